From an optimization exercise on the open Yosys and OpenROAD flow, aimed at small area; shortcuts taken in it are not production practice. The RTL was checked by simulation tests, not by an equivalence proof against the original design. The runs stand in the order in which they began. Some may have run side by side, so a run need not build on the results above it, and the first need not be the original design. The series may have gaps, and a smaller design here may also do less where the tests do not look. No activity file was given, so power comes from the tool's default toggle rates.

==> design.v <==
package reg_file_pkg;
    typedef enum logic [0:0] {
        ST_INIT = 1'b0,    
        ST_RUN  = 1'b1     
    } state_t;
    localparam int ZERO_REG = 0;
endpackage
import reg_file_pkg::*;
module reg_file_scoreboard
#(
    parameter int ADDR_WIDTH = 4,
    parameter int BYPASS     = 1
) (
    input  logic                  clk,
    input  logic                  rst,
    input  logic                  set_en,
    input  logic [ADDR_WIDTH-1:0] set_addr,
    input  logic                  clr_en,
    input  logic [ADDR_WIDTH-1:0] clr_addr,
    input  logic [ADDR_WIDTH-1:0] r0addr,
    input  logic [ADDR_WIDTH-1:0] r1addr,
    output logic                  r0busy,
    output logic                  r1busy
);
    localparam int DEPTH = 1 << ADDR_WIDTH;
    localparam logic [ADDR_WIDTH-1:0] ZERO = ZERO_REG;
    logic [DEPTH-1:0] pending;
    always_ff @(posedge clk) begin
        if (rst) begin
            pending <= '0;
        end else begin
            if (clr_en && clr_addr != ZERO) begin
                pending[clr_addr] <= 1'b0;
            end
            if (set_en && set_addr != ZERO) begin
                pending[set_addr] <= 1'b1;
            end
        end
    end
    always_comb begin
        r0busy = pending[r0addr];
        r1busy = pending[r1addr];
        if (BYPASS != 0 && clr_en && clr_addr == r0addr) begin
            r0busy = 1'b0;
        end
        if (BYPASS != 0 && clr_en && clr_addr == r1addr) begin
            r1busy = 1'b0;
        end
        if (r0addr == ZERO) begin
            r0busy = 1'b0;
        end
        if (r1addr == ZERO) begin
            r1busy = 1'b0;
        end
    end
endmodule
import reg_file_pkg::*;
module reg_file_sb
#(
    parameter int DATA_WIDTH = 64,
    parameter int ADDR_WIDTH = 4,
    parameter int BYPASS     = 1
) (
    input  logic                  clk,
    input  logic                  rst,
    output logic                  ready,
    input  logic                  wena,
    input  logic [ADDR_WIDTH-1:0] waddr,
    input  logic [DATA_WIDTH-1:0] wdata,
    input  logic                  resv_en,
    input  logic [ADDR_WIDTH-1:0] resv_addr,
    input  logic [ADDR_WIDTH-1:0] r0addr,
    input  logic [ADDR_WIDTH-1:0] r1addr,
    output logic [DATA_WIDTH-1:0] r0data,
    output logic [DATA_WIDTH-1:0] r1data,
    output logic                  r0busy,
    output logic                  r1busy,
    output reg_file_pkg::state_t  state_dbg
);
    localparam int DEPTH = 1 << ADDR_WIDTH;
    localparam logic [ADDR_WIDTH-1:0] ZERO = ZERO_REG;
    localparam logic [ADDR_WIDTH-1:0] LAST = DEPTH - 1;
    logic [DATA_WIDTH-1:0] regs [0:DEPTH-1];
    reg_file_pkg::state_t  state;
    logic [ADDR_WIDTH-1:0] idx;
    logic                  ready_q;
    logic                  wr_en;
    logic                  rs_en;
    logic                  sb_r0busy;
    logic                  sb_r1busy;
    always_ff @(posedge clk) begin
        if (rst) begin
            state   <= ST_INIT;
            idx     <= {{(ADDR_WIDTH-1){1'b0}}, 1'b1};
            ready_q <= 1'b0;
        end else begin
            case (state)
                ST_INIT: begin
                    if (idx == LAST) begin
                        state   <= ST_RUN;
                        ready_q <= 1'b1;
                    end else begin
                        idx <= idx + 1'b1;
                    end
                end
                ST_RUN: begin
                    ready_q <= 1'b1;
                end
                default: begin
                    state   <= ST_INIT;
                    idx     <= {{(ADDR_WIDTH-1){1'b0}}, 1'b1};
                    ready_q <= 1'b0;
                end
            endcase
        end
    end
    assign ready     = ready_q;
    assign state_dbg = state;
    assign wr_en = ready_q && wena    && (waddr     != ZERO);
    assign rs_en = ready_q && resv_en && (resv_addr != ZERO);
    always_ff @(posedge clk) begin
        if (!rst) begin
            if (state == ST_INIT) begin
                regs[idx] <= '0;
            end else if (wr_en) begin
                regs[waddr] <= wdata;
            end
        end
    end
    always_comb begin
        r0data = '0;
        r1data = '0;
        if (ready_q && r0addr != ZERO) begin
            if (BYPASS != 0 && wr_en && waddr == r0addr) begin
                r0data = wdata;
            end else begin
                r0data = regs[r0addr];
            end
        end
        if (ready_q && r1addr != ZERO) begin
            if (BYPASS != 0 && wr_en && waddr == r1addr) begin
                r1data = wdata;
            end else begin
                r1data = regs[r1addr];
            end
        end
    end
    reg_file_scoreboard #(
        .ADDR_WIDTH (ADDR_WIDTH),
        .BYPASS     (BYPASS)
    ) u_sb (
        .clk      (clk),
        .rst      (rst),
        .set_en   (rs_en),
        .set_addr (resv_addr),
        .clr_en   (wr_en),
        .clr_addr (waddr),
        .r0addr   (r0addr),
        .r1addr   (r1addr),
        .r0busy   (sb_r0busy),
        .r1busy   (sb_r1busy)
    );
    assign r0busy = ready_q && sb_r0busy;
    assign r1busy = ready_q && sb_r1busy;
endmodule
==> run.sh <==
#!/bin/bash
# synth_recipe.tcl (not shown) runs the flow's synth.tcl, then flattens the netlist and writes it again
# the make line also repeats each setting of config.mk as NAME=value (left out here)
make -C /OpenROAD-flow-scripts/flow DESIGN_CONFIG=/design/flow/config.mk WORK_HOME=/design/flow/orfs CLKGATE_MAP_FILE= SYNTH_SCRIPT=/design/flow/synth_recipe.tcl finish
==> config.mk <==
export PLATFORM = sky130hd
export DESIGN_NAME = reg_file_sb
export DESIGN_NICKNAME = reg_file_sb
export VERILOG_FILES = /design/flow/design.v
export SDC_FILE = /design/flow/constraint.sdc
export NUM_CORES = 4
export LEC_CHECK = 0
export CAP_MARGIN = 20
export CORE_MARGIN = 2
export CORE_UTILIZATION = 40
export SLEW_MARGIN = 20
==> constraint.sdc <==
create_clock -name core_clock -period 7.0 [get_ports {clk}]
set_input_delay 1.4000 -clock core_clock [delete_from_list [all_inputs] [get_ports {clk}]]
set_output_delay 1.4000 -clock core_clock [all_outputs]
set_load 0.01 [all_outputs]
==> flow_summary.toml, run 1 <==
[sta]
hold_ws_ns = 0.490
min_period_ns = 6.35
finClkSkew_ns = 0.0268
setup_viol = 0
slew_violations = 0
slew_headroom = 0.293
finalHoldViolations = 0
worstMarginPinSlew_ns = 1.06
finalSetupTns_ns = 0
max_clock_freq_mhz = 158
rsz0062_at_grt = "false"
finalCritPeriodShare = 0.907

[logic_synthesis]
yosys.area_share.simple = 0.0168
synth_cell_type_count = 50
synth_comb_area_leader = "multiplexers"
synthXorXnorAreaFrac = 0.00274
synth-compound-area-share = 0.0291
ys_ff_latch = 1046
synth_top_flop_cell = "edfxtp_1"
synth-adder-area-share = 0.00222
synth_edf_count = 1024
synthMuxAreaShare = 0.308
synth.cell_area_sq_mm = 0.0507
synth-async-reset-ratio = 0
synth.yosys.warnings = 2
synthesis.nets = 2620
seq_area_frac_synth = 0.615
postSynthAreaPerCell_sq_um = 20.1
synthCells = 2527

[layout]
final_common_cell = "edfxtp_1"
seq_area_sq_mm = 0.0312
insertedDiodeCount = 0
final_nets = 2819
area_delta_synth_final_pct = 14.8
drive_gt1_frac = 0.277
multi_input_area_sq_mm = 0.0183
fillers = 10400
most-common-layout-cells = "1024 x edfxtp_1, 520 x mux4_2, 388 x mux2i_1"
stdcell_count = 4463

[route]
drt-total-wl_um = 141000
routed_via_density = 6.21
antenna_left = 0
drc_errors = 0
first_pass_iters = 5
wl_per_cell_um = 31.7
vias = 27700
drtIter0Drc = 2378

[critical_path]
critPathMaxFanout = 19
path_buf_inv = 4
slowest_delay_ns = 0.66
cp-end-kind = "output port"
arrival_ns = 4.95
crit_top_cell = "clkdlybuf4s50_1"
required_ns = 5.60
path_cells = "clkdlybuf4s50_1 > inv_1 > ha_1 > or3b_1 > nand2_4 > o31a_2 > buf_4 > a22o_1 > clkdlybuf4s50_1"
cp_slowest_cell = "clkdlybuf4s50_1"
startpoint_type = "input port"
crit_family = "buffers and inverters"
worst-setup-path-type = "input port to output port"

[floorplanning]
die_y_um = 360
ios = 216
die_w_um = 360
core_area_sq_mm = 0.126
initial_core_util = 0.403
row_count = 130
die-area_sq_mm = 0.130

[clocking]
post-cts-setup-buffers = 0
cts_resized = 0
cts_buffer_depth = 3
cts_tree = "built"
htree_levels = 3
clkSinkCount = 1046
clk_latency_ns = 0.70
cts_buffers = 110
path_clk_slew_ns = 0.06
hold_buffers = 0
root_buffer = "clkbuf_16"

[global_routing]
grt_max_degree = 82
antenna_found_initial = 4
grt_first_pass_wirelength_um = 206000
grt_pass1_vias = 29600
overflow = 0
grt.total_usage = 0.217

[placement]
placed_cells = 4264
dpl.hpwl_um = 78800
gp_congestion = 0.802
portBuffers = 215

[min_path]
worst_hold_path_type = "register to register"

[power_and_ir_drop]
power_per_cell_area_mw_per_mm2 = 232
p_leak_nw = 20.4
peakVddDrop_mv = 0.209

[job]
max_cap_viol_count = 0

[run_status]
status = "finished clean"
-- cell families after synthesis --
| family | count (synthesis) |
|---|---|
| compound gates | 183 |
| xor+xnor | 15 |
| fa+ha+maj | 9 |
| buf+inv | 218 |
| flops | 1046 |
| mux | 910 |
| simple gates | 146 |
-- state kept, by name, indices dropped and copies added, names as in the netlist --
register,cells
idx,4
ready_q,1
regs,1024
state,1
u_sb.pending,16
-- layout make-up --
class                   instances  area share
flip-flops and latches       1046       0.536
multi-input cells            1263       0.315
repair buffers                293      0.0546
clock buffers                 134      0.0489
well taps                    1650      0.0355
clock inverters                65     0.00871
inverters                      12    0.000774
-- metal layers --
metal / share of wire / global-route usage / vias up
li1: - / - / 11300
met1: 0.41 / 0.296 / 15200
met2: 0.49 / 0.361 / 1012
met3: 0.064 / 0.0340 / 207
met4: 0.028 / 0.0652 / 6
met5: 0.00028 / 0 / -
-- power breakdown --
group          total (mW)  switching (mW)  internal, mW
clock                5.54            2.41          3.13
combinational        1.08           0.604         0.474
sequential           6.91          0.0337          6.88
-- per-stage QoR --
stage	power, mW	area [sq um]	util	setup WS [ns]
floorplan	7.75	50700	-	1.03
global placement	8.12	54800	0.436	0.868
detailed placement	8.13	54800	0.436	0.715
CTS	13.6	58200	0.463	0.698
global route	13.9	58200	0.463	0.500
finish	13.5	58200	0.463	0.654
-- path summary, 6_finish.rpt --
check | start | end | slack (ns) | cells past startpoint
worst max-delay path | waddr[0] | r0data[7] | 0.65 | 9
worst min-delay path | u_sb.pending[0]$_SDFF_PP0_ | u_sb.pending[0]$_SDFF_PP0_ | 0.49 | 1
worst max register to register | ready_q$_SDFFE_PP0N_ | regs[11][43]$_DFFE_PP_ | 3.27 | 6
worst min register to register | u_sb.pending[0]$_SDFF_PP0_ | u_sb.pending[0]$_SDFF_PP0_ | 0.49 | 1
-- synth_stat cells (2+ instances only) --
cell type  instances  area, sq um
edfxtp_1        1024        30700
mux4_2           520        11700
mux2i_1          388         3880
a22o_1           128         1120
buf_2             98          490
and2_1            65          407
clkbuf_1          37          139
buf_6             35          394
buf_4             24          180
nor2_1            24         90.1
dfxtp_1           22          440
a21oi_1           18         90.1
o21ai_0           14         70.1
buf_1             12         45.0
inv_1             12         45.0
nand3_1           12         60.1
ha_1               9          113
nand2_1            8         30.0
xnor2_1            8         70.1
a31oi_1            7         43.8
nand4_1            7         43.8
xor2_1             6         52.6
nor3b_1            5         37.5
nand2b_1           4         25.0
nor3_1             4         20.0
nor4_1             4         25.0
nor2b_1            3         18.8
mux2_2             2         22.5
o211a_1            2         20.0
o31a_1             2         17.5
o31ai_1            2         15.0
o41ai_2            2         32.5
or3b_1             2         17.5
==> run 2, diff against run 1 <==
==> design.v (replaced) <==
package reg_file_pkg;
    typedef enum logic [0:0] {
        ST_INIT = 1'b0,    
        ST_RUN  = 1'b1     
    } state_t;
    localparam int ZERO_REG = 0;
endpackage
module reg_file_scoreboard
#(
    parameter int DEPTH = 16
) (
    input  logic             rst,
    input  logic [DEPTH-1:1] set_oh,    
    input  logic [DEPTH-1:1] clr_oh,    
    input  logic [DEPTH-1:1] pending,
    output logic [DEPTH-1:1] pending_d
);
    assign pending_d = rst ? '0 : ((pending & ~clr_oh) | set_oh);
endmodule
import reg_file_pkg::*;
module reg_file_sb
#(
    parameter int DATA_WIDTH = 64,
    parameter int ADDR_WIDTH = 4,
    parameter int BYPASS     = 1
) (
    input  logic                  clk,
    input  logic                  rst,
    output logic                  ready,
    input  logic                  wena,
    input  logic [ADDR_WIDTH-1:0] waddr,
    input  logic [DATA_WIDTH-1:0] wdata,
    input  logic                  resv_en,
    input  logic [ADDR_WIDTH-1:0] resv_addr,
    input  logic [ADDR_WIDTH-1:0] r0addr,
    input  logic [ADDR_WIDTH-1:0] r1addr,
    output logic [DATA_WIDTH-1:0] r0data,
    output logic [DATA_WIDTH-1:0] r1data,
    output logic                  r0busy,
    output logic                  r1busy,
    output reg_file_pkg::state_t  state_dbg
);
    localparam int DEPTH = 1 << ADDR_WIDTH;
    logic [ADDR_WIDTH-1:0] cnt;
    logic                  rdy;
    assign rdy = &cnt;
    always_ff @(posedge clk) begin
        if (rst)       cnt <= '0;
        else if (!rdy) cnt <= cnt + 1'b1;
    end
    assign ready     = rdy;
    assign state_dbg = reg_file_pkg::state_t'(rdy);
    logic [DEPTH-1:1] w_oh, s_oh, a_oh, b_oh;
    always_comb begin
        for (int i = 1; i < DEPTH; i++) begin
            w_oh[i] = wena    && (waddr     == i);
            s_oh[i] = resv_en && (resv_addr == i) && rdy;
            a_oh[i] = (r0addr == i);
            b_oh[i] = (r1addr == i);
        end
    end
    logic [DATA_WIDTH-1:0] regs [1:DEPTH-1];
    logic [DEPTH-1:1]      valid;
    always_ff @(posedge clk) begin
        for (int i = 1; i < DEPTH; i++)
            if (w_oh[i]) regs[i] <= wdata;
    end
    always_ff @(posedge clk) begin
        if (rst || !rdy) valid <= '0;
        else             valid <= valid | w_oh;
    end
    logic [DEPTH-1:1] pending, pending_d;
    reg_file_scoreboard #(.DEPTH(DEPTH)) u_sb (
        .rst       (rst),
        .set_oh    (s_oh),
        .clr_oh    (w_oh),
        .pending   (pending),
        .pending_d (pending_d)
    );
    always_ff @(posedge clk) pending <= pending_d;
    logic [DEPTH-1:1] a_sel, b_sel;
    logic             a_byp, b_byp;
    assign a_byp = rdy && |(a_oh & w_oh);
    assign b_byp = rdy && |(b_oh & w_oh);
    assign a_sel = {(DEPTH-1){rdy}} & a_oh & ~w_oh & valid;
    assign b_sel = {(DEPTH-1){rdy}} & b_oh & ~w_oh & valid;
    for (genvar b = 0; b < DATA_WIDTH; b++) begin : g_bit
        logic [DEPTH-1:1] col;
        for (genvar i = 1; i < DEPTH; i++) begin : g_col
            assign col[i] = regs[i][b];
        end
        reg_file_rdbit #(.N(DEPTH-1)) u_r0 (
            .sel (a_sel), .d (col), .byp (a_byp), .wd (wdata[b]), .y (r0data[b])
        );
        reg_file_rdbit #(.N(DEPTH-1)) u_r1 (
            .sel (b_sel), .d (col), .byp (b_byp), .wd (wdata[b]), .y (r1data[b])
        );
    end
    assign r0busy = rdy && |(a_oh & ~w_oh & pending);
    assign r1busy = rdy && |(b_oh & ~w_oh & pending);
endmodule
module reg_file_rdbit
#(
    parameter int N = 15
) (
    input  logic [N-1:0] sel,
    input  logic [N-1:0] d,
    input  logic         byp,
    input  logic         wd,
    output logic         y
);
    logic [4:0] t_n;    
    logic       b_n;    
    logic       lo;     
    for (genvar g = 0; g < 5; g++) begin : g_aoi
        reg_file_aoi222 u_aoi (
            .a0 (sel[3*g]),   .b0 (d[3*g]),
            .a1 (sel[3*g+1]), .b1 (d[3*g+1]),
            .a2 (sel[3*g+2]), .b2 (d[3*g+2]),
            .y  (t_n[g])
        );
    end
    reg_file_nand2 u_byp (.a (byp), .b (wd), .y (b_n));
    reg_file_nand3 u_lo  (.a (t_n[0]), .b (t_n[1]), .c (t_n[2]), .y (lo));
    reg_file_nand4b u_out (.a_n (lo), .b (t_n[3]), .c (t_n[4]), .d (b_n), .y (y));
endmodule
module reg_file_aoi222 (
    input  logic a0, b0, a1, b1, a2, b2,
    output logic y
);
    assign y = ~((a0 & b0) | (a1 & b1) | (a2 & b2));
endmodule
module reg_file_nand2 (
    input  logic a, b,
    output logic y
);
    assign y = ~(a & b);
endmodule
module reg_file_nand3 (
    input  logic a, b, c,
    output logic y
);
    assign y = ~(a & b & c);
endmodule
module reg_file_nand4b (
    input  logic a_n, b, c, d,
    output logic y
);
    assign y = ~(~a_n & b & c & d);
endmodule
--- a/config.mk
+++ b/config.mk
@@ -9,3 +9,4 @@
 export CORE_MARGIN = 2
 export CORE_UTILIZATION = 40
 export SLEW_MARGIN = 20
+export SYNTH_HIERARCHICAL = 1
==> run 2 against run 1 <==
Via count grew 10%; combinational power shrank 74%; synthesized area shrank 21%; non-clock buffer count grew 68; clock power shrank 7.2%; final area shrank 16%; count of clock-buffer cells in the layout shrank 2; critical path type unchanged; critical path depth is the same; first-iteration DRC count grew to 3.1 times the previous value; worst hold slack lost 0.025 ns; wire length grew 4.6%.
==> flow_summary.toml, run 2 <==
[sta]
max_clock_freq_mhz = 148
rsz0062_at_grt = "false"
setup_viol = 0
slew_headroom = 0.243
finalHoldViolations = 0
worstMarginPinSlew_ns = 1.13
finClkSkew_ns = 0.0125
finalCritPeriodShare = 0.968
min_period_ns = 6.78
slew_violations = 0
finalSetupTns_ns = 0

[layout]
top_regs = "regs (960), pending (15), valid (15)"
multi_input_area_sq_mm = 0.0107
largest_reg_flops = 960
final_util = 0.489
final_nets = 2863
final_common_cell = "edfxtp_1"
drive_gt1_frac = 0.116
fin_area_sq_mm = 0.0487
regMostFlops = "regs"
area_delta_synth_final_pct = 21.7
seq_area_sq_mm = 0.0295
fillers = 8282
most-common-layout-cells = "960 x edfxtp_1, 640 x a222oi_1, 215 x clkdlybuf4s50_1"

[clocking]
cts_buffer_depth = 3
clkSinkCount = 994
htree_levels = 3
root_buffer = "clkbuf_16"
clk_latency_ns = 0.67
path_clk_slew_ns = 0.06
cts_tree = "built"
post-cts-setup-buffers = 0
hold_buffers = 0
cts_resized = 0
cts_buffers = 101

[logic_synthesis]
synth_top_cells_by_area = "edfxtp_1 72%, a222oi_1 16%, nand4b_1 2.8%, nand3_1 1.8%, dfxtp_1 1.7%"
yosysMostFrequentCell = "edfxtp_1"
synth_area_leader_cell = "edfxtp_1"
seq_area_frac_synth = 0.737
synth_cell_type_count = 53
synth.cell_area_sq_mm = 0.0400
synthCells = 2340
synth.yosys.warnings = 8
yosysTopAreaCellShare = 0.720
yosys-top-cells-count = "960 x edfxtp_1, 640 x a222oi_1, 153 x nand2_1"
synth-async-reset-ratio = 0
synth_edf_count = 960
ys_ff_latch = 994
synthesis.nets = 2425
synth_top_flop_cell = "edfxtp_1"
postSynthAreaPerCell_sq_um = 17.1

[power_and_ir_drop]
power_per_cell_area_mw_per_mm2 = 249
peakVddDrop_mv = 0.172
p_leak_nw = 15.1
power_mw = 12.1

[critical_path]
slowest_delay_ns = 0.78
cp-end-kind = "output port"
crit_family = "simple AND/OR/NAND/NOR gates"
critPathMaxFanout = 21
arrival_ns = 5.38
worst-setup-path-type = "input port to output port"
reg2reg_depth = 8
r2r-end = "pending[3]$_DFF_P_"
crit_top_cell = "clkdlybuf4s50_1"
startpoint_type = "input port"
required_ns = 5.60
path_buf_inv = 3
regToRegStartpoint = "cnt[0]$_SDFFE_PP0N_"
r2r_slack_ns = 4.61
cp_slowest_cell = "nor4_4"
path_cells = "clkdlybuf4s50_1 > nor2b_1 > nand2_1 > nor4_4 > buf_4 > a222oi_1 > nand3_1 > nand4b_1 > clkdlybuf4s50_1"

[route]
first_pass_iters = 12
antenna_left = 0
vias = 30600
drtIter0Drc = 7406
drc_errors = 0
drt-total-wl_um = 148000
wl_per_cell_um = 35.6
routed_via_density = 7.35

[min_path]
hold_depth = 1
worstHoldEndpoint = "valid[9]$_SDFF_PP0_"
hold_start = "valid[9]$_SDFF_PP0_"
worst_hold_path_type = "register to register"

[placement]
gp_congestion = 0.915
dpl_cell_area_sq_mm = 0.0456
portBuffers = 215
dpl.hpwl_um = 80400

[global_routing]
antenna_found_initial = 10
grt.total_usage = 0.279
grt_use_met1 = 0.377
grt_use_met2 = 0.426
grt_util_met3 = 0.0756
grt-busiest-layer = "met2"
grt_pass1_vias = 30800
overflow = 0
grt_max_degree = 65
grt_first_pass_wirelength_um = 210000

[floorplanning]
core_area_sq_mm = 0.0996
die-area_sq_mm = 0.103
ios = 216
die_y_um = 320
die_w_um = 320
row_count = 116
initial_core_util = 0.402

[job]
max_cap_viol_count = 0

[run_status]
status = "finished clean"
[run 2: cell types whose count changed after synthesis, sizes merged, moves of 35 or more]
| cell | before | now |
|---|---|---|
| mux4 | 520 | 0 |
| a22o | 128 | 1 |
| buf | 169 | 17 |
| edfxtp | 1024 | 960 |
| nand3 | 12 | 143 |
| nand2 | 9 | 153 |
| mux2i | 388 | 0 |
| nor3 | 4 | 39 |
| a222oi | 0 | 640 |
| nand4b | 1 | 130 |
| and2 | 65 | 1 |
[run 2: cell families after synthesis]
logic type / share of synthesized area
XOR/XNOR: 0.00109
flip-flops: 0.737
AO/OA/AOI/OAI: 0.176
adder cells (fa/ha/maj): 0.000313
AND/OR/NAND/NOR: 0.0785
buffers and inverters: 0.00619
[run 2: modules after synthesis (local to each module, per instance), a selection]
module	cells	area, sq um	flops+latches
reg_file_nand3	1	5.00	0
reg_file_nand2	1	3.75	0
reg_file_nand4b	1	8.76	0
reg_file_aoi222	1	10.0	0
reg_file_sb	1270	31100	994
[run 2: metal layers]
metal | share of wire | wire (um)
met4 | 0.040 | 5930
met5 | 0.00033 | 49
met1 | 0.37 | 54500
met2 | 0.45 | 66300
met3 | 0.14 | 21100
[run 2: worst max-delay path by stage]
stage                          from         to  slack [ns]  depth (start not counted)
after floorplan            waddr[1]     r0busy       -0.05                          7
after global placement    r1addr[2]  r1data[5]        0.38                          9
after global routing      r1addr[2]  r1data[5]        0.16                          9
final                     r1addr[2]  r1data[5]        0.22                          9
after detailed placement  r1addr[2]  r1data[5]        0.36                          9
after CTS                 r1addr[2]  r1data[5]        0.35                          9
[run 2: cell type report]
type                            count  area share
Multi-Input combinational cell   1301       0.221
Clock inverter                     49     0.00807
Timing Repair Buffer              361      0.0750
Inverter                           19     0.00146
Clock buffer                      132      0.0552
Sequential cell                   994       0.606
Tap cell                         1298      0.0334
Antenna cell                        5    0.000257
[run 2: worst reg2reg max path: stages (launching register included)]
cell	delay, ns
dfxtp_1	0.38
ha_1	0.25
nand3_1	0.30
inv_1	0.61
nand2_1	0.20
nor3_1	0.21
and3_1	0.21
inv_1	0.05
a21oi_1	0.10
[run 2: where the power goes]
group	leakage (nW)	switching [mW]	internal [mW]
clock	1.50	2.23	2.91
sequential	8.95	0.0541	6.65
combinational	4.69	0.208	0.0697
[run 2: per-stage QoR]
step	worst slack [ns]	hold WS [ns]	std cells
after floorplan	-0.0499	0.434	2340
after global placement	0.382	0.445	3971
after detailed placement	0.358	0.451	3973
after CTS	0.354	0.466	4154
after global routing	0.155	0.480	4156
final	0.222	0.465	4159
==> run 3, diff against run 2 <==
==> flow/run.sh (new file) <==
#!/bin/bash
# Standard layout with two changes:
#  - port buffers use the smallest buffer (buf_1) instead of the resizer's pick
#  - CTS: clkbuf_16 with larger sink clusters and no dummy loads
cp standard.sh standard_sh.log
export BUFFER_PORTS_ARGS="-buffer_cell sky130_fd_sc_hd__buf_1"
export CTS_ARGS="-sink_clustering_enable -repair_clock_nets -buf_list sky130_fd_sc_hd__clkbuf_16 -sink_clustering_size 30 -sink_clustering_max_diameter 100 -dont_use_dummy_load"
bash standard.sh > standard.log 2>&1
==> standard.sh (new file) <==
#!/bin/bash
# synth_recipe.tcl (not shown) runs the flow's synth.tcl, then flattens the netlist and writes it again
# the make line also repeats each setting of config.mk as NAME=value (left out here)
make -C /OpenROAD-flow-scripts/flow DESIGN_CONFIG=/design/flow/config.mk WORK_HOME=/design/flow/orfs CLKGATE_MAP_FILE= SYNTH_SCRIPT=/design/flow/synth_recipe.tcl "${@:-finish}"
removed: run.sh
==> run 3 against run 2 <==
Critical path depth unchanged; count of clock-buffer cells in the layout down 91; global-route usage down 0.086 points; maximum frequency up 10%; sequential share of layout area up 5.2 points; non-clock buffer count down 44; clock power down 46%; utilization down 3.8 points; wire length up 0.79%; register-to-register slack worse by 0.02 ns; sequential cell count unchanged; critical endpoint is now r1data[28]; largest power group unchanged; highest routed layer unchanged.
==> flow_summary.toml, run 3 <==
[critical_path]
required_ns = 5.60
startpoint_type = "input port"
arrival_ns = 4.76
cp-end-kind = "output port"
worst-setup-path-type = "input port to output port"
critPathMaxFanout = 43

[logic_synthesis]
seq_area_frac_synth = 0.737
synth_area_leader_cell = "edfxtp_1"
synth-async-reset-ratio = 0
synth_cell_type_count = 53
synthCells = 2340
synth_top_cells_by_area = "edfxtp_1 72%, a222oi_1 16%, nand4b_1 2.8%, nand3_1 1.8%, dfxtp_1 1.7%"
yosysTopAreaCellShare = 0.720
synth.cell_area_sq_mm = 0.0400
synth_top_flop_cell = "edfxtp_1"
postSynthAreaPerCell_sq_um = 17.1
synth.yosys.warnings = 8
ys_ff_latch = 994
synth_edf_count = 960
yosysMostFrequentCell = "edfxtp_1"
synthesis.nets = 2425
yosys-top-cells-count = "960 x edfxtp_1, 640 x a222oi_1, 153 x nand2_1"

[sta]
min_period_ns = 6.16
hold_ws_ns = 0.475
slew_headroom = 0.219
finClkSkew_ns = 0.0451
finalCritPeriodShare = 0.881
slew_violations = 0
max_clock_freq_mhz = 162
rsz0062_at_grt = "false"
layout_setup_ws_ns = 0.836
worstMarginPinSlew_ns = 1.17
setup_viol = 0
finalHoldViolations = 0
finalSetupTns_ns = 0

[layout]
top_regs = "regs (960), pending (15), valid (15)"
fillers = 8672
fin_area_sq_mm = 0.0449
final_nets = 2759
drive_gt1_frac = 0.0726
final_common_cell = "edfxtp_1"
most-common-layout-cells = "960 x edfxtp_1, 640 x a222oi_1, 215 x buf_1"
seq_area_sq_mm = 0.0295
multi_input_area_sq_mm = 0.0107
regMostFlops = "regs"
stdcell_count = 3978
area_delta_synth_final_pct = 12.1
largest_reg_flops = 960
final_util = 0.451

[floorplanning]
initial_core_util = 0.402
die_w_um = 320
core_area_sq_mm = 0.0996
die-area_sq_mm = 0.103
row_count = 116
die_y_um = 320
ios = 216

[global_routing]
grt.total_usage = 0.278
grt_first_pass_wirelength_um = 208000
grt_max_degree = 65
overflow = 0
antenna_found_initial = 13
grt_pass1_vias = 29800

[route]
first_pass_iters = 12
vias = 30000
drt-total-wl_um = 149000
wl_per_cell_um = 37.5
drtIter0Drc = 7625
antenna_left = 0
routed_via_density = 7.54
drc_errors = 0

[clocking]
path_clk_slew_ns = 0.11
cts_tree = "built"
clk_latency_ns = 0.62
hold_buffers = 0
cts_buffer_depth = 3
cts_resized = 0
root_buffer = "clkbuf_16"
htree_levels = 2
cts_buffers = 41
clkSinkCount = 994
post-cts-setup-buffers = 0

[placement]
dp_slack_ns = 0.988
placed_cells = 3929
gp_congestion = 0.884
dpl.hpwl_um = 75500
dpl_cell_area_sq_mm = 0.0438
portBuffers = 215

[job]
max_cap_viol_count = 0

[min_path]
worst_hold_path_type = "register to register"

[power_and_ir_drop]
power_per_cell_area_mw_per_mm2 = 216
p_leak_nw = 13.4
peakVddDrop_mv = 0.169
power_mw = 9.71

[run_status]
status = "finished clean"
## run 3: cell types whose count changed in the layout (fill, tap and decap cells not counted), sizes merged
cell	previous run	this run
bufinv	6	0
diode	5	8
clkbuf	132	41
inv	22	19
clkinv	37	0
clkinvlp	3	0
clkdlybuf4s50	215	0
buf	146	317
## run 3: final timing paths
check	start	endpoint	slack, ns	cells past startpoint
setup / recovery	waddr[0]	r1data[28]	0.84	9
hold / removal	valid[5]$_SDFF_PP0_	valid[5]$_SDFF_PP0_	0.47	1
setup reg to reg	cnt[0]$_SDFFE_PP0N_	pending[4]$_DFF_P_	4.59	9
hold reg to reg	valid[5]$_SDFF_PP0_	valid[5]$_SDFF_PP0_	0.47	1
## run 3: layout make-up
class / count / area share
Multi-Input combinational cell: 1301 / 0.239
Timing Repair Buffer: 317 / 0.0417
Antenna cell: 8 / 0.000446
Tap cell: 1298 / 0.0362
Inverter: 19 / 0.00159
Sequential cell: 994 / 0.658
Clock buffer: 41 / 0.0229
## run 3: modules after synthesis (local to each module, per instance), excerpt
module,flops+latches,cell area (sq um)
reg_file_nand3,0,5.00
reg_file_sb,994,31100
reg_file_nand2,0,3.75
reg_file_nand4b,0,8.76
reg_file_aoi222,0,10.0
## run 3: metal layers
layer,vias up,global-route usage,wire [um]
li1,11800,-,-
met1,15200,0.375,54100
met2,2564,0.435,68500
met3,386,0.0719,20900
met4,12,0.102,5510
met5,-,0,75
## run 3: critical path, stage by stage
cell      delay, ns
buf_1          0.56
nand2_1        0.32
o21ai_0        0.63
nor3_4         0.12
buf_4          0.41
a222oi_1       0.45
nand3_1        0.14
nand4b_1       0.45
buf_1          0.24
## run 3: logic make-up (layout without fill, tap and decap cells)
logic type / count (synthesis) / after routing / synth area share
AND/OR/NAND/NOR: 559 / 559 / 0.0785
buffers and inverters: 45 / 377 / 0.00619
other: 0 / 8 / 0
adder cells (fa/ha/maj): 1 / 1 / 0.000313
flip-flops: 994 / 994 / 0.737
AO/OA/AOI/OAI: 736 / 736 / 0.176
XOR/XNOR: 5 / 5 / 0.00109
## run 3: report_power, final
part | switching [mW] | total [mW] | internal [mW]
logic | 0.201 | 0.235 | 0.0339
clock network | 1.72 | 2.78 | 1.06
registers | 0.0538 | 6.69 | 6.64
==> run 4, diff against run 3 <==
--- a/design.v
+++ b/design.v
@@ -9,13 +9,14 @@
 #(
     parameter int DEPTH = 16
 ) (
-    input  logic             rst,
-    input  logic [DEPTH-1:1] set_oh,    
-    input  logic [DEPTH-1:1] clr_oh,    
     input  logic [DEPTH-1:1] pending,
-    output logic [DEPTH-1:1] pending_d
+    input  logic [DEPTH-1:1] a_q,
+    input  logic [DEPTH-1:1] b_q,
+    output logic             a_busy,
+    output logic             b_busy
 );
-    assign pending_d = rst ? '0 : ((pending & ~clr_oh) | set_oh);
+    assign a_busy = |(a_q & pending);
+    assign b_busy = |(b_q & pending);
 endmodule
 import reg_file_pkg::*;
 module reg_file_sb
@@ -50,54 +51,83 @@
     end
     assign ready     = rdy;
     assign state_dbg = reg_file_pkg::state_t'(rdy);
-    logic [DEPTH-1:1] w_oh, s_oh, a_oh, b_oh;
+    logic [DEPTH-1:1] w_oh, s_oh;
     always_comb begin
         for (int i = 1; i < DEPTH; i++) begin
             w_oh[i] = wena    && (waddr     == i);
             s_oh[i] = resv_en && (resv_addr == i) && rdy;
-            a_oh[i] = (r0addr == i);
-            b_oh[i] = (r1addr == i);
         end
     end
     logic [DATA_WIDTH-1:0] regs [1:DEPTH-1];
     logic [DEPTH-1:1]      valid;
+    logic [DEPTH-1:1]      pending;
+    localparam int HALF = DATA_WIDTH / 2;
+    logic [DEPTH-1:1] w_lo, w_hi;
+    for (genvar i = 1; i < DEPTH; i++) begin : g_we
+        reg_file_and2 u_lo (.a (wena), .b (waddr == i), .y (w_lo[i]));
+        reg_file_and2 u_hi (.a (wena), .b (waddr == i), .y (w_hi[i]));
+    end
     always_ff @(posedge clk) begin
-        for (int i = 1; i < DEPTH; i++)
-            if (w_oh[i]) regs[i] <= wdata;
+        for (int i = 1; i < DEPTH; i++) begin
+            if (w_lo[i]) regs[i][HALF-1:0]          <= wdata[HALF-1:0];
+            if (w_hi[i]) regs[i][DATA_WIDTH-1:HALF] <= wdata[DATA_WIDTH-1:HALF];
+        end
     end
     always_ff @(posedge clk) begin
         if (rst || !rdy) valid <= '0;
         else             valid <= valid | w_oh;
     end
-    logic [DEPTH-1:1] pending, pending_d;
+    always_ff @(posedge clk) begin
+        if (rst) pending <= '0;
+        else     pending <= (pending & ~w_oh) | s_oh;
+    end
+    logic             a_hit, b_hit, a_en, b_en, a_byp, b_byp;
+    logic [DEPTH-1:1] a_q, b_q;
+    assign a_hit = wena && (waddr == r0addr);
+    assign b_hit = wena && (waddr == r1addr);
+    assign a_en  = rdy && !a_hit;
+    assign b_en  = rdy && !b_hit;
+    assign a_byp = a_hit && (r0addr != '0);
+    assign b_byp = b_hit && (r1addr != '0);
+    always_comb begin
+        for (int i = 1; i < DEPTH; i++) begin
+            a_q[i] = a_en && (r0addr == i);
+            b_q[i] = b_en && (r1addr == i);
+        end
+    end
+    logic [DEPTH-1:1] a_sel_lo, a_sel_hi, b_sel_lo, b_sel_hi;
+    logic             a_byp_lo, a_byp_hi, b_byp_lo, b_byp_hi;
+    for (genvar i = 1; i < DEPTH; i++) begin : g_sel
+        reg_file_and2 u_a_lo (.a (a_q[i]), .b (valid[i]), .y (a_sel_lo[i]));
+        reg_file_and2 u_a_hi (.a (a_q[i]), .b (valid[i]), .y (a_sel_hi[i]));
+        reg_file_and2 u_b_lo (.a (b_q[i]), .b (valid[i]), .y (b_sel_lo[i]));
+        reg_file_and2 u_b_hi (.a (b_q[i]), .b (valid[i]), .y (b_sel_hi[i]));
+    end
+    reg_file_and2 u_ab_lo (.a (rdy), .b (a_byp), .y (a_byp_lo));
+    reg_file_and2 u_ab_hi (.a (rdy), .b (a_byp), .y (a_byp_hi));
+    reg_file_and2 u_bb_lo (.a (rdy), .b (b_byp), .y (b_byp_lo));
+    reg_file_and2 u_bb_hi (.a (rdy), .b (b_byp), .y (b_byp_hi));
     reg_file_scoreboard #(.DEPTH(DEPTH)) u_sb (
-        .rst       (rst),
-        .set_oh    (s_oh),
-        .clr_oh    (w_oh),
-        .pending   (pending),
-        .pending_d (pending_d)
+        .pending (pending),
+        .a_q     (a_q),
+        .b_q     (b_q),
+        .a_busy  (r0busy),
+        .b_busy  (r1busy)
     );
-    always_ff @(posedge clk) pending <= pending_d;
-    logic [DEPTH-1:1] a_sel, b_sel;
-    logic             a_byp, b_byp;
-    assign a_byp = rdy && |(a_oh & w_oh);
-    assign b_byp = rdy && |(b_oh & w_oh);
-    assign a_sel = {(DEPTH-1){rdy}} & a_oh & ~w_oh & valid;
-    assign b_sel = {(DEPTH-1){rdy}} & b_oh & ~w_oh & valid;
     for (genvar b = 0; b < DATA_WIDTH; b++) begin : g_bit
         logic [DEPTH-1:1] col;
         for (genvar i = 1; i < DEPTH; i++) begin : g_col
             assign col[i] = regs[i][b];
         end
         reg_file_rdbit #(.N(DEPTH-1)) u_r0 (
-            .sel (a_sel), .d (col), .byp (a_byp), .wd (wdata[b]), .y (r0data[b])
+            .sel (b < HALF ? a_sel_lo : a_sel_hi), .d (col),
+            .byp (b < HALF ? a_byp_lo : a_byp_hi), .wd (wdata[b]), .y (r0data[b])
         );
         reg_file_rdbit #(.N(DEPTH-1)) u_r1 (
-            .sel (b_sel), .d (col), .byp (b_byp), .wd (wdata[b]), .y (r1data[b])
+            .sel (b < HALF ? b_sel_lo : b_sel_hi), .d (col),
+            .byp (b < HALF ? b_byp_lo : b_byp_hi), .wd (wdata[b]), .y (r1data[b])
         );
     end
-    assign r0busy = rdy && |(a_oh & ~w_oh & pending);
-    assign r1busy = rdy && |(b_oh & ~w_oh & pending);
 endmodule
 module reg_file_rdbit
 #(
@@ -130,6 +160,12 @@
 );
     assign y = ~((a0 & b0) | (a1 & b1) | (a2 & b2));
 endmodule
+module reg_file_and2 (
+    input  logic a, b,
+    output logic y
+);
+    assign y = a & b;
+endmodule
 module reg_file_nand2 (
     input  logic a, b,
     output logic y
==> flow/run.sh (replaced) <==
#!/bin/bash
# Standard layout (standard.sh) with three changes, passed as ORFS variables:
#  - port buffers use the smallest buffer (buf_1) instead of the resizer's pick
#  - CTS: clkbuf_16 only, larger sink clusters, no dummy loads
#  - after global route, downsize gates on paths with positive slack
# Each ORFS step writes its full log under orfs/logs/; make's output goes to
# standard.log.
cp standard.sh standard_sh.log
export BUFFER_PORTS_ARGS="-buffer_cell sky130_fd_sc_hd__buf_1"
export CTS_ARGS="-sink_clustering_enable -repair_clock_nets -buf_list sky130_fd_sc_hd__clkbuf_16 -sink_clustering_size 30 -sink_clustering_max_diameter 100 -dont_use_dummy_load"
export RECOVER_POWER=100
bash standard.sh > standard.log 2>&1
==> run 4 against run 3 <==
Setup slack worse by 0.55 ns; first-iteration DRC count hardly changed; cell count is 0.33% higher; maximum frequency is 8.2% lower; power is 0.21% higher; the layout now fails its checks (max-capacitance violations, max-slew violations); non-clock buffer count is 2 lower; largest power group unchanged; sequential power hardly changed; worst hold slack better by 0.039 ns.
==> flow_summary.toml, run 4 <==
[floorplanning]
initial_core_util = 0.403
die-area_sq_mm = 0.103
row_count = 116
die_y_um = 321
die_w_um = 321
core_area_sq_mm = 0.100
ios = 216

[placement]
dpl.hpwl_um = 81900
gp_congestion = 0.966
portBuffers = 215
dp_slack_ns = 0.723

[logic_synthesis]
synth_top_cells_by_area = "edfxtp_1 72%, a222oi_1 16%, nand4b_1 2.8%, nand3_1 1.8%, dfxtp_1 1.7%"
synth-async-reset-ratio = 0
yosysMostFrequentCell = "edfxtp_1"
synth.yosys.warnings = 8
yosys-top-cells-count = "960 x edfxtp_1, 642 x a222oi_1, 147 x nand3_1"
synth.cell_area_sq_mm = 0.0403
seq_area_frac_synth = 0.733
synthesis.nets = 2444
synth_cell_type_count = 41
synth_area_leader_cell = "edfxtp_1"
synthCells = 2359
synth_edf_count = 960
yosysTopAreaCellShare = 0.716
ys_ff_latch = 994
postSynthAreaPerCell_sq_um = 17.1
synth_top_flop_cell = "edfxtp_1"

[clocking]
htree_levels = 2
clk_latency_ns = 0.66
cts_buffer_depth = 3
cts_buffers = 41
cts_resized = 0
path_clk_slew_ns = 0.06
post-cts-setup-buffers = 0
clkSinkCount = 994
cts_tree = "built"
root_buffer = "clkbuf_16"
hold_buffers = 0

[critical_path]
startpoint_type = "input port"
regToRegStartpoint = "cnt[0]$_SDFFE_PP0N_"
worst-setup-path-type = "input port to output port"
critPathMaxFanout = 16
required_ns = 5.60
r2r_slack_ns = 4.77
reg2reg_depth = 4
r2r-end = "pending[11]$_SDFF_PP0_"
cp-startpoint = "waddr[0]"
arrival_ns = 5.32
slowest_delay_ns = 0.72
cp-end-kind = "output port"
path_cells = "clkbuf_1 > xor2_1 > nor3_4 > a21oi_1 > and2_0 > buf_4 > a222oi_1 > nand3_1 > nand4b_1 > buf_1"
cp_slowest_cell = "clkbuf_1"

[layout]
regMostFlops = "regs"
top_regs = "regs (960), pending (15), valid (15)"
drive_gt1_frac = 0.0566
final_common_cell = "edfxtp_1"
largest_reg_flops = 960
area_delta_synth_final_pct = 9.82
most-common-layout-cells = "960 x edfxtp_1, 642 x a222oi_1, 148 x buf_1"
final_nets = 2772

[sta]
layout_setup_ws_ns = 0.283
rsz0062_at_grt = "false"
finalSetupTns_ns = 0
max_clock_freq_mhz = 149
worstMarginPinSlew_ns = 3.58
finalHoldViolations = 0
finalCritPeriodShare = 0.960
setup_viol = 0
slew_violations = 882
slew_headroom = -1.39
finClkSkew_ns = 0.0671
min_period_ns = 6.72

[global_routing]
grt_max_degree = 35
grt_first_pass_wirelength_um = 201000
overflow = 0
grt.total_usage = 0.267
antenna_found_initial = 19
grt_pass1_vias = 29000

[route]
drtIter0Drc = 7622
wl_per_cell_um = 36.2
antenna_left = 0
routed_via_density = 7.49
drc_errors = 0
first_pass_iters = 14
vias = 29900
drt-total-wl_um = 144000

[power_and_ir_drop]
peakVddDrop_mv = 0.189
power_per_cell_area_mw_per_mm2 = 220
p_leak_nw = 13.1

[run_status]
status = "failed layout checks"
violations = "max-capacitance violations, max-slew violations"

[min_path]
worstHoldEndpoint = "pending[11]$_SDFF_PP0_"
hold_start = "pending[11]$_SDFF_PP0_"
hold_depth = 2
worst_hold_path_type = "register to register"

[job]
max_cap_viol_count = 31
## run 4: cell count changes in the layout (fill, tap and decap cells not counted), sizes merged, moves of 7 or more
cell / before / now
and2: 1 / 96
o21ai: 15 / 0
nand4: 5 / 15
buf: 317 / 216
nand2b: 27 / 6
nand2: 153 / 138
o211ai: 7 / 0
clkbuf: 41 / 140
nor2: 36 / 21
nor3: 39 / 19
o32ai: 2 / 15
## run 4: worst max path at each step
stage	end	slack, ns
floorplan	r1data[0]	2.25
global placement	r1data[12]	0.75
detailed placement	r0data[18]	0.72
CTS	r0data[18]	0.71
global route	r1data[19]	0.24
finish	r0data[14]	0.28
## run 4: final cells by class
| class | count | area (sq um) |
|---|---|---|
| fill | 8719 | 55800 |
| multi-input combinational | 1319 | 10500 |
| clock buffer | 41 | 1030 |
| tap | 1298 | 1620 |
| antenna | 8 | 20.0 |
| timing repair buffer | 315 | 1440 |
| sequential | 994 | 29500 |
| inverter | 16 | 60.1 |
## run 4: layer usage
metal	vias to the layer above	global-route usage	wire [um]
li1	11900	-	-
met1	14800	0.352	50000
met2	2762	0.416	65000
met3	435	0.0706	22700
met4	22	0.114	6600
met5	-	0.00426	178
## run 4: cell families (layout without fill, tap and decap cells)
family / after synthesis / after routing / synth area share
DFF: 994 / 994 / 0.733
buffers and inverters: 46 / 372 / 0.00653
other: 0 / 8 / 0
muxes: 1 / 1 / 0.000249
xor gates and xnor gates: 9 / 9 / 0.00196
adders and majority gates: 1 / 1 / 0.000311
AOI/OAI and AO/OA: 716 / 716 / 0.172
and+or+nand+nor: 592 / 592 / 0.0858
## run 4: modules after synthesis, one instance, submodules excluded, excerpt
module / cell area [sq um] / cells inside
reg_file_and2: 6.26 / 1
reg_file_aoi222: 10.0 / 1
reg_file_nand2: 3.75 / 1
reg_file_nand3: 5.00 / 1
reg_file_nand4b: 8.76 / 1
reg_file_sb: 30900 / 1223
## run 4: critical path, delay by kind of cell
kind                      cells  cell delay [ns]
AOI/OAI and AO/OA             2             0.62
xor gates and xnor gates      1             0.22
buffers and inverters         3             1.29
and+or+nand+nor               4             1.74
## run 4: stage by stage
step	area, sq um	hold slack (ns)	cells	power (mW)	util
2_1_floorplan	40300	0.465	2359	6.88	-
3_3_place_gp	43300	0.488	3942	7.02	0.433
3_5_place_dp	43300	0.497	3942	7.04	0.433
4_1_cts	44300	0.507	3983	9.74	0.443
5_1_grt	44200	0.538	3986	9.96	0.442
6_report	44200	0.513	3991	9.73	0.442
## run 4: power breakdown
part / internal (mW) / total, mW / switching, mW
logic: 0.0280 / 0.219 / 0.191
clock network: 1.06 / 2.81 / 1.75
registers: 6.64 / 6.70 / 0.0560
total: 7.73 / 9.73 / 2.00
==> run 5, diff against run 4 <==
==> design.v (replaced) <==
package reg_file_pkg;
    typedef enum logic [0:0] {
        ST_INIT = 1'b0,    
        ST_RUN  = 1'b1     
    } state_t;
    localparam int ZERO_REG = 0;
endpackage
module reg_file_scoreboard
#(
    parameter int DEPTH = 16
) (
    input  logic [DEPTH-1:1] pending,
    input  logic [3:0]       lo,
    input  logic [3:0]       hi,
    output logic             busy
);
    logic [DEPTH-1:0] p;
    assign p = {pending, 1'b0};
    always_comb begin
        busy = 1'b0;
        for (int k = 0; k < 4; k++)
            for (int j = 0; j < 4; j++)
                busy = busy | (hi[k] & lo[j] & p[4*k+j]);
    end
endmodule
import reg_file_pkg::*;
module reg_file_sb
#(
    parameter int DATA_WIDTH = 64,
    parameter int ADDR_WIDTH = 4,
    parameter int BYPASS     = 1
) (
    input  logic                  clk,
    input  logic                  rst,
    output logic                  ready,
    input  logic                  wena,
    input  logic [ADDR_WIDTH-1:0] waddr,
    input  logic [DATA_WIDTH-1:0] wdata,
    input  logic                  resv_en,
    input  logic [ADDR_WIDTH-1:0] resv_addr,
    input  logic [ADDR_WIDTH-1:0] r0addr,
    input  logic [ADDR_WIDTH-1:0] r1addr,
    output logic [DATA_WIDTH-1:0] r0data,
    output logic [DATA_WIDTH-1:0] r1data,
    output logic                  r0busy,
    output logic                  r1busy,
    output reg_file_pkg::state_t  state_dbg
);
    localparam int DEPTH = 16;
    logic [3:0] cnt;
    logic       rdy;
    assign rdy = &cnt;
    always_ff @(posedge clk) begin
        if (rst)       cnt <= '0;
        else if (!rdy) cnt <= cnt + 1'b1;
    end
    assign ready     = rdy;
    assign state_dbg = reg_file_pkg::state_t'(rdy);
    logic       a_hit, b_hit, a_en, b_en, a_byp, b_byp;
    logic [3:0] w_lo, w_hi, s_lo, s_hi, a_lo, a_hi, b_lo, b_hi;
    assign a_hit = wena && (waddr == r0addr);
    assign b_hit = wena && (waddr == r1addr);
    assign a_en  = rdy && !a_hit;
    assign b_en  = rdy && !b_hit;
    assign a_byp = a_hit && (r0addr != '0);
    assign b_byp = b_hit && (r1addr != '0);
    assign w_lo = {4{wena}}          & (4'b0001 << waddr[1:0]);
    assign w_hi =                      (4'b0001 << waddr[3:2]);
    assign s_lo = {4{resv_en & rdy}} & (4'b0001 << resv_addr[1:0]);
    assign s_hi =                      (4'b0001 << resv_addr[3:2]);
    assign a_lo = {4{a_en}}          & (4'b0001 << r0addr[1:0]);
    assign a_hi =                      (4'b0001 << r0addr[3:2]);
    assign b_lo = {4{b_en}}          & (4'b0001 << r1addr[1:0]);
    assign b_hi =                      (4'b0001 << r1addr[3:2]);
    logic [DATA_WIDTH-1:0] regs [1:DEPTH-1];
    logic [DEPTH-1:1]      valid;
    logic [DEPTH-1:1]      pending;
    localparam int HALF = DATA_WIDTH / 2;
    logic [DEPTH-1:1] we_lo, we_hi;
    logic [DEPTH-1:1] a_sel_lo, a_sel_hi, b_sel_lo, b_sel_hi;
    for (genvar i = 1; i < DEPTH; i++) begin : g_reg
        reg_file_and2 u_we_lo (.a (w_lo[i%4]), .b (w_hi[i/4]), .y (we_lo[i]));
        reg_file_and2 u_we_hi (.a (w_lo[i%4]), .b (w_hi[i/4]), .y (we_hi[i]));
        reg_file_and3 u_a_lo (.a (a_lo[i%4]), .b (a_hi[i/4]), .c (valid[i]), .y (a_sel_lo[i]));
        reg_file_and3 u_a_hi (.a (a_lo[i%4]), .b (a_hi[i/4]), .c (valid[i]), .y (a_sel_hi[i]));
        reg_file_and3 u_b_lo (.a (b_lo[i%4]), .b (b_hi[i/4]), .c (valid[i]), .y (b_sel_lo[i]));
        reg_file_and3 u_b_hi (.a (b_lo[i%4]), .b (b_hi[i/4]), .c (valid[i]), .y (b_sel_hi[i]));
    end
    always_ff @(posedge clk) begin
        for (int i = 1; i < DEPTH; i++) begin
            if (we_lo[i]) regs[i][HALF-1:0]          <= wdata[HALF-1:0];
            if (we_hi[i]) regs[i][DATA_WIDTH-1:HALF] <= wdata[DATA_WIDTH-1:HALF];
        end
    end
    always_ff @(posedge clk) begin
        for (int i = 1; i < DEPTH; i++) begin
            valid[i]   <= !rst && rdy && (valid[i] || we_lo[i]);
            pending[i] <= !rst && ((pending[i] && !we_lo[i]) || (s_lo[i%4] && s_hi[i/4]));
        end
    end
    reg_file_scoreboard #(.DEPTH(DEPTH)) u_sb0 (
        .pending (pending), .lo (a_lo), .hi (a_hi), .busy (r0busy)
    );
    reg_file_scoreboard #(.DEPTH(DEPTH)) u_sb1 (
        .pending (pending), .lo (b_lo), .hi (b_hi), .busy (r1busy)
    );
    logic a_byp_lo, a_byp_hi, b_byp_lo, b_byp_hi;
    reg_file_and2 u_ab_lo (.a (a_byp), .b (rdy), .y (a_byp_lo));
    reg_file_and2 u_ab_hi (.a (a_byp), .b (rdy), .y (a_byp_hi));
    reg_file_and2 u_bb_lo (.a (b_byp), .b (rdy), .y (b_byp_lo));
    reg_file_and2 u_bb_hi (.a (b_byp), .b (rdy), .y (b_byp_hi));
    for (genvar b = 0; b < DATA_WIDTH; b++) begin : g_bit
        logic [DEPTH-1:1] col;
        for (genvar i = 1; i < DEPTH; i++) begin : g_col
            assign col[i] = regs[i][b];
        end
        reg_file_rdbit #(.N(DEPTH-1)) u_r0 (
            .sel (b < HALF ? a_sel_lo : a_sel_hi), .d (col),
            .byp (b < HALF ? a_byp_lo : a_byp_hi), .wd (wdata[b]), .y (r0data[b])
        );
        reg_file_rdbit #(.N(DEPTH-1)) u_r1 (
            .sel (b < HALF ? b_sel_lo : b_sel_hi), .d (col),
            .byp (b < HALF ? b_byp_lo : b_byp_hi), .wd (wdata[b]), .y (r1data[b])
        );
    end
endmodule
module reg_file_rdbit
#(
    parameter int N = 15
) (
    input  logic [N-1:0] sel,
    input  logic [N-1:0] d,
    input  logic         byp,
    input  logic         wd,
    output logic         y
);
    logic [4:0] t_n;    
    logic       b_n;    
    logic       lo;     
    for (genvar g = 0; g < 5; g++) begin : g_aoi
        reg_file_aoi222 u_aoi (
            .a0 (sel[3*g]),   .b0 (d[3*g]),
            .a1 (sel[3*g+1]), .b1 (d[3*g+1]),
            .a2 (sel[3*g+2]), .b2 (d[3*g+2]),
            .y  (t_n[g])
        );
    end
    reg_file_nand2 u_byp (.a (byp), .b (wd), .y (b_n));
    reg_file_nand3 u_lo  (.a (t_n[0]), .b (t_n[1]), .c (t_n[2]), .y (lo));
    reg_file_nand4b u_out (.a_n (lo), .b (t_n[3]), .c (t_n[4]), .d (b_n), .y (y));
endmodule
module reg_file_aoi222 (
    input  logic a0, b0, a1, b1, a2, b2,
    output logic y
);
    assign y = ~((a0 & b0) | (a1 & b1) | (a2 & b2));
endmodule
module reg_file_and2 (
    input  logic a, b,
    output logic y
);
    assign y = a & b;
endmodule
module reg_file_nand2 (
    input  logic a, b,
    output logic y
);
    assign y = ~(a & b);
endmodule
module reg_file_nand3 (
    input  logic a, b, c,
    output logic y
);
    assign y = ~(a & b & c);
endmodule
module reg_file_nand4b (
    input  logic a_n, b, c, d,
    output logic y
);
    assign y = ~(~a_n & b & c & d);
endmodule
module reg_file_and3 (
    input  logic a, b, c,
    output logic y
);
    assign y = a & b & c;
endmodule
==> flow/run.sh (replaced) <==
#!/bin/bash
# Standard layout (standard.sh) with these changes, passed as ORFS variables:
#  - before global placement, flow/upsize.tcl gives the small AND gates that
#    drive the read selects and write enables (fanout >= 12) x2 strength
#  - port buffers use the smallest buffer (buf_1) instead of the resizer's pick
cp standard.sh standard_sh.log
export PRE_GLOBAL_PLACE_TCL="$(pwd)/flow/upsize.tcl"
export BUFFER_PORTS_ARGS="-buffer_cell sky130_fd_sc_hd__buf_1"
export CTS_ARGS="-sink_clustering_enable -repair_clock_nets -buf_list sky130_fd_sc_hd__clkbuf_16 -sink_clustering_size 30 -sink_clustering_max_diameter 100 -dont_use_dummy_load"
bash standard.sh > standard.log 2>&1
==> flow/upsize.tcl (new file) <==
# Upsize small drivers of high-fanout nets (read selects, write enables)
# to the x2 strength of the same cell, before global placement.
set n 0
foreach inst [[ord::get_db_block] getInsts] {
  set m [[$inst getMaster] getName]
  if {![regexp {^sky130_fd_sc_hd__(and2|and3)_[01]$} $m -> base]} continue
  foreach it [$inst getITerms] {
    if {[$it isOutputSignal] && [$it getNet] ne "NULL"} {
      set fo [expr {[llength [[$it getNet] getITerms]] - 1}]
      if {$fo >= 12} {
        replace_cell [$inst getName] sky130_fd_sc_hd__${base}_2
        incr n
      }
    }
  }
}
puts "upsize.tcl: upsized $n drivers"
--- a/config.mk
+++ b/config.mk
@@ -8,5 +8,6 @@
 export CAP_MARGIN = 20
 export CORE_MARGIN = 2
 export CORE_UTILIZATION = 40
+export GPL_TIMING_DRIVEN = 0
 export SLEW_MARGIN = 20
 export SYNTH_HIERARCHICAL = 1
==> run 5 against run 4 <==
Now clean on timing, DRC and antenna; final area shrank 1.6%; non-clock buffer count shrank 91; global-route usage grew 0.39 points; combinational power shrank 5%; register-to-register slack gained 0.55 ns; wire length grew 0.32%; utilization is essentially flat; maximum frequency grew 2.9%.
==> flow_summary.toml, run 5 <==
[logic_synthesis]
synth_top_flop_cell = "edfxtp_1"
yosysMostFrequentCell = "edfxtp_1"
synth_top_cells_by_area = "edfxtp_1 72%, a222oi_1 16%, nand4b_1 2.8%, dfxtp_1 1.7%, nand3_1 1.7%"
synth-async-reset-ratio = 0
synth_area_leader_cell = "edfxtp_1"
ys_ff_latch = 994
synth.yosys.warnings = 9
yosys-top-cells-count = "960 x edfxtp_1, 646 x a222oi_1, 135 x nand2_1"
synthCells = 2280
seq_area_frac_synth = 0.742
synthesis.nets = 2365
yosysTopAreaCellShare = 0.725
synth_edf_count = 960
synth.cell_area_sq_mm = 0.0398
synth_cell_type_count = 39
postSynthAreaPerCell_sq_um = 17.4

[power_and_ir_drop]
power.switching_mw = 1.95
seq_power_share = 0.693
peakVddDrop_mv = 0.174
power_per_cell_area_mw_per_mm2 = 222
p_int_mw = 7.70
power_switching_share = 0.202
clkPwrFrac = 0.285
power_mw = 9.65
p_leak_nw = 12.9
comb_power_share = 0.021

[floorplanning]
row_count = 115
core_area_sq_mm = 0.0984
die_w_um = 319
die-area_sq_mm = 0.102
ios = 216
initial_core_util = 0.404
die_y_um = 319

[sta]
finalHoldViolations = 0
finalCritPeriodShare = 0.933
setup_viol = 0
max_clock_freq_mhz = 153
slew_violations = 0
worstMarginPinSlew_ns = 1.26
slew_headroom = 0.161
finClkSkew_ns = 0.0561
min_period_ns = 6.53
rsz0062_at_grt = "false"

[clocking]
cts_tree = "built"
clk_latency_ns = 0.62
htree_levels = 2
cts_resized = 0
post-cts-setup-buffers = 0
root_buffer = "clkbuf_16"
cts_buffers = 40
clkSinkCount = 994
hold_buffers = 0
path_clk_slew_ns = 0.10
cts_buffer_depth = 3

[layout]
most-common-layout-cells = "960 x edfxtp_1, 646 x a222oi_1, 215 x buf_1"
final_common_cell = "edfxtp_1"
drive_gt1_frac = 0.0630
regMostFlops = "regs"
largest_reg_flops = 960
final_nets = 2627
area_delta_synth_final_pct = 9.37
fin_area_sq_mm = 0.0435
top_regs = "regs (960), pending (15), valid (15)"

[route]
wl_per_cell_um = 37.8
first_pass_iters = 13
drtIter0Drc = 7014
drt-total-wl_um = 145000
antenna_left = 0
routed_via_density = 7.61
drc_errors = 0
vias = 29100

[critical_path]
regToRegStartpoint = "cnt[0]$_SDFFE_PP0P_"
crit_top_cell = "buf_1"
required_ns = 5.60
cp_slowest_cell = "and3_2"
critPathMaxFanout = 32
cp-startpoint = "waddr[3]"
arrival_ns = 5.13
worst-setup-path-type = "input port to output port"
startpoint_type = "input port"
path_cells = "buf_1 > xor2_1 > nor4_1 > nor2_1 > and3_2 > a222oi_1 > nand3_1 > nand4b_1 > buf_1"
slowest_delay_ns = 1.20
cp-end-kind = "output port"

[min_path]
worst_hold_path_type = "register to register"
hold_start = "cnt[1]$_SDFFE_PP0P_"

[placement]
gp_congestion = 0.792
dpl_cell_area_sq_mm = 0.0424
portBuffers = 215
dpl.hpwl_um = 71000

[global_routing]
overflow = 0
grt_max_degree = 35
antenna_found_initial = 12
grt_pass1_vias = 28900
grt.total_usage = 0.270
grt_first_pass_wirelength_um = 201000

[job]
max_cap_viol_count = 0

[run_status]
status = "finished clean"
-- run 5: worst max-delay path, delay by kind of cell --
| family | cells | cell delay, ns |
|---|---|---|
| simple gates | 5 | 2.41 |
| xor+xnor | 1 | 0.29 |
| compound gates | 1 | 0.26 |
| buf+inv | 2 | 0.74 |
-- run 5: power groups by stage --
stage / clock (mW) / combinational, mW / sequential (mW)
final: 2.75 / 0.207 / 6.69
after CTS: 2.77 / 0.202 / 6.69
after floorplan: 0 / 0.0557 / 6.81
after detailed placement: 0 / 0.202 / 6.82
after global placement: 0 / 0.183 / 6.81
after global routing: 2.97 / 0.220 / 6.70
-- run 5: area by class of cell --
class	instances	area [sq um]
Inverter	8	30.0
Timing Repair Buffer	220	880
Sequential cell	994	29500
Antenna cell	3	7.51
Clock buffer	40	1000
Tap cell	1287	1610
Buffer	4	27.5
Multi-Input combinational cell	1274	10400
Fill cell	8660	54900
-- run 5: per-stage QoR --
step                 util  worst slack [ns]  std cells  hold slack (ns)  TNS, ns
CTS                 0.441             0.753       3825            0.511        0
detailed placement  0.431             0.722       3785            0.494        0
finish              0.442             0.472       3830            0.510        0
global placement    0.430           -0.0999       3782            0.471   -0.246
global route        0.442             0.479       3829            0.527        0
floorplan               -              1.92       2280            0.463        0
-- run 5: worst paths after layout --
kind	to	cells past startpoint	slack, ns
max	r1data[62]	9	0.47
min	cnt[1]$_SDFFE_PP0P_	2	0.51
max reg2reg	valid[2]$_DFF_P_	6	5.32
min reg2reg	cnt[1]$_SDFFE_PP0P_	2	0.51
-- run 5: kinds of logic (layout without fill, tap and decap cells) --
| kind of cell | count (synthesis) | count (layout) | share of synthesized area |
|---|---|---|---|
| other | 0 | 3 | 0 |
| and+or+nand+nor | 587 | 587 | 0.0851 |
| buffers and inverters | 12 | 272 | 0.00145 |
| AOI/OAI and AO/OA | 678 | 678 | 0.170 |
| DFF | 994 | 994 | 0.742 |
| adders and majority gates | 1 | 1 | 0.000314 |
| xor gates and xnor gates | 8 | 8 | 0.00176 |
-- run 5: per-module statistics from Yosys, one instance, submodules excluded, excerpt --
module,area (sq um),flip-flops and latches,cells,times used
reg_file_nand3,5.00,0,1,128
reg_file_sb,30400,994,1138,1
reg_file_nand2,3.75,0,1,128
reg_file_nand4b,8.76,0,1,128
reg_file_and2,6.26,0,1,34
reg_file_and3,6.26,0,1,60
reg_file_aoi222,10.0,0,1,640
-- run 5: routing by layer --
metal / vias to the layer above / part of all wire / global-route usage
li1: 11500 / - / -
met1: 14700 / 0.35 / 0.348
met2: 2537 / 0.47 / 0.442
met3: 405 / 0.14 / 0.0629
met4: 20 / 0.038 / 0.110
met5: - / 0.00094 / 0
==> run 6, diff against run 5 <==
--- a/flow/run.sh
+++ b/flow/run.sh
@@ -6,5 +6,5 @@
 cp standard.sh standard_sh.log
 export PRE_GLOBAL_PLACE_TCL="$(pwd)/flow/upsize.tcl"
 export BUFFER_PORTS_ARGS="-buffer_cell sky130_fd_sc_hd__buf_1"
-export CTS_ARGS="-sink_clustering_enable -repair_clock_nets -buf_list sky130_fd_sc_hd__clkbuf_16 -sink_clustering_size 30 -sink_clustering_max_diameter 100 -dont_use_dummy_load"
+export CTS_ARGS="-sink_clustering_enable -repair_clock_nets -buf_list sky130_fd_sc_hd__clkbuf_8 -sink_clustering_size 18 -sink_clustering_max_diameter 100 -dont_use_dummy_load"
 bash standard.sh > standard.log 2>&1
==> run 6 against run 5 <==
Worst hold slack improved by 0.0013 ns; sequential power is essentially flat; synthesized cell count unchanged; maximum frequency up 0.41%; wire length is 0.45% higher; count of clock-buffer cells in the layout up 26; global-route usage rose by 0.28 points; first-iteration DRC count increased by 1.8%; critical endpoint unchanged.
==> flow_summary.toml, run 6 <==
[route]
vias = 29300
wl_per_cell_um = 37.7
drt-total-wl_um = 146000
antenna_left = 0
drc_errors = 0
first_pass_iters = 13
drtIter0Drc = 7140
routed_via_density = 7.59

[global_routing]
antenna_found_initial = 12
grt_pass1_vias = 29300
overflow = 0
grt.total_usage = 0.273
grt_first_pass_wirelength_um = 202000
grt_max_degree = 35

[layout]
most-common-layout-cells = "960 x edfxtp_1, 646 x a222oi_1, 215 x buf_1"
drive_gt1_frac = 0.0728
regMostFlops = "regs"
area_delta_synth_final_pct = 9.18
final_common_cell = "edfxtp_1"
final_nets = 2654
top_regs = "regs (960), pending (15), valid (15)"
largest_reg_flops = 960
final_util = 0.441

[floorplanning]
die_y_um = 319
row_count = 115
core_area_sq_mm = 0.0984
die_w_um = 319
initial_core_util = 0.404
die-area_sq_mm = 0.102
ios = 216

[clocking]
cts_buffer_depth = 3
clkSinkCount = 994
post-cts-setup-buffers = 0
htree_levels = 3
clk_latency_ns = 0.72
hold_buffers = 0
cts_resized = 0
cts_buffers = 66
root_buffer = "clkbuf_8"
cts_tree = "built"
path_clk_slew_ns = 0.11

[power_and_ir_drop]
power_per_cell_area_mw_per_mm2 = 219
power_mw = 9.52
p_leak_nw = 12.9
peakVddDrop_mv = 0.153

[critical_path]
crit_top_cell = "buf_1"
startpoint_type = "input port"
cp-startpoint = "waddr[3]"
critPathMaxFanout = 32
arrival_ns = 5.10
cp-end-kind = "output port"
required_ns = 5.60
regToRegStartpoint = "cnt[0]$_SDFFE_PP0P_"
cp_slowest_cell = "and3_2"
path_cells = "buf_1 > xor2_1 > nor4_1 > nor2_1 > and3_2 > a222oi_1 > nand3_1 > nand4b_1 > buf_1"
crit_path_end = "r1data[62]"
worst-setup-path-type = "input port to output port"
r2r_slack_ns = 5.31
slowest_delay_ns = 1.18
reg2reg_depth = 6
r2r-end = "valid[9]$_DFF_P_"

[placement]
dpl.hpwl_um = 71000
dp_slack_ns = 0.722
gp_congestion = 0.792
portBuffers = 215

[sta]
rsz0062_at_grt = "false"
slew_violations = 0
finalHoldViolations = 0
max_clock_freq_mhz = 154
worstMarginPinSlew_ns = 1.29
finClkSkew_ns = 0.0117
layout_setup_ws_ns = 0.499
finalCritPeriodShare = 0.929
min_period_ns = 6.50
setup_viol = 0
slew_headroom = 0.141

[logic_synthesis]
synth_top_cells_by_area = "edfxtp_1 72%, a222oi_1 16%, nand4b_1 2.8%, dfxtp_1 1.7%, nand3_1 1.7%"
synthesis.nets = 2365
seq_area_frac_synth = 0.742
ys_ff_latch = 994
synth_area_leader_cell = "edfxtp_1"
yosysMostFrequentCell = "edfxtp_1"
yosysTopAreaCellShare = 0.725
synth-async-reset-ratio = 0
postSynthAreaPerCell_sq_um = 17.4
yosys-top-cells-count = "960 x edfxtp_1, 646 x a222oi_1, 135 x nand2_1"
synthCells = 2280
synth_cell_type_count = 39
synth.cell_area_sq_mm = 0.0398
synth.yosys.warnings = 9
synth_edf_count = 960
synth_top_flop_cell = "edfxtp_1"

[run_status]
status = "finished clean"

[min_path]
hold_depth = 2
worst_hold_path_type = "register to register"

[job]
max_cap_viol_count = 0
run 6: cell types whose count changed in the layout (fill, tap and decap cells not counted), sizes merged:
cell	delta
buf	+1
clkbuf	+26
diode	+2
run 6: modules after synthesis (local to each module, per instance), a selection:
module,cells,flops+latches,times used
reg_file_nand3,1,0,128
reg_file_nand4b,1,0,128
reg_file_and3,1,0,60
reg_file_sb,1138,994,1
reg_file_aoi222,1,0,640
reg_file_nand2,1,0,128
reg_file_and2,1,0,34
run 6: kinds of logic after synthesis:
kind of cell	Yosys count	synth area share
flops	994	0.742
buf+inv	12	0.00145
simple gates	587	0.0851
xor+xnor	8	0.00176
compound gates	678	0.170
fa+ha+maj	1	0.000314
run 6: through the flow:
stage / setup TNS, ns / std cells / area, sq um / hold WS, ns
CTS: 0 / 3851 / 43300 / 0.512
finish: 0 / 3859 / 43400 / 0.511
global placement: -0.246 / 3782 / 42300 / 0.471
detailed placement: 0 / 3785 / 42400 / 0.494
global route: 0 / 3857 / 43400 / 0.528
floorplan: 0 / 2280 / 39800 / 0.463
run 6: worst max-delay path, delay by kind of cell:
kind	cells	cell delay, ns
AND/OR/NAND/NOR	5	2.40
AO/OA/AOI/OAI	1	0.25
XOR/XNOR	1	0.29
buffers and inverters	2	0.73
run 6: final cells by class:
class                   count  area (sq um)
diodes                      5          12.5
plain buffers               4          27.5
clock buffers              66           908
fillers                  8671         55000
inverters                   8          30.0
multi-input cells        1274         10400
flip-flops and latches    994         29500
well taps                1287          1610
repair buffers            221           900
run 6: how the worst min path moves through the flow:
stage                              startpoint                   to  slack, ns
after global placement    cnt[1]$_SDFFE_PP0P_  cnt[1]$_SDFFE_PP0P_       0.47
final                     cnt[1]$_SDFFE_PP0P_  cnt[1]$_SDFFE_PP0P_       0.51
after floorplan           cnt[1]$_SDFFE_PP0P_  cnt[1]$_SDFFE_PP0P_       0.46
after detailed placement   pending[2]$_DFF_P_   pending[2]$_DFF_P_       0.49
after CTS                 cnt[1]$_SDFFE_PP0P_  cnt[1]$_SDFFE_PP0P_       0.51
after global routing      cnt[1]$_SDFFE_PP0P_  cnt[1]$_SDFFE_PP0P_       0.53
run 6: power breakdown:
| group | internal (mW) | switching [mW] |
|---|---|---|
| clock | 0.855 | 1.77 |
| sequential | 6.64 | 0.0543 |
| combinational | 0.0297 | 0.177 |
| total | 7.52 | 2.00 |
run 6: layer usage:
| layer | wire [um] | share of wire | GRT usage | vias up |
|---|---|---|---|---|
| met5 | 127 | 0.00087 | 0 | - |
| li1 | - | - | - | 11500 |
| met3 | 20500 | 0.14 | 0.0683 | 422 |
| met1 | 50900 | 0.35 | 0.351 | 14800 |
| met2 | 68400 | 0.47 | 0.441 | 2532 |
| met4 | 5560 | 0.038 | 0.116 | 18 |
==> run 7, diff against run 6 <==
--- a/design.v
+++ b/design.v
@@ -68,10 +68,10 @@
     assign w_hi =                      (4'b0001 << waddr[3:2]);
     assign s_lo = {4{resv_en & rdy}} & (4'b0001 << resv_addr[1:0]);
     assign s_hi =                      (4'b0001 << resv_addr[3:2]);
-    assign a_lo = {4{a_en}}          & (4'b0001 << r0addr[1:0]);
-    assign a_hi =                      (4'b0001 << r0addr[3:2]);
-    assign b_lo = {4{b_en}}          & (4'b0001 << r1addr[1:0]);
-    assign b_hi =                      (4'b0001 << r1addr[3:2]);
+    assign a_lo =                      (4'b0001 << r0addr[1:0]);
+    assign a_hi = {4{a_en}}          & (4'b0001 << r0addr[3:2]);
+    assign b_lo =                      (4'b0001 << r1addr[1:0]);
+    assign b_hi = {4{b_en}}          & (4'b0001 << r1addr[3:2]);
     logic [DATA_WIDTH-1:0] regs [1:DEPTH-1];
     logic [DEPTH-1:1]      valid;
     logic [DEPTH-1:1]      pending;
==> run 7 against run 6 <==
Count of clock-buffer cells in the layout shrank 5; non-clock buffer count up 2; first-iteration DRC count rose by 0.60%; sequential cell count stayed put; maximum frequency rose by 0.95%; largest cell class unchanged.
==> flow_summary.toml, run 7 <==
[critical_path]
required_ns = 5.60
startpoint_type = "input port"
slowest_delay_ns = 1.14
cp-end-kind = "output port"
cp_slowest_cell = "and3_2"
arrival_ns = 5.04
crit_top_cell = "buf_1"
worst-setup-path-type = "input port to output port"
path_cells = "buf_1 > xor2_1 > nor4_1 > nor3_1 > and3_2 > a222oi_1 > nand4b_1 > buf_1"
r2r_slack_ns = 5.38
critPathMaxFanout = 32

[global_routing]
grt_max_degree = 35
grt_first_pass_wirelength_um = 200000
grt_pass1_vias = 29300
antenna_found_initial = 13
overflow = 0
grt.total_usage = 0.269

[floorplanning]
ios = 216
die_w_um = 319
initial_core_util = 0.404
die_y_um = 319
die-area_sq_mm = 0.102
row_count = 115
core_area_sq_mm = 0.0984

[layout]
multi_input_area_sq_mm = 0.0104
seq_area_sq_mm = 0.0295
regMostFlops = "regs"
largest_reg_flops = 960
final_common_cell = "edfxtp_1"
area_delta_synth_final_pct = 8.86
drive_gt1_frac = 0.0711
final_util = 0.440
most-common-layout-cells = "960 x edfxtp_1, 646 x a222oi_1, 214 x buf_1"
fillers = 8628
final_nets = 2647
top_regs = "regs (960), pending (15), valid (15)"

[sta]
worstMarginPinSlew_ns = 1.27
slew_violations = 0
min_period_ns = 6.44
setup_viol = 0
slew_headroom = 0.154
finalSetupTns_ns = 0
rsz0062_at_grt = "false"
finalCritPeriodShare = 0.920
max_clock_freq_mhz = 155
finClkSkew_ns = 0.00418
finalHoldViolations = 0

[clocking]
htree_levels = 2
clkSinkCount = 994
root_buffer = "clkbuf_8"
post-cts-setup-buffers = 0
cts_resized = 0
path_clk_slew_ns = 0.12
hold_buffers = 0
cts_buffer_depth = 3
cts_buffers = 61
cts_tree = "built"
clk_latency_ns = 0.78

[logic_synthesis]
synthesis.nets = 2364
synth.cell_area_sq_mm = 0.0398
synth_top_cells_by_area = "edfxtp_1 73%, a222oi_1 16%, nand4b_1 2.8%, dfxtp_1 1.7%, nand3_1 1.6%"
synth-async-reset-ratio = 0
postSynthAreaPerCell_sq_um = 17.4
yosysMostFrequentCell = "edfxtp_1"
synth.yosys.warnings = 9
yosysTopAreaCellShare = 0.725
yosys-top-cells-count = "960 x edfxtp_1, 646 x a222oi_1, 137 x nand2_1"
synth_top_flop_cell = "edfxtp_1"
synth_edf_count = 960
ys_ff_latch = 994
synth_cell_type_count = 39
synthCells = 2279
seq_area_frac_synth = 0.742
synth_area_leader_cell = "edfxtp_1"

[power_and_ir_drop]
power_per_cell_area_mw_per_mm2 = 218
power_switching_share = 0.210
p_int_mw = 7.44
clkPwrFrac = 0.268
p_leak_nw = 12.8
peakVddDrop_mv = 0.185
seq_power_share = 0.710
comb_power_share = 0.022
power.switching_mw = 1.98

[job]
max_cap_viol_count = 0

[run_status]
status = "finished clean"

[placement]
dpl.hpwl_um = 71200
portBuffers = 214
gp_congestion = 0.815

[route]
first_pass_iters = 10
drc_errors = 0
routed_via_density = 7.57
antenna_left = 0
drt-total-wl_um = 144000
vias = 29200
drtIter0Drc = 7183
wl_per_cell_um = 37.4

[min_path]
worst_hold_path_type = "register to register"
## run 7: cell type report
class                   count  area share
multi-input cells        1275       0.240
clock buffers              61      0.0194
plain buffers               7     0.00113
repair buffers            220      0.0196
diodes                      9    0.000520
well taps                1287      0.0372
inverters                   3    0.000260
flip-flops and latches    994       0.682
## run 7: power groups by stage
stage | clock network (mW) | registers [mW] | logic (mW)
2_1_floorplan | 0 | 6.81 | 0.0547
3_3_place_gp | 0 | 6.81 | 0.185
3_5_place_dp | 0 | 6.82 | 0.201
4_1_cts | 2.54 | 6.69 | 0.201
5_1_grt | 2.73 | 6.70 | 0.220
6_report | 2.53 | 6.69 | 0.206
## run 7: critical path, delay by kind of cell
kind            cells  cell delay [ns]
compound gates      1             0.25
xor+xnor            1             0.27
buf+inv             2             0.48
simple gates        4             2.54
## run 7: worst paths after layout
| path | start | endpoint | depth (start not counted) |
|---|---|---|---|
| setup / recovery | waddr[1] | r1data[51] | 8 |
| setup reg to reg | cnt[0]$_SDFFE_PP0P_ | pending[13]$_DFF_P_ | 4 |
| hold / removal | pending[3]$_DFF_P_ | pending[3]$_DFF_P_ | 1 |
| hold reg to reg | pending[3]$_DFF_P_ | pending[3]$_DFF_P_ | 1 |
## run 7: cell families after synthesis
logic type      after synthesis  share of synthesized area
compound gates              674                      0.168
xor+xnor                      7                    0.00154
flops                       994                      0.742
buf+inv                      10                    0.00151
simple gates                592                     0.0858
fa+ha+maj                     1                   0.000315
mux                           1                   0.000252
## run 7: through the flow
step | setup WS [ns] | instance area, sq um | total power, mW | std cells | hold slack, ns
2_1_floorplan | 2.00 | 39800 | 6.86 | 2279 | 0.463
3_5_place_dp | 0.597 | 42400 | 7.02 | 3785 | 0.483
4_1_cts | 0.554 | 43200 | 9.43 | 3846 | 0.516
6_report | 0.560 | 43300 | 9.42 | 3856 | 0.521
3_3_place_gp | 0.202 | 42300 | 7.00 | 3780 | 0.482
5_1_grt | 0.533 | 43300 | 9.65 | 3850 | 0.536
## run 7: modules after synthesis, one instance, submodules excluded, excerpt
module,times used,flip-flops and latches,cells inside
reg_file_sb,1,994,1137
reg_file_aoi222,640,0,1
reg_file_nand4b,128,0,1
reg_file_and2,34,0,1
reg_file_and3,60,0,1
reg_file_nand3,128,0,1
reg_file_nand2,128,0,1
## run 7: metal layers
layer,vias to the layer above,wire length (um),track usage
met5,-,80,0
met4,12,6680,0.133
met3,468,19000,0.0654
met2,2523,68400,0.436
met1,14700,50200,0.339
li1,11500,-,-

-- static timing again, ports no longer ideal --
No port has a modelled driver above. Below, the same layouts with a new extraction and two added sets of constraints.
Step 1 sets driving cells, clkbuf_16 on the clock port and buf_2 on the other inputs (assumed; they add their load-dependent delay and slew).
Step 2 adds t to the input delays and takes it off the output delays; t is the mean of the earliest and latest rising clock arrival at the registers after step 1. Input paths then give back, and output paths get back, about the clock's delay inside the block.
a / b / c = ideal ports / drivers / drivers and shift; a / b = the first two.
run | shift t [ns] | setup slack, ns | worst slew at a driven data input, ns | cell pins on the clock port's net
run 1 | 0.755 | 0.654 / 0.586 / 0.586 | 0.11 | 1
run 2 | 0.735 | 0.222 / 0.201 / 0.201 | 0.15 | 1
run 3 | 0.675 | 0.836 / 0.772 / 0.799 | 0.14 | 1
run 4 | 0.692 | 0.283 / 0.248 / 0.248 | 0.17 | 1
run 5 | 0.663 | 0.472 / 0.441 / 0.441 | 0.14 | 1
run 6 | 0.776 | 0.499 / 0.468 / 0.468 | 0.15 | 1
run 7 | 0.808 | 0.560 / 0.535 / 0.535 | 0.15 | 1
The setup slack of run 1, which loses most, moves by -0.068 ns with the drivers and by -0.068 ns with both steps.
